From an optimization exercise on the open Yosys and OpenROAD flow, aimed at small area, a short achievable clock period and few clock cycles per item; shortcuts taken in it are not production practice. Only simulation tests tie the RTL to the original design; equivalence was not proved. Runs are listed by start time; runs that overlapped did not see each other's results, and the first one shown may already differ from the original design. The series may have gaps, and a smaller design here may also do less where the tests do not look. Power figures rest on the tool's default switching activity, not on a simulated workload.

<file path="flow/config.mk">
export PLATFORM = sky130hd
export DESIGN_NAME = array_list_engine_core
export DESIGN_NICKNAME = array_list_engine_core
export VERILOG_FILES = /design/flow/design.v
export SDC_FILE = /design/flow/constraint.sdc
export NUM_CORES = 4
export LEC_CHECK = 0
export CAP_MARGIN = 20
export CORE_MARGIN = 2
export CORE_UTILIZATION = 40
export SLEW_MARGIN = 20
</file>
<file path="flow/constraint.sdc">
create_clock -name core_clock -period 9.0 [get_ports {clk_i}]
set_input_delay 1.8000 -clock core_clock [delete_from_list [all_inputs] [get_ports {clk_i}]]
set_output_delay 1.8000 -clock core_clock [all_outputs]
set_load 0.01 [all_outputs]
</file>
<file path="flow/design.v">
`timescale 1ns / 1ps
`default_nettype none
package alen_pkg;
  localparam int ALEN_DEPTH      = 64;
  localparam int ALEN_WORD_WIDTH = 32;
  localparam int OP_W     = 2;
  localparam int POS_W    = 7;
  localparam int DATA_W   = 32;
  localparam int LENGTH_W = 8;
  localparam int STATUS_W = 2;
  typedef enum logic [OP_W-1:0] {
    OP_APPEND = 2'd0,
    OP_READ   = 2'd1,
    OP_REMOVE = 2'd2
  } alen_op_e;
  typedef enum logic [STATUS_W-1:0] {
    ST_OK    = 2'd0,
    ST_RANGE = 2'd1,
    ST_FULL  = 2'd2
  } alen_status_e;
  typedef struct packed {
    alen_op_e            op;
    logic [POS_W-1:0]    position;
    logic [DATA_W-1:0]   word_in;
  } alen_in_t;
  typedef struct packed {
    logic [DATA_W-1:0]   word_out;
    logic [LENGTH_W-1:0] length;
    alen_status_e        status;
  } alen_out_t;
  typedef struct packed {
    logic         req_load;
    logic         do_append;
    logic         rd_pos;
    logic         rd_ptr_init;
    logic         shift_step;
    logic         cnt_dec;
    logic         res_write;
    logic         res_from_rd;
    alen_status_e res_status;
    logic         out_load;
  } alen_cmd_t;
  typedef struct packed {
    alen_op_e op;
    logic     pos_ok;
    logic     full;
    logic     init_more;
    logic     step_more;
    logic     out_busy;
  } alen_stat_t;
endpackage
`default_nettype wire
`timescale 1ns / 1ps
`default_nettype none
module alen_ctrl
(
  input  logic       clk_i,
  input  logic       rst_ni,
  input  logic       in_valid_i,
  input  alen_pkg::alen_stat_t stat_i,
  output logic       in_stall_o,
  output alen_pkg::alen_cmd_t  cmd_o
);
  typedef enum logic [4:0] {
    S_IDLE   = 5'b00001,
    S_EXEC   = 5'b00010,
    S_RDWAIT = 5'b00100,
    S_SHIFT  = 5'b01000,
    S_DONE   = 5'b10000
  } alen_state_e;
  alen_state_e state_q, state_d;
  always_comb begin
    state_d = state_q;
    cmd_o   = '0;
    cmd_o.res_status = alen_pkg::ST_OK;
    unique case (state_q)
      S_IDLE: begin
        if (in_valid_i) begin
          cmd_o.req_load = 1'b1;
          state_d = S_EXEC;
        end
      end
      S_EXEC: begin
        state_d = S_DONE;
        cmd_o.res_write = 1'b1;
        unique case (stat_i.op)
          alen_pkg::OP_APPEND: begin
            if (stat_i.full) begin
              cmd_o.res_status = alen_pkg::ST_FULL;
            end else begin
              cmd_o.do_append = 1'b1;
            end
          end
          alen_pkg::OP_READ: begin
            if (!stat_i.pos_ok) begin
              cmd_o.res_status = alen_pkg::ST_RANGE;
            end else begin
              cmd_o.res_write = 1'b0;
              cmd_o.rd_pos    = 1'b1;
              state_d = S_RDWAIT;
            end
          end
          alen_pkg::OP_REMOVE: begin
            if (!stat_i.pos_ok) begin
              cmd_o.res_status = alen_pkg::ST_RANGE;
            end else if (stat_i.init_more) begin
              cmd_o.res_write   = 1'b0;
              cmd_o.rd_ptr_init = 1'b1;
              state_d = S_SHIFT;
            end else begin
              cmd_o.cnt_dec = 1'b1;
            end
          end
          default: begin
          end
        endcase
      end
      S_RDWAIT: begin
        cmd_o.res_write   = 1'b1;
        cmd_o.res_from_rd = 1'b1;
        state_d = S_DONE;
      end
      S_SHIFT: begin
        cmd_o.shift_step = 1'b1;
        if (!stat_i.step_more) begin
          cmd_o.cnt_dec   = 1'b1;
          cmd_o.res_write = 1'b1;
          state_d = S_DONE;
        end
      end
      S_DONE: begin
        if (!stat_i.out_busy) begin
          cmd_o.out_load = 1'b1;
          state_d = S_IDLE;
        end
      end
      default: begin
        state_d = S_IDLE;
      end
    endcase
  end
  always_ff @(posedge clk_i or negedge rst_ni) begin
    if (!rst_ni) begin
      state_q <= S_IDLE;
    end else begin
      state_q <= state_d;
    end
  end
  assign in_stall_o = state_q != S_IDLE;
endmodule
`default_nettype wire
`timescale 1ns / 1ps
`default_nettype none
module alen_dpath
#(
  parameter int DEPTH      = alen_pkg::ALEN_DEPTH,
  parameter int WORD_WIDTH = alen_pkg::ALEN_WORD_WIDTH
) (
  input  logic       clk_i,
  input  logic       rst_ni,
  input  alen_pkg::alen_in_t   in_data_i,
  input  logic       out_stall_i,
  input  alen_pkg::alen_cmd_t  cmd_i,
  output alen_pkg::alen_stat_t stat_o,
  output alen_pkg::alen_out_t  out_data_o,
  output logic       out_valid_o
);
  localparam int AW    = $clog2(DEPTH);
  localparam int CNT_W = $clog2(DEPTH + 1);
  localparam int CW    = (CNT_W > alen_pkg::POS_W) ? CNT_W : alen_pkg::POS_W;
  localparam int XW    = (WORD_WIDTH > alen_pkg::DATA_W) ? WORD_WIDTH : alen_pkg::DATA_W;
  logic [WORD_WIDTH-1:0] mem_q [DEPTH];
  logic [WORD_WIDTH-1:0] rdata_q;
  alen_pkg::alen_in_t           req_q;
  logic [CNT_W-1:0]   count_q, count_d;
  logic [AW-1:0]      ptr_q;
  logic [alen_pkg::DATA_W-1:0]  res_word_q;
  alen_pkg::alen_status_e       res_status_q;
  alen_pkg::alen_out_t          out_q;
  logic               out_valid_q, out_valid_d;
  logic [CW-1:0]         pos_ext, cnt_ext, pos_nxt, ptr_nxt;
  logic [XW-1:0]         in_ext, rd_ext;
  logic                  mem_we, mem_re;
  logic [AW-1:0]         mem_waddr, mem_raddr;
  logic [WORD_WIDTH-1:0] mem_wdata;
  assign pos_ext = CW'(req_q.position);
  assign cnt_ext = CW'(count_q);
  assign pos_nxt = pos_ext + CW'(1);
  assign ptr_nxt = CW'(ptr_q) + CW'(1);
  assign in_ext  = XW'(req_q.word_in);
  assign rd_ext  = XW'(rdata_q);
  assign stat_o.op        = req_q.op;
  assign stat_o.pos_ok    = pos_ext < cnt_ext;
  assign stat_o.full      = count_q == CNT_W'(DEPTH);
  assign stat_o.init_more = pos_nxt < cnt_ext;
  assign stat_o.step_more = ptr_nxt < cnt_ext;
  assign stat_o.out_busy  = out_valid_q & out_stall_i;
  always_comb begin
    mem_we    = cmd_i.do_append | cmd_i.shift_step;
    mem_waddr = cmd_i.do_append ? AW'(count_q) : (ptr_q - AW'(1));
    mem_wdata = cmd_i.do_append ? in_ext[WORD_WIDTH-1:0] : rdata_q;
    mem_re    = cmd_i.rd_pos | cmd_i.rd_ptr_init | (cmd_i.shift_step & stat_o.step_more);
    if (cmd_i.rd_pos) begin
      mem_raddr = AW'(pos_ext);
    end else if (cmd_i.rd_ptr_init) begin
      mem_raddr = AW'(pos_nxt);
    end else begin
      mem_raddr = AW'(ptr_nxt);
    end
  end
  always_ff @(posedge clk_i) begin
    if (mem_we) begin
      mem_q[mem_waddr] <= mem_wdata;
    end
    if (mem_re) begin
      rdata_q <= mem_q[mem_raddr];
    end
  end
  always_ff @(posedge clk_i) begin
    if (cmd_i.req_load) begin
      req_q <= in_data_i;
    end
    if (cmd_i.rd_ptr_init) begin
      ptr_q <= AW'(pos_nxt);
    end else if (cmd_i.shift_step) begin
      ptr_q <= AW'(ptr_nxt);
    end
    if (cmd_i.res_write) begin
      res_word_q   <= cmd_i.res_from_rd ? rd_ext[alen_pkg::DATA_W-1:0] : '0;
      res_status_q <= cmd_i.res_status;
    end
    if (cmd_i.out_load) begin
      out_q.word_out <= res_word_q;
      out_q.length   <= alen_pkg::LENGTH_W'(count_q);
      out_q.status   <= res_status_q;
    end
  end
  always_comb begin
    count_d = count_q;
    if (cmd_i.do_append) begin
      count_d = count_q + CNT_W'(1);
    end else if (cmd_i.cnt_dec) begin
      count_d = count_q - CNT_W'(1);
    end
  end
  always_comb begin
    out_valid_d = out_valid_q;
    if (cmd_i.out_load) begin
      out_valid_d = 1'b1;
    end else if (out_valid_q && !out_stall_i) begin
      out_valid_d = 1'b0;
    end
  end
  always_ff @(posedge clk_i or negedge rst_ni) begin
    if (!rst_ni) begin
      count_q     <= '0;
      out_valid_q <= 1'b0;
    end else begin
      count_q     <= count_d;
      out_valid_q <= out_valid_d;
    end
  end
  assign out_data_o  = out_q;
  assign out_valid_o = out_valid_q;
endmodule
`default_nettype wire
`timescale 1ns / 1ps
`default_nettype none
module array_list_engine_core
#(
  parameter int DEPTH      = alen_pkg::ALEN_DEPTH,
  parameter int WORD_WIDTH = alen_pkg::ALEN_WORD_WIDTH
) (
  input  logic      clk_i,
  input  logic      rst_ni,
  input  logic [40:0] in_data_i,
  input  logic        in_valid_i,
  output logic        in_stall_o,
  output logic [41:0] out_data_o,
  output logic        out_valid_o,
  input  logic        out_stall_i
);
  alen_pkg::alen_cmd_t  cmd;
  alen_pkg::alen_stat_t stat;
  alen_pkg::alen_in_t   in_data;
  alen_pkg::alen_out_t  out_data;
  assign in_data    = alen_pkg::alen_in_t'(in_data_i);
  assign out_data_o = out_data;
  alen_ctrl u_ctrl (
    .clk_i      (clk_i),
    .rst_ni     (rst_ni),
    .in_valid_i (in_valid_i),
    .stat_i     (stat),
    .in_stall_o (in_stall_o),
    .cmd_o      (cmd)
  );
  alen_dpath #(
    .DEPTH      (DEPTH),
    .WORD_WIDTH (WORD_WIDTH)
  ) u_dpath (
    .clk_i       (clk_i),
    .rst_ni      (rst_ni),
    .in_data_i   (in_data),
    .out_stall_i (out_stall_i),
    .cmd_i       (cmd),
    .stat_o      (stat),
    .out_data_o  (out_data),
    .out_valid_o (out_valid_o)
  );
endmodule
`default_nettype wire
</file>
<file path="flow/run.sh">
#!/bin/bash
# synth_recipe.tcl (not shown) runs the flow's synth.tcl, then flattens the netlist and writes it again
# the make line also repeats each setting of config.mk as NAME=value (left out here)
make -C /OpenROAD-flow-scripts/flow DESIGN_CONFIG=/design/flow/config.mk WORK_HOME=/design/flow/orfs CLKGATE_MAP_FILE= SYNTH_SCRIPT=/design/flow/synth_recipe.tcl finish
</file>
==> flow_summary.json, run 1 <==
{
  "root_buffer": "clkbuf_16",
  "layout_commonest_cell": "edfxtp_1",
  "critPathTopFamily": "compound AO/OA/AOI/OAI gates",
  "drive_above_1_share": 0.103,
  "p_leak_nw": 33.1,
  "cp-start-kind": "flip-flop",
  "synth_xor_area_frac": 0.00191,
  "post_synth_inst_count": 6127,
  "ys_top_cells_by_area": "edfxtp_1 (76%), nand2_1 (6.5%), mux2i_1 (2.7%)",
  "synthAdderAreaFrac": 0.00454,
  "dieArea_um2": 221000,
  "ioPinCount": 89,
  "syn-cell-area_um2": 87100,
  "die_y_um": 471,
  "hold_viol": 0,
  "maxSlewHeadroom": 0.181,
  "antenna_found_initial": 18,
  "rows": 171,
  "avgSynthCellArea_um2": 14.2,
  "syn-num-nets": 6203,
  "fin_crit_ns": 6.41,
  "first_global_vias": 51812,
  "arrival_ns": 6.99,
  "core_area_um2": 217000,
  "final_nets": 6323,
  "insertion_delay_ns": 0.90,
  "grt-ovfl-total": 0,
  "skew_ns": 0.0807,
  "reg2reg_to": "u_dpath.rdata_q[7]$_DFFE_PP_",
  "post-dp-hpwl_um": 157000,
  "clkTransAtPathRegs_ns": 0.06,
  "yosysWarnings": 2,
  "synth_edf_count": 2202,
  "viasPerCell": 5.99,
  "cts_num_sinks": 2215,
  "synth-main-ff-cell": "edfxtp_1",
  "synth_comb_area_leader": "simple AND/OR/NAND/NOR gates",
  "holdCritPathClass": "reg -> reg",
  "path_buf_inv": 4,
  "ir_drop_uv": 183,
  "yosys_register_bits": 2215,
  "synth_top_area_frac": 0.759,
  "maxSlewViolCount": 0,
  "crit_type": "reg -> reg",
  "port_buffers": 87,
  "ys_seq_area_frac": 0.763,
  "reg2reg_from": "u_dpath.req_q[32]$_DFFE_PP_",
  "worstSetupEndpointType": "flip-flop",
  "yosysTopAreaCell": "edfxtp_1",
  "hold_buffers": 0,
  "setup_viol_count_final": 0,
  "gp_congestion": 0.885,
  "synthToLayoutAreaGrowth_pct": 14.1,
  "min_path_cells": 0,
  "design_area_um2": 99400,
  "track_usage": 0.253,
  "die_w_um": 471,
  "placed_area_um2": 92100,
  "powerDensity_nw_per_um2": 244,
  "fin_crit_sh": 0.712,
  "synthArstFlopShare": 0.00587,
  "grt_max_degree": 170,
  "grt_first_pass_wirelength_um": 400000,
  "drt_iter0_drc": 9072,
  "ys_types": 74,
  "fmax_mhz": 156,
  "crit_chain": "ha_1 > nand3_1 > xor2_1 > inv_1 > ha_1 > a21oi_1 > o21ai_0 > a211oi_1 > o221ai_2 > buf_4 > nand2_8 > buf_12 > buf_16 > mux2i_1 > o22ai_1 > a21oi_1 > a32oi_1 > or3_1",
  "cts_tree": "done",
  "required_ns": 9.59,
  "rsz0062_at_grt": "no",
  "crit_fanout": 134,
  "critPathMaxStageDelay_ns": 0.58,
  "synth-simple-area-share": 0.112,
  "ant_nets": 0,
  "muxShareOfSynthArea": 0.0317,
  "slowest_stage": "edfxtp_1",
  "min_to": "u_dpath.out_q[22]$_DFFE_PP_",
  "start_util": 0.402,
  "drv_cap": 0,
  "numCtsBuffers": 216,
  "drt-wirelength-per-cell_um": 30.8,
  "synth_compound_area_frac": 0.0656,
  "finalWirelength_um": 287000,
  "cts_setup_buffers": 0,
  "drt_pass1_iterations": 6,
  "final_cell_mix": "edfxtp_1 (2202), nand2_1 (1496), nand3_1 (442)",
  "fin_setup_tns_ns": 0,
  "clockBufferDepth": 3,
  "tightest_slew_ns": 1.22,
  "drc": 0,
  "htreeDepth": 4,
  "ctsResizeCount": 0,
  "r2r_cells": 18,
  "min_from": "u_dpath.res_word_q[12]$_SDFFCE_PN0P_",
  "num_vias": 55721,
  "status": "timing/DRC/antenna clean",
  "r2r_setup_slack_ns": 2.59
}
-- cell type report --
class                   instances  area, um2
fillers                     18662     117000
well taps                    2854       3570
multi-input cells            3519      19500
diodes                         18       45.0
clock inverters               147       1610
flip-flops and latches       2215      66500
clock buffers                 260       5640
inverters                      25       93.8
repair buffers                270       2450
-- logic make-up after synthesis --
logic type | Yosys count
AOI/OAI and AO/OA | 907
xor gates and xnor gates | 19
adders and majority gates | 31
buffers and inverters | 393
DFF | 2215
muxes | 271
other | 1
and+or+nand+nor | 2290
-- Yosys cell counts (all sizes together), types with 9 or more instances --
| master | number |
|---|---|
| edfxtp | 2202 |
| a21oi | 378 |
| clkbuf | 129 |
| inv | 25 |
| mux2i | 235 |
| nor3 | 27 |
| xor2 | 10 |
| nor4 | 34 |
| o22ai | 51 |
| o21a | 10 |
| a31oi | 160 |
| a21boi | 11 |
| nand3 | 447 |
| mux2 | 36 |
| o211ai | 17 |
| dfrtp | 12 |
| and2 | 38 |
| ha | 30 |
| a211o | 10 |
| xnor2 | 9 |
| a22oi | 19 |
| a211oi | 46 |
| a221oi | 22 |
| buf | 239 |
| nor2 | 109 |
| nand2 | 1502 |
| nand4 | 72 |
| o21ai | 59 |
| a32oi | 64 |
| and3 | 36 |
-- worst register-to-register path: stages (launching register included) --
cell and delay, ns:
edfxtp_1 0.58, ha_1 0.34, nand3_1 0.13, xor2_1 0.24, inv_1 0.11, ha_1 0.30, a21oi_1 0.26, o21ai_0 0.20
a211oi_1 0.32, o221ai_2 0.14, buf_4 0.25, nand2_8 0.59, buf_12 0.41, buf_16 0.53, mux2i_1 0.51, o22ai_1 0.11
a21oi_1 0.51, a32oi_1 0.21, or3_1 0.41
-- per-layer routing --
metal / part of all wire / GRT usage / vias to the layer above / wire length, um
li1: - / - / 23289 / -
met1: 0.39 / 0.352 / 28321 / 112000
met2: 0.44 / 0.378 / 3538 / 126000
met3: 0.12 / 0.0592 / 569 / 34400
met4: 0.047 / 0.110 / 4 / 13400
met5: 0.00036 / 0.00303 / - / 104
-- metrics by stage --
stage	power, W	hold WS (ns)	setup slack [ns]	std cells	utilization
6_report	0.0242	0.376	2.59	9308	0.459
5_1_grt	0.0249	0.384	2.33	9292	0.458
4_1_cts	0.0242	0.376	2.68	9289	0.458
3_5_place_dp	0.0152	0.407	2.72	8882	0.425
3_3_place_gp	0.0152	0.403	2.74	8881	0.425
2_1_floorplan	0.0138	0.400	4.77	6127	-
-- worst max-delay path by stage --
| stage | cells after the start | from | to | slack [ns] |
|---|---|---|---|---|
| 2_1_floorplan | 1 | out_stall_i | u_dpath.out_q[0]$_DFFE_PP_ | 4.77 |
| 3_3_place_gp | 18 | u_dpath.req_q[32]$_DFFE_PP_ | u_dpath.rdata_q[24]$_DFFE_PP_ | 2.74 |
| 3_5_place_dp | 17 | u_dpath.req_q[32]$_DFFE_PP_ | u_dpath.rdata_q[14]$_DFFE_PP_ | 2.72 |
| 4_1_cts | 17 | u_dpath.req_q[32]$_DFFE_PP_ | u_dpath.rdata_q[14]$_DFFE_PP_ | 2.68 |
| 5_1_grt | 17 | u_dpath.req_q[32]$_DFFE_PP_ | u_dpath.rdata_q[14]$_DFFE_PP_ | 2.33 |
| 6_report | 18 | u_dpath.req_q[32]$_DFFE_PP_ | u_dpath.rdata_q[7]$_DFFE_PP_ | 2.59 |
-- power by group --
part / internal [W] / leakage (nW) / total, W / switching (W)
logic: 0.000888 / 9.59 / 0.00335 / 0.00247
registers: 0.0116 / 20.0 / 0.0117 / 0.000127
clock network: 0.00514 / 3.53 / 0.00919 / 0.00405
-- state kept, by name, summed over array words and instances (netlist names) --
name / flops
u_dpath.res_word_q: 32
u_dpath.count_q: 7
u_dpath.req_q: 41
u_dpath.res_status_q: 2
u_dpath.rdata_q: 32
u_dpath.mem_q: 2048
u_ctrl.state_q: 5
u_dpath.ptr_q: 6
u_dpath.out_q: 41
u_dpath.out_valid_q: 1
Testbench counts, summed over its fixed seeds: cycles 172,394, items 16,000.
==> run 2: changes to the inputs <==
==> flow/design.v (replaced) <==
`timescale 1ns / 1ps
`default_nettype none
package alen_pkg;
  localparam int ALEN_DEPTH      = 64;
  localparam int ALEN_WORD_WIDTH = 32;
  localparam int OP_W     = 2;
  localparam int POS_W    = 7;
  localparam int DATA_W   = 32;
  localparam int LENGTH_W = 8;
  localparam int STATUS_W = 2;
  typedef enum logic [OP_W-1:0] {
    OP_APPEND = 2'd0,
    OP_READ   = 2'd1,
    OP_REMOVE = 2'd2
  } alen_op_e;
  typedef enum logic [STATUS_W-1:0] {
    ST_OK    = 2'd0,
    ST_RANGE = 2'd1,
    ST_FULL  = 2'd2
  } alen_status_e;
  typedef struct packed {
    alen_op_e            op;
    logic [POS_W-1:0]    position;
    logic [DATA_W-1:0]   word_in;
  } alen_in_t;
  typedef struct packed {
    logic [DATA_W-1:0]   word_out;
    logic [LENGTH_W-1:0] length;
    alen_status_e        status;
  } alen_out_t;
endpackage
`default_nettype wire
`timescale 1ns / 1ps
`default_nettype none
module alen_ctrl
(
  input  logic clk_i,
  input  logic rst_ni,
  input  logic in_valid_i,
  input  logic out_stall_i,
  output logic in_stall_o,
  output logic req_load_o,    
  output logic exec_o,        
  output logic skid_sel_o,    
  output logic out_load_o,    
  output logic skid_load_o,   
  output logic out_valid_o
);
  logic req_v_q, skid_v_q, out_v_q;
  logic out_free;
  assign exec_o      = req_v_q & ~skid_v_q;
  assign in_stall_o  = req_v_q & skid_v_q;
  assign req_load_o  = ~in_stall_o;
  assign skid_sel_o  = skid_v_q;
  assign skid_load_o = ~skid_v_q;
  assign out_free    = ~out_v_q | ~out_stall_i;
  assign out_load_o  = out_free;
  assign out_valid_o = out_v_q;
  always_ff @(posedge clk_i or negedge rst_ni) begin
    if (!rst_ni) begin
      req_v_q  <= 1'b0;
      skid_v_q <= 1'b0;
      out_v_q  <= 1'b0;
    end else begin
      if (req_load_o) begin
        req_v_q <= in_valid_i;
      end
      skid_v_q <= ~out_free & (skid_v_q | exec_o);
      if (out_free) begin
        out_v_q <= skid_v_q | exec_o;
      end
    end
  end
endmodule
`default_nettype wire
`timescale 1ns / 1ps
`default_nettype none
module alen_dpath
#(
  parameter int DEPTH      = alen_pkg::ALEN_DEPTH,
  parameter int WORD_WIDTH = alen_pkg::ALEN_WORD_WIDTH
) (
  input  logic                 clk_i,
  input  logic                 rst_ni,
  input  alen_pkg::alen_in_t   in_data_i,
  input  logic                 req_load_i,
  input  logic                 exec_i,
  input  logic                 skid_sel_i,
  input  logic                 out_load_i,
  input  logic                 skid_load_i,
  output alen_pkg::alen_out_t  out_data_o
);
  localparam int AW    = $clog2(DEPTH);
  localparam int CNT_W = $clog2(DEPTH + 1);
  logic [WORD_WIDTH-1:0] mem_q [DEPTH];
  alen_pkg::alen_op_e          op_q;
  logic [alen_pkg::POS_W-1:0]  pos_q;
  logic [WORD_WIDTH-1:0]       word_q;
  logic [DEPTH-1:0]            sel_q;
  logic [CNT_W-1:0]            count_q, count_d;
  alen_pkg::alen_out_t res, skid_q, out_q;
  always_ff @(posedge clk_i) begin
    if (req_load_i) begin
      op_q   <= in_data_i.op;
      pos_q  <= in_data_i.position;
      word_q <= in_data_i.word_in;
      for (int i = 0; i < DEPTH; i++) begin
        sel_q[i] <= in_data_i.position == alen_pkg::POS_W'(i);
      end
    end
  end
  logic is_app, is_rd, is_rm, full, pos_ok, do_app, do_rm;
  assign is_app = op_q == alen_pkg::OP_APPEND;
  assign is_rd  = op_q == alen_pkg::OP_READ;
  assign is_rm  = op_q == alen_pkg::OP_REMOVE;
  assign full   = count_q == CNT_W'(DEPTH);
  assign pos_ok = pos_q < alen_pkg::POS_W'(count_q);
  assign do_app = exec_i & is_app & ~full;
  assign do_rm  = exec_i & is_rm & pos_ok;
  always_comb begin
    count_d = count_q;
    if (do_app) begin
      count_d = count_q + CNT_W'(1);
    end else if (do_rm) begin
      count_d = count_q - CNT_W'(1);
    end
  end
  always_ff @(posedge clk_i or negedge rst_ni) begin
    if (!rst_ni) begin
      count_q <= '0;
    end else begin
      count_q <= count_d;
    end
  end
  for (genvar i = 0; i < DEPTH; i++) begin : g_ent
    logic wr_app, wr_rm;
    assign wr_app = do_app & (count_q[AW-1:0] == AW'(i));
    assign wr_rm  = do_rm & (pos_q[AW-1:0] <= AW'(i));
    if (i < DEPTH - 1) begin : g_sh
      always_ff @(posedge clk_i) begin
        if (wr_app | wr_rm) begin
          mem_q[i] <= is_rm ? mem_q[i+1] : word_q;
        end
      end
    end else begin : g_top
      always_ff @(posedge clk_i) begin
        if (wr_app) begin
          mem_q[i] <= word_q;
        end
      end
    end
  end
  logic [WORD_WIDTH-1:0] rd_word;
  always_comb begin
    rd_word = '0;
    for (int i = 0; i < DEPTH; i++) begin
      rd_word = rd_word | (mem_q[i] & {WORD_WIDTH{sel_q[i]}});
    end
  end
  always_comb begin
    res.word_out = (is_rd & pos_ok) ? rd_word : '0;
    res.length   = alen_pkg::LENGTH_W'(count_d);
    if (is_app) begin
      res.status = full ? alen_pkg::ST_FULL : alen_pkg::ST_OK;
    end else if ((is_rd | is_rm) & ~pos_ok) begin
      res.status = alen_pkg::ST_RANGE;
    end else begin
      res.status = alen_pkg::ST_OK;
    end
  end
  always_ff @(posedge clk_i) begin
    if (skid_load_i) begin
      skid_q <= res;
    end
    if (out_load_i) begin
      out_q <= skid_sel_i ? skid_q : res;
    end
  end
  assign out_data_o = out_q;
endmodule
`default_nettype wire
`timescale 1ns / 1ps
`default_nettype none
module array_list_engine_core
#(
  parameter int DEPTH      = alen_pkg::ALEN_DEPTH,
  parameter int WORD_WIDTH = alen_pkg::ALEN_WORD_WIDTH
) (
  input  logic        clk_i,
  input  logic        rst_ni,
  input  logic [40:0] in_data_i,
  input  logic        in_valid_i,
  output logic        in_stall_o,
  output logic [41:0] out_data_o,
  output logic        out_valid_o,
  input  logic        out_stall_i
);
  alen_pkg::alen_in_t  in_data;
  alen_pkg::alen_out_t out_data;
  logic req_load, exec, skid_sel, out_load, skid_load;
  assign in_data    = alen_pkg::alen_in_t'(in_data_i);
  assign out_data_o = out_data;
  alen_ctrl u_ctrl (
    .clk_i       (clk_i),
    .rst_ni      (rst_ni),
    .in_valid_i  (in_valid_i),
    .out_stall_i (out_stall_i),
    .in_stall_o  (in_stall_o),
    .req_load_o  (req_load),
    .exec_o      (exec),
    .skid_sel_o  (skid_sel),
    .out_load_o  (out_load),
    .skid_load_o (skid_load),
    .out_valid_o (out_valid_o)
  );
  alen_dpath #(
    .DEPTH      (DEPTH),
    .WORD_WIDTH (WORD_WIDTH)
  ) u_dpath (
    .clk_i       (clk_i),
    .rst_ni      (rst_ni),
    .in_data_i   (in_data),
    .req_load_i  (req_load),
    .exec_i      (exec),
    .skid_sel_i  (skid_sel),
    .out_load_i  (out_load),
    .skid_load_i (skid_load),
    .out_data_o  (out_data)
  );
endmodule
`default_nettype wire
==> flow_summary.json, run 2 <==
{
  "required_ns": 9.52,
  "drt_pass1_iterations": 10,
  "synth_most_common_cell": "nand2_1",
  "min_from": "u_dpath.word_q[10]$_DFFE_PN_",
  "syn-cell-area_um2": 97400,
  "yosys_register_bits": 2247,
  "clkTransAtPathRegs_ns": 0.06,
  "ant_nets": 0,
  "drc": 0,
  "setup_viol_count_final": 0,
  "rsz0062_at_grt": "no",
  "ir_drop_uv": 218,
  "min_path_cells": 0,
  "start_util": 0.401,
  "r2r_cells": 9,
  "cp-start-kind": "flip-flop",
  "maxSlewViolCount": 0,
  "final_cell_mix": "nand2_1 (4092), edfxtp_1 (2195), a22o_1 (534)",
  "fin_crit_sh": 0.609,
  "clockBufferDepth": 3,
  "worstSetupEndpointType": "flip-flop",
  "num_vias": 81298,
  "p_leak_nw": 41.0,
  "tightest_slew_ns": 1.35,
  "holdCritPathClass": "reg -> reg",
  "hold_viol": 0,
  "drt-wirelength-per-cell_um": 38.6,
  "rows": 181,
  "htreeDepth": 4,
  "crit_start": "u_dpath.count_q[4]$_DFF_PN0_",
  "regMostFlops": "u_dpath.mem_q",
  "reg2reg_from": "u_dpath.count_q[4]$_DFF_PN0_",
  "grt-ovfl-total": 0,
  "ioPinCount": 89,
  "synth_top_area_frac": 0.676,
  "die_y_um": 498,
  "status": "timing/DRC/antenna clean",
  "powerDensity_nw_per_um2": 239,
  "fmax_mhz": 182,
  "cts_num_sinks": 2247,
  "ys_types": 59,
  "largest_reg_flops": 2048,
  "avgSynthCellArea_um2": 11.3,
  "yosysTopAreaCell": "edfxtp_1",
  "synth_edf_count": 2195,
  "synthToLayoutAreaGrowth_pct": 13.1,
  "crit_type": "reg -> reg",
  "r2r_setup_slack_ns": 3.52,
  "ys_top_cells_by_area": "edfxtp_1 (68%), nand2_1 (16%), a22o_1 (4.8%)",
  "final_nets": 8545,
  "total_power_w": 0.0264,
  "drv_cap": 0,
  "finalWirelength_um": 459000,
  "viasPerCell": 6.83,
  "synth-main-ff-cell": "edfxtp_1",
  "root_buffer": "clkbuf_16",
  "dieArea_um2": 248000,
  "track_usage": 0.358,
  "reg2reg_to": "u_dpath.mem_q[13][7]$_DFFE_PP_",
  "port_buffers": 88,
  "numCtsBuffers": 226,
  "antenna_found_initial": 22,
  "maxSlewHeadroom": 0.0976,
  "crit_fanout": 22,
  "fin_crit_ns": 5.48,
  "largestRegisters": "u_dpath.mem_q (2048), u_dpath.sel_q (64)",
  "yosysWarnings": 3,
  "post_synth_inst_count": 8602,
  "synthArstFlopShare": 0.00445,
  "cts_tree": "done",
  "arrival_ns": 6.00,
  "drt_iter0_drc": 19141,
  "layout_commonest_cell": "nand2_1",
  "gp_congestion": 0.950,
  "first_global_vias": 73055,
  "core_area_um2": 243000,
  "ctsResizeCount": 0,
  "fin_setup_tns_ns": 0,
  "synth_common_cells": "nand2_1 (4094), edfxtp_1 (2195), clkbuf_1 (579)",
  "grt_max_degree": 179,
  "grt_first_pass_wirelength_um": 611000,
  "skew_ns": 0.0642,
  "syn-num-nets": 8661,
  "post-dp-hpwl_um": 254000,
  "min_to": "u_dpath.mem_q[63][10]$_DFFE_PP_",
  "drive_above_1_share": 0.0789,
  "ys_seq_area_frac": 0.688,
  "insertion_delay_ns": 0.92,
  "hold_buffers": 0,
  "placed_area_um2": 103000,
  "die_w_um": 498,
  "cts_setup_buffers": 0,
  "post-route-util": 0.454,
  "design_area_um2": 110000
}
run 2: cell count changes after synthesis, moves of 64 or more:
cell,delta
nand2_1,+2596
a22o_1,+530
a221oi_1,+480
clkbuf_1,+450
nand3_1,-423
a21oi_1,-371
mux2i_1,-232
a31oi_1,-160
buf_2,-94
a32oi_1,-64
run 2: final cells by class:
type,instances,area [um2]
diodes,26,65.1
clock buffers,271,5900
clock inverters,152,1510
fillers,22280,133000
inverters,15,56.3
multi-input cells,5658,28700
flip-flops and latches,2247,67000
well taps,3202,4010
repair buffers,338,2950
run 2: per-stage QoR:
stage	setup slack (ns)	std cells	hold WS, ns
finish	3.52	11909	0.460
floorplan	3.69	8602	0.423
global placement	3.71	11451	0.450
CTS	3.63	11879	0.460
detailed placement	3.62	11456	0.458
global route	3.42	11885	0.474
run 2: critical path, cell delays in order, from the launching register on:
cell and delay, ns:
dfrtp_1 0.59, clkinv_1 0.37, ha_1 0.42, a211o_1 0.28
a21oi_2 0.18, o31ai_4 0.16, or3_2 0.94, or2_1 0.66
o22ai_4 0.90, buf_4 0.57
run 2: metal layers:
metal,share of wire,up-vias,global-route usage
met5,0.00049,-,0.00232
met4,0.088,19,0.246
met3,0.18,2243,0.139
met2,0.40,8801,0.499
met1,0.33,39576,0.456
li1,-,30659,-
run 2: report_power, final:
| group | switching, W | total (W) | internal [W] | leakage, nW |
|---|---|---|---|---|
| Sequential | 0.000415 | 0.0127 | 0.0123 | 20.6 |
| Clock | 0.00439 | 0.00970 | 0.00531 | 3.63 |
| Combinational | 0.00298 | 0.00395 | 0.000964 | 16.8 |
run 2: worst max-delay path by stage:
stage / end / slack (ns) / cells past startpoint
6_report: u_dpath.mem_q[13][7]$_DFFE_PP_ / 3.52 / 9
2_1_floorplan: u_dpath.mem_q[1][0]$_DFFE_PP_ / 3.69 / 9
5_1_grt: u_dpath.mem_q[13][7]$_DFFE_PP_ / 3.42 / 9
4_1_cts: u_dpath.mem_q[13][7]$_DFFE_PP_ / 3.63 / 9
3_5_place_dp: u_dpath.mem_q[13][7]$_DFFE_PP_ / 3.62 / 9
3_3_place_gp: u_dpath.mem_q[13][7]$_DFFE_PP_ / 3.71 / 9
run 2: cell families (layout without fill, tap and decap cells):
kind of cell / after synthesis / count (layout) / synth area share
multiplexers: 4 / 4 / 0.000424
other: 0 / 26 / 0
adder cells (fa/ha/maj): 14 / 14 / 0.00180
AND/OR/NAND/NOR: 4464 / 4464 / 0.179
flip-flops: 2247 / 2247 / 0.688
buffers and inverters: 697 / 776 / 0.0279
XOR/XNOR: 4 / 4 / 0.000359
AO/OA/AOI/OAI: 1172 / 1172 / 0.103
Testbench counts for the RTL of run 2, summed over its fixed seeds: cycles 16,016, items 16,000.
==> run 3: changes to the inputs <==
--- a/flow/design.v
+++ b/flow/design.v
@@ -47,9 +47,9 @@
   output logic out_valid_o
 );
-  logic req_v_q, skid_v_q, out_v_q;
-  logic out_free;
+  logic req_v_q, skid_v_q, out_v_q, stall_q;
+  logic req_v_d, skid_v_d, out_free;
   assign exec_o      = req_v_q & ~skid_v_q;
-  assign in_stall_o  = req_v_q & skid_v_q;
-  assign req_load_o  = ~in_stall_o;
+  assign in_stall_o  = stall_q;
+  assign req_load_o  = ~stall_q;
   assign skid_sel_o  = skid_v_q;
   assign skid_load_o = ~skid_v_q;
@@ -57,4 +57,6 @@
   assign out_load_o  = out_free;
   assign out_valid_o = out_v_q;
+  assign req_v_d  = stall_q ? req_v_q : in_valid_i;
+  assign skid_v_d = ~out_free & (skid_v_q | exec_o);
   always_ff @(posedge clk_i or negedge rst_ni) begin
     if (!rst_ni) begin
@@ -62,9 +64,9 @@
       skid_v_q <= 1'b0;
       out_v_q  <= 1'b0;
+      stall_q  <= 1'b0;
     end else begin
-      if (req_load_o) begin
-        req_v_q <= in_valid_i;
-      end
-      skid_v_q <= ~out_free & (skid_v_q | exec_o);
+      req_v_q  <= req_v_d;
+      skid_v_q <= skid_v_d;
+      stall_q  <= req_v_d & skid_v_d;
       if (out_free) begin
         out_v_q <= skid_v_q | exec_o;
@@ -93,29 +95,16 @@
   localparam int AW    = $clog2(DEPTH);
   localparam int CNT_W = $clog2(DEPTH + 1);
+  localparam int GW    = 8;                
+  localparam int NG    = DEPTH / GW;
   logic [WORD_WIDTH-1:0] mem_q [DEPTH];
-  alen_pkg::alen_op_e          op_q;
-  logic [alen_pkg::POS_W-1:0]  pos_q;
-  logic [WORD_WIDTH-1:0]       word_q;
-  logic [DEPTH-1:0]            sel_q;
-  logic [CNT_W-1:0]            count_q, count_d;
-  alen_pkg::alen_out_t res, skid_q, out_q;
-  always_ff @(posedge clk_i) begin
-    if (req_load_i) begin
-      op_q   <= in_data_i.op;
-      pos_q  <= in_data_i.position;
-      word_q <= in_data_i.word_in;
-      for (int i = 0; i < DEPTH; i++) begin
-        sel_q[i] <= in_data_i.position == alen_pkg::POS_W'(i);
-      end
-    end
-  end
-  logic is_app, is_rd, is_rm, full, pos_ok, do_app, do_rm;
-  assign is_app = op_q == alen_pkg::OP_APPEND;
-  assign is_rd  = op_q == alen_pkg::OP_READ;
-  assign is_rm  = op_q == alen_pkg::OP_REMOVE;
-  assign full   = count_q == CNT_W'(DEPTH);
-  assign pos_ok = pos_q < alen_pkg::POS_W'(count_q);
-  assign do_app = exec_i & is_app & ~full;
-  assign do_rm  = exec_i & is_rm & pos_ok;
+  logic [AW-1:0]         pos_q;
+  logic [WORD_WIDTH-1:0] word_q;
+  logic [GW-1:0]         lo_q;
+  logic [NG-1:0]         hi_q;
+  logic                  app_ok_q, rm_ok_q, rd_ok_q, st_full_q, st_range_q;
+  logic [CNT_W-1:0]      count_q, count_d;
+  logic                  do_app, do_rm;
+  assign do_app = exec_i & app_ok_q;
+  assign do_rm  = exec_i & rm_ok_q;
   always_comb begin
     count_d = count_q;
@@ -133,12 +122,43 @@
     end
   end
+  logic [alen_pkg::POS_W-1:0] in_pos;
+  logic [CNT_W-1:0]           count_dec;
+  logic lt_same, lt_inc, lt_dec, pos_ok_d, full_d;
+  logic in_app, in_rd, in_rm;
+  assign in_pos    = in_data_i.position;
+  assign count_dec = count_q - CNT_W'(1);
+  assign lt_same   = in_pos <  alen_pkg::POS_W'(count_q);
+  assign lt_inc    = in_pos <= alen_pkg::POS_W'(count_q);
+  assign lt_dec    = in_pos <  alen_pkg::POS_W'(count_dec);
+  assign pos_ok_d  = do_app ? lt_inc : (do_rm ? lt_dec : lt_same);
+  assign full_d    = count_d == CNT_W'(DEPTH);
+  assign in_app    = in_data_i.op == alen_pkg::OP_APPEND;
+  assign in_rd     = in_data_i.op == alen_pkg::OP_READ;
+  assign in_rm     = in_data_i.op == alen_pkg::OP_REMOVE;
+  always_ff @(posedge clk_i) begin
+    if (req_load_i) begin
+      pos_q      <= in_pos[AW-1:0];
+      word_q     <= in_data_i.word_in;
+      app_ok_q   <= in_app & ~full_d;
+      rm_ok_q    <= in_rm & pos_ok_d;
+      rd_ok_q    <= in_rd & pos_ok_d;
+      st_full_q  <= in_app & full_d;
+      st_range_q <= (in_rd | in_rm) & ~pos_ok_d;
+      for (int g = 0; g < NG; g++) begin
+        hi_q[g] <= in_pos[AW-1:3] == 3'(g);
+      end
+      for (int j = 0; j < GW; j++) begin
+        lo_q[j] <= in_pos[2:0] == 3'(j);
+      end
+    end
+  end
   for (genvar i = 0; i < DEPTH; i++) begin : g_ent
     logic wr_app, wr_rm;
     assign wr_app = do_app & (count_q[AW-1:0] == AW'(i));
-    assign wr_rm  = do_rm & (pos_q[AW-1:0] <= AW'(i));
+    assign wr_rm  = do_rm & (pos_q <= AW'(i));
     if (i < DEPTH - 1) begin : g_sh
       always_ff @(posedge clk_i) begin
         if (wr_app | wr_rm) begin
-          mem_q[i] <= is_rm ? mem_q[i+1] : word_q;
+          mem_q[i] <= rm_ok_q ? mem_q[i+1] : word_q;
         end
       end
@@ -151,22 +171,21 @@
     end
   end
+  logic [WORD_WIDTH-1:0] grp [NG];
   logic [WORD_WIDTH-1:0] rd_word;
   always_comb begin
     rd_word = '0;
-    for (int i = 0; i < DEPTH; i++) begin
-      rd_word = rd_word | (mem_q[i] & {WORD_WIDTH{sel_q[i]}});
-    end
-  end
-  always_comb begin
-    res.word_out = (is_rd & pos_ok) ? rd_word : '0;
-    res.length   = alen_pkg::LENGTH_W'(count_d);
-    if (is_app) begin
-      res.status = full ? alen_pkg::ST_FULL : alen_pkg::ST_OK;
-    end else if ((is_rd | is_rm) & ~pos_ok) begin
-      res.status = alen_pkg::ST_RANGE;
-    end else begin
-      res.status = alen_pkg::ST_OK;
-    end
-  end
+    for (int g = 0; g < NG; g++) begin
+      grp[g] = '0;
+      for (int j = 0; j < GW; j++) begin
+        grp[g] = grp[g] | (mem_q[g*GW+j] & {WORD_WIDTH{lo_q[j]}});
+      end
+      rd_word = rd_word | (grp[g] & {WORD_WIDTH{hi_q[g]}});
+    end
+  end
+  alen_pkg::alen_out_t res, skid_q, out_q;
+  assign res.word_out = rd_ok_q ? rd_word : '0;
+  assign res.length   = alen_pkg::LENGTH_W'(count_d);
+  assign res.status   = st_full_q ? alen_pkg::ST_FULL :
+                        (st_range_q ? alen_pkg::ST_RANGE : alen_pkg::ST_OK);
   always_ff @(posedge clk_i) begin
     if (skid_load_i) begin
==> flow/flow/run.sh (new file) <==
#!/bin/bash
set -euo pipefail
bash standard.sh SETUP_SLACK_MARGIN=5.6 finish > make_finish.log 2>&1 || { tail -40 make_finish.log; exit 1; }
==> flow/standard.sh (new file) <==
#!/bin/bash
# synth_recipe.tcl (not shown) runs the flow's synth.tcl, then flattens the netlist and writes it again
# the make line also repeats each setting of config.mk as NAME=value (left out here)
make -C /OpenROAD-flow-scripts/flow DESIGN_CONFIG=/design/flow/config.mk WORK_HOME=/design/flow/orfs CLKGATE_MAP_FILE= SYNTH_SCRIPT=/design/flow/synth_recipe.tcl "${@:-finish}"
removed: flow/run.sh
==> flow_summary.json, run 3 <==
{
  "required_ns": 7.20,
  "grtUsageMet3": 0.0468,
  "numCtsBuffers": 217,
  "first_global_vias": 66477,
  "core_area_um2": 241000,
  "drt_iter0_drc": 11309,
  "num_vias": 70703,
  "tightest_slew_ns": 1.11,
  "yosysWarnings": 4,
  "htreeDepth": 4,
  "ir_drop_uv": 185,
  "use_met1": 0.343,
  "viasPerCell": 5.93,
  "rsz0062_at_grt": "yes",
  "final_nets": 8622,
  "maxSlewViolCount": 0,
  "use_met2": 0.382,
  "grt_first_pass_wirelength_um": 450000,
  "hold_viol": 0,
  "ys_types": 58,
  "drt-wirelength-per-cell_um": 25.7,
  "skew_ns": 0.0277,
  "grt_busiest_layer": "met2",
  "synth-main-ff-cell": "edfxtp_1",
  "synth_most_common_cell": "nand2_1",
  "gp_congestion": 0.889,
  "crit_chain": "buf_2",
  "crit_fanout": 1,
  "min_from": "u_dpath.skid_q[9]$_DFF_P_",
  "drive_above_1_share": 0.0703,
  "design_area_um2": 108000,
  "cts_num_sinks": 2202,
  "grt-ovfl-total": 0,
  "start_util": 0.403,
  "drt_pass1_iterations": 6,
  "port_buffers": 88,
  "syn-cell-area_um2": 96800,
  "yosys_register_bits": 2202,
  "reg2reg_from": "u_dpath.lo_q[7]$_DFFE_PN_",
  "fin_setup_tns_ns": 0,
  "clkTransAtPathRegs_ns": 0.06,
  "fin_crit_ns": 3.65,
  "post-route-util": 0.449,
  "slowest_stage": "edfxtp_1",
  "pwr-share-clk": 0.323,
  "post-dp-hpwl_um": 168000,
  "ys_seq_area_frac": 0.678,
  "synth_edf_count": 2149,
  "final_cell_mix": "nand2_1 (4087), edfxtp_1 (2149), a22oi_1 (1145)",
  "dieArea_um2": 246000,
  "ioPinCount": 89,
  "post_synth_inst_count": 8807,
  "critPathMaxStageDelay_ns": 0.73,
  "setup_viol_count_final": 0,
  "cts_tree": "done",
  "worstSetupEndpointType": "output pin",
  "p_seq_frac": 0.481,
  "finalWirelength_um": 306000,
  "switchingPower_w": 0.00822,
  "synth_common_cells": "nand2_1 (4088), edfxtp_1 (2149), a22oi_1 (1152)",
  "yosysTopAreaCell": "edfxtp_1",
  "avgSynthCellArea_um2": 11.0,
  "die_y_um": 496,
  "clockBufferDepth": 3,
  "synthArstFlopShare": 0.00500,
  "status": "timing/DRC/antenna clean",
  "holdCritPathClass": "reg -> reg",
  "arrival_ns": 1.85,
  "fill_cells": 22155,
  "drv_cap": 0,
  "syn-num-nets": 8874,
  "ant_nets": 0,
  "comb_power_share": 0.196,
  "grt_max_degree": 217,
  "path_buf_inv": 1,
  "ys_top_cells_by_area": "edfxtp_1 (67%), nand2_1 (16%), a22oi_1 (8.9%)",
  "largest_reg_flops": 2048,
  "insertion_delay_ns": 0.89,
  "powerDensity_nw_per_um2": 249,
  "placed_area_um2": 101000,
  "p_leak_nw": 39.0,
  "antenna_found_initial": 9,
  "drc": 0,
  "hold_buffers": 0,
  "crit_start": "u_dpath.out_q[17]$_DFFE_PP_",
  "synth_top_area_frac": 0.667,
  "largestRegisters": "u_dpath.mem_q (2048), u_dpath.out_q (42), u_dpath.skid_q (42)",
  "synthToLayoutAreaGrowth_pct": 11.4,
  "p_int_w": 0.0187,
  "layout_commonest_cell": "nand2_1",
  "track_usage": 0.244,
  "p_sw_frac": 0.306,
  "regMostFlops": "u_dpath.mem_q",
  "root_buffer": "clkbuf_16",
  "critPathTopFamily": "flip-flops",
  "rows": 180,
  "cp-start-kind": "flip-flop",
  "die_w_um": 496,
  "crit_type": "reg -> out",
  "fmax_mhz": 274,
  "fin_crit_sh": 0.405,
  "maxSlewHeadroom": 0.258
}
==> run 3: cell types whose count changed after synthesis, sizes merged, moves of 104 or more <==
cell,previous run,this run
a22oi,21,1152
nand4,135,289
buf,103,259
a22o,534,33
clkbuf,579,475
a221oi,502,0
==> run 3: worst reg2reg max path, stage by stage (launching register included) <==
cell	delay, ns
edfxtp_1	0.61
buf_4	0.45
buf_6	0.42
a22oi_1	0.29
nand4_1	0.46
a22oi_1	0.34
nand4_1	0.38
a22o_1	0.35
==> run 3: power by group through the flow <==
stage                     combinational (W)  sequential (W)  clock [W]
after detailed placement            0.00517          0.0131          0
after floorplan                     0.00336          0.0130          0
final                               0.00528          0.0129    0.00868
after CTS                           0.00517          0.0129    0.00879
after global routing                0.00577          0.0130    0.00916
after global placement              0.00504          0.0131          0
==> run 3: final timing paths <==
path	end	slack (ns)	cells past startpoint
max	out_data_o[17]	5.35	1
min	u_dpath.skid_q[9]$_DFF_P_	0.46	1
max reg2reg	u_dpath.out_q[20]$_DFFE_PP_	5.46	7
min reg2reg	u_dpath.skid_q[9]$_DFF_P_	0.46	1
max in group asynchronous	u_ctrl.skid_v_q$_DFF_PN0_	7.30	1
min in group asynchronous	u_dpath.count_q[6]$_DFF_PN0_	1.28	1
==> run 3: cells by family (layout without fill, tap and decap cells) <==
logic type | count (synthesis) | in the layout | synth area share
compound gates | 1314 | 1314 | 0.100
other cells | 0 | 3 | 0
xor+xnor | 11 | 11 | 0.00107
mux | 6 | 6 | 0.000698
simple gates | 4496 | 4496 | 0.185
fa+ha+maj | 22 | 22 | 0.00284
flops | 2202 | 2202 | 0.678
buf+inv | 756 | 680 | 0.0322
==> run 3: what timing repair did <==
item | CTS | global route
cloned | 1 | 1
setup buffers | 1 | 0
gates resized for setup | 146 | 39
endpoints found under the setup margin | 1956 | 1626
==> run 3: metrics by stage <==
step | hold WS [ns] | std cells | worst slack, ns | total power (W)
floorplan | 0.428 | 8807 | 5.01 | 0.0164
global placement | 0.444 | 11518 | 5.01 | 0.0182
detailed placement | 0.444 | 11518 | 5.01 | 0.0183
CTS | 0.464 | 11915 | 5.27 | 0.0269
global route | 0.480 | 11918 | 5.32 | 0.0279
finish | 0.461 | 11919 | 5.35 | 0.0269
==> run 3: cell type report <==
| cell class | count | area, um2 | share of cell area |
|---|---|---|---|
| inverters | 22 | 83.8 | 0.000777 |
| clock inverters | 114 | 821 | 0.00761 |
| well taps | 3185 | 3990 | 0.0369 |
| diodes | 3 | 7.51 | 0.0000696 |
| repair buffers | 263 | 2540 | 0.0236 |
| clock buffers | 281 | 5770 | 0.0535 |
| flip-flops and latches | 2202 | 65600 | 0.609 |
| multi-input cells | 5849 | 29000 | 0.269 |
==> run 3: routing by layer <==
metal  wire length [um]  up-vias
met5                156        -
met1             124000    35055
li1                   -    30818
met4               7940        6
met3              33000      501
met2             142000     4323
Testbench counts for the RTL of run 3, summed over its fixed seeds: cycles 16,016, items 16,000.
==> run 4: changes to the inputs <==
--- a/flow/design.v
+++ b/flow/design.v
@@ -47,7 +47,7 @@
   output logic out_valid_o
 );
-  logic req_v_q, skid_v_q, out_v_q, stall_q;
+  logic req_v_q, skid_v_q, out_v_q, stall_q, exec_q;
   logic req_v_d, skid_v_d, out_free;
-  assign exec_o      = req_v_q & ~skid_v_q;
+  assign exec_o      = exec_q;
   assign in_stall_o  = stall_q;
   assign req_load_o  = ~stall_q;
@@ -58,5 +58,5 @@
   assign out_valid_o = out_v_q;
   assign req_v_d  = stall_q ? req_v_q : in_valid_i;
-  assign skid_v_d = ~out_free & (skid_v_q | exec_o);
+  assign skid_v_d = ~out_free & (skid_v_q | exec_q);
   always_ff @(posedge clk_i or negedge rst_ni) begin
     if (!rst_ni) begin
@@ -65,10 +65,12 @@
       out_v_q  <= 1'b0;
       stall_q  <= 1'b0;
+      exec_q   <= 1'b0;
     end else begin
       req_v_q  <= req_v_d;
       skid_v_q <= skid_v_d;
       stall_q  <= req_v_d & skid_v_d;
+      exec_q   <= req_v_d & ~skid_v_d;
       if (out_free) begin
-        out_v_q <= skid_v_q | exec_o;
+        out_v_q <= skid_v_q | exec_q;
       end
     end
@@ -95,6 +97,7 @@
   localparam int AW    = $clog2(DEPTH);
   localparam int CNT_W = $clog2(DEPTH + 1);
-  localparam int GW    = 8;                
+  localparam int GW    = 16;                
   localparam int NG    = DEPTH / GW;
+  localparam int LW    = $clog2(GW);
   logic [WORD_WIDTH-1:0] mem_q [DEPTH];
   logic [AW-1:0]         pos_q;
@@ -146,11 +149,14 @@
       st_range_q <= (in_rd | in_rm) & ~pos_ok_d;
       for (int g = 0; g < NG; g++) begin
-        hi_q[g] <= in_pos[AW-1:3] == 3'(g);
+        hi_q[g] <= in_pos[AW-1:LW] == (AW-LW)'(g);
       end
       for (int j = 0; j < GW; j++) begin
-        lo_q[j] <= in_pos[2:0] == 3'(j);
-      end
-    end
-  end
+        lo_q[j] <= in_pos[LW-1:0] == LW'(j);
+      end
+    end
+  end
+  logic [WORD_WIDTH-1:0] wterm_even, wterm_odd;
+  assign wterm_even = word_q & {WORD_WIDTH{~rm_ok_q}};      
+  assign wterm_odd  = ~(word_q | {WORD_WIDTH{rm_ok_q}});    
   for (genvar i = 0; i < DEPTH; i++) begin : g_ent
     logic wr_app, wr_rm;
@@ -158,7 +164,9 @@
     assign wr_rm  = do_rm & (pos_q <= AW'(i));
     if (i < DEPTH - 1) begin : g_sh
+      logic [WORD_WIDTH-1:0] wterm;
+      assign wterm = (i % 2 == 0) ? wterm_even : wterm_odd;
       always_ff @(posedge clk_i) begin
         if (wr_app | wr_rm) begin
-          mem_q[i] <= rm_ok_q ? mem_q[i+1] : word_q;
+          mem_q[i] <= ~((mem_q[i+1] & {WORD_WIDTH{rm_ok_q}}) | wterm);
         end
       end
@@ -178,5 +186,5 @@
       grp[g] = '0;
       for (int j = 0; j < GW; j++) begin
-        grp[g] = grp[g] | (mem_q[g*GW+j] & {WORD_WIDTH{lo_q[j]}});
+        grp[g] = grp[g] | ((((g*GW+j) % 2 == 0) ? ~mem_q[g*GW+j] : mem_q[g*GW+j]) & {WORD_WIDTH{lo_q[j]}});
       end
       rd_word = rd_word | (grp[g] & {WORD_WIDTH{hi_q[g]}});
@@ -192,5 +200,9 @@
       skid_q <= res;
     end
-    if (out_load_i) begin
+  end
+  always_ff @(posedge clk_i or negedge rst_ni) begin
+    if (!rst_ni) begin
+      out_q <= '0;
+    end else if (out_load_i) begin
       out_q <= skid_sel_i ? skid_q : res;
     end
==> flow_summary.json, run 4 <==
{
  "status": "timing/DRC/antenna clean",
  "yosys_register_bits": 2207,
  "drc": 0,
  "ys_seq_area_frac": 0.710,
  "slowest_stage": "o41ai_1",
  "fin_crit_sh": 0.387,
  "regMostFlops": "u_dpath.mem_q",
  "post_synth_inst_count": 7155,
  "synth_common_cells": "edfxtp_1 (2111), o21ai_0 (1232), a21oi_1 (1105)",
  "finalWirelength_um": 388000,
  "skew_ns": 0.0388,
  "arrival_ns": 4.22,
  "ys_top_cells_by_area": "edfxtp_1 (69%), o21ai_0 (6.7%), a21oi_1 (6.0%)",
  "core_area_um2": 230000,
  "crit_fanout": 52,
  "drt-wirelength-per-cell_um": 38.0,
  "hold_buffers": 0,
  "powerDensity_nw_per_um2": 270,
  "ys_types": 65,
  "required_ns": 9.73,
  "drt_pass1_iterations": 6,
  "first_global_vias": 68194,
  "worst_slack_ns": 5.51,
  "largest_reg_flops": 2048,
  "gp_congestion": 0.901,
  "die_w_um": 485,
  "maxSlewViolCount": 0,
  "drv_cap": 0,
  "grt_max_degree": 139,
  "grt-ovfl-total": 0,
  "post-dp-hpwl_um": 196000,
  "fill_cells": 20562,
  "ant_nets": 0,
  "die_y_um": 485,
  "start_util": 0.402,
  "numCtsBuffers": 223,
  "port_buffers": 88,
  "hold_viol": 0,
  "synth_most_common_cell": "edfxtp_1",
  "fmax_mhz": 287,
  "clockBufferDepth": 3,
  "cp-start-kind": "flip-flop",
  "root_buffer": "clkbuf_16",
  "yosysWarnings": 4,
  "drt_iter0_drc": 13644,
  "maxSlewHeadroom": 0.189,
  "dieArea_um2": 235000,
  "synthToLayoutAreaGrowth_pct": 13.7,
  "final_cells": 10214,
  "crit_chain": "inv_12 > buf_12 > o211ai_1 > o41ai_1 > and4_2 > o21ai_0",
  "holdCritPathClass": "reg -> reg",
  "rsz0062_at_grt": "yes",
  "syn-cell-area_um2": 92400,
  "p_leak_nw": 32.7,
  "final_cell_mix": "edfxtp_1 (2111), o21ai_0 (1204), a21oi_1 (1105)",
  "viasPerCell": 7.13,
  "synth_edf_count": 2111,
  "insertion_delay_ns": 0.88,
  "setup_viol_count_final": 0,
  "synth_top_area_frac": 0.686,
  "rows": 176,
  "syn-num-nets": 7222,
  "ir_drop_uv": 195,
  "fin_setup_tns_ns": 0,
  "crit_type": "reg -> reg",
  "clkTransAtPathRegs_ns": 0.06,
  "fin_crit_ns": 3.49,
  "tightest_slew_ns": 1.22,
  "grt_first_pass_wirelength_um": 533000,
  "antenna_found_initial": 18,
  "layout_commonest_cell": "edfxtp_1",
  "yosysTopAreaCell": "edfxtp_1",
  "largestRegisters": "u_dpath.mem_q (2048), u_dpath.out_q (42), u_dpath.skid_q (42)",
  "drive_above_1_share": 0.109,
  "htreeDepth": 4,
  "worstSetupEndpointType": "flip-flop",
  "final_nets": 7048,
  "ioPinCount": 89,
  "cts_tree": "done",
  "synthArstFlopShare": 0.0245,
  "pre_cts_slack_ns": 4.68,
  "num_vias": 72839,
  "total_power_w": 0.0284,
  "critPathMaxStageDelay_ns": 0.76,
  "avgSynthCellArea_um2": 12.9,
  "track_usage": 0.318,
  "dp_cells": 9745,
  "cts_num_sinks": 2207,
  "synth-main-ff-cell": "edfxtp_1"
}
run 4: worst max-delay path: cells and delay by family (launching register included):
family,cells,cell delay [ns]
buf+inv,2,0.90
flops,1,0.69
simple gates,1,0.57
compound gates,3,1.08
run 4: timing repair:
item | 4_1_cts | 5_1_grt
hold endpoints to repair | 0 | 0
gates resized for setup | 234 | 41
endpoints found under the setup margin | 2005 | 1200
setup buffers | 18 | 13
cloned | 5 | 1
pin swaps | 5 | 9
run 4: where the power goes:
group / switching, W / total (W) / leakage (nW) / internal, W
clock: 0.00413 / 0.00941 / 3.55 / 0.00528
sequential: 0.000524 / 0.0132 / 20.2 / 0.0127
combinational: 0.00432 / 0.00579 / 8.97 / 0.00147
total: 0.00898 / 0.0284 / 32.7 / 0.0194
run 4: cell type report:
type                            instances  area [um2]  area share
Antenna cell                           14        35.0    0.000333
Timing Repair Buffer                  325        3180      0.0303
Sequential cell                      2207       65600       0.625
Timing Repair inverter                  2        17.5    0.000167
Clock inverter                        112         991     0.00943
Clock buffer                          306        6230      0.0593
Tap cell                             3026        3790      0.0360
Multi-Input combinational cell       4182       24900       0.237
Inverter                               40         277     0.00263
run 4: per-layer routing:
layer  vias up  part of all wire  track usage
li1      27836                 -            -
met1     36344              0.34        0.405
met2      7217              0.43        0.468
met3      1432              0.15       0.0946
met4        10             0.078        0.219
met5         -           0.00030      0.00204
run 4: kinds of logic (layout without fill, tap and decap cells):
kind of cell	count (synthesis)	after routing	share of synthesized area
AND/OR/NAND/NOR	765	765	0.0366
adder cells (fa/ha/maj)	22	22	0.00298
buffers and inverters	766	785	0.0312
XOR/XNOR	9	9	0.000853
AO/OA/AOI/OAI	3369	3369	0.217
flip-flops	2207	2207	0.710
other	0	14	0
multiplexers	17	17	0.00214
run 4: worst paths after layout:
check	start	end	slack, ns	cells past startpoint
max	u_dpath.lo_q[14]$_DFFE_PN_	u_dpath.out_q[36]$_DFFE_PN0P_	5.51	6
min	u_dpath.skid_q[40]$_DFF_P_	u_dpath.skid_q[40]$_DFF_P_	0.45	2
max reg2reg	u_dpath.lo_q[14]$_DFFE_PN_	u_dpath.out_q[36]$_DFFE_PN0P_	5.51	6
min reg2reg	u_dpath.skid_q[40]$_DFF_P_	u_dpath.skid_q[40]$_DFF_P_	0.45	2
max in group asynchronous	rst_ni	u_dpath.out_q[30]$_DFFE_PN0P_	6.65	2
min in group asynchronous	rst_ni	u_dpath.out_q[19]$_DFFE_PN0P_	1.05	1
run 4: metrics by stage:
stage	util	hold WS, ns	cell area [um2]
after floorplan	-	0.420	92400
after global placement	0.422	0.434	96900
after CTS	0.456	0.455	105000
final	0.457	0.452	105000
after detailed placement	0.422	0.440	97000
after global routing	0.457	0.470	105000
Testbench counts for the RTL of run 4, summed over its fixed seeds: cycles 16,016, items 16,000.
==> run 5: changes to the inputs <==
--- a/flow/config.mk
+++ b/flow/config.mk
@@ -9,3 +9,5 @@
 export CORE_MARGIN = 2
 export CORE_UTILIZATION = 40
+export CTS_CLUSTER_DIAMETER = 120
+export CTS_CLUSTER_SIZE = 24
 export SLEW_MARGIN = 20
==> flow_summary.json, run 5 <==
{
  "hold_buffers": 0,
  "clockBufferDepth": 3,
  "fin_crit_ns": 3.49,
  "grt_first_pass_wirelength_um": 529000,
  "viasPerCell": 7.20,
  "p_int_w": 0.0163,
  "htreeDepth": 3,
  "ys_types": 65,
  "drt_iter0_drc": 14432,
  "ioPinCount": 89,
  "maxSlewViolCount": 0,
  "drt-wirelength-per-cell_um": 38.6,
  "p_seq_frac": 0.538,
  "ys_top_cells_by_area": "edfxtp_1 (69%), o21ai_0 (6.7%), a21oi_1 (6.0%)",
  "skew_ns": 0.0470,
  "synthArstFlopShare": 0.0245,
  "crit_type": "reg -> reg",
  "first_global_vias": 66990,
  "root_buffer": "clkbuf_16",
  "fmax_mhz": 287,
  "post_synth_inst_count": 7155,
  "maxSlewHeadroom": 0.188,
  "rsz0062_at_grt": "yes",
  "synth_edf_count": 2111,
  "final_cell_mix": "edfxtp_1 (2111), o21ai_0 (1204), a21oi_1 (1105)",
  "start_util": 0.402,
  "drt_pass1_iterations": 8,
  "die_w_um": 485,
  "drv_cap": 0,
  "ant_nets": 0,
  "required_ns": 9.62,
  "antenna_found_initial": 17,
  "tightest_slew_ns": 1.22,
  "final_nets": 6929,
  "synth_top_area_frac": 0.686,
  "clkTransAtPathRegs_ns": 0.10,
  "setup_viol_count_final": 0,
  "status": "timing/DRC/antenna clean",
  "drc": 0,
  "largestRegisters": "u_dpath.mem_q (2048), u_dpath.out_q (42), u_dpath.skid_q (42)",
  "arrival_ns": 4.11,
  "numCtsBuffers": 102,
  "p_leak_nw": 30.6,
  "holdCritPathClass": "reg -> reg",
  "comb_power_share": 0.236,
  "grt-ovfl-total": 0,
  "dieArea_um2": 235000,
  "cts_num_sinks": 2207,
  "hold_viol": 0,
  "switchingPower_w": 0.00821,
  "ys_seq_area_frac": 0.710,
  "dp_cells": 9745,
  "num_vias": 71917,
  "yosysWarnings": 4,
  "grt_max_degree": 139,
  "track_usage": 0.316,
  "synth_common_cells": "edfxtp_1 (2111), o21ai_0 (1232), a21oi_1 (1105)",
  "yosys_register_bits": 2207,
  "layout_commonest_cell": "edfxtp_1",
  "drive_above_1_share": 0.0803,
  "post-dp-hpwl_um": 196000,
  "final_cells": 9983,
  "powerDensity_nw_per_um2": 243,
  "cp-start-kind": "flip-flop",
  "worstSetupEndpointType": "flip-flop",
  "synth-main-ff-cell": "edfxtp_1",
  "ir_drop_uv": 194,
  "die_y_um": 485,
  "pwr-share-clk": 0.227,
  "finalWirelength_um": 385000,
  "gp_congestion": 0.901,
  "cts_tree": "done",
  "regMostFlops": "u_dpath.mem_q",
  "core_area_um2": 230000,
  "yosysTopAreaCell": "edfxtp_1",
  "fin_setup_tns_ns": 0,
  "synthToLayoutAreaGrowth_pct": 9.04,
  "synth_most_common_cell": "edfxtp_1",
  "hold_slack_ns": 0.459,
  "crit_fanout": 25,
  "largest_reg_flops": 2048,
  "port_buffers": 88,
  "insertion_delay_ns": 0.80,
  "avgSynthCellArea_um2": 12.9,
  "fill_cells": 20910,
  "rows": 176,
  "syn-num-nets": 7222,
  "syn-cell-area_um2": 92400,
  "p_sw_frac": 0.335,
  "fin_crit_sh": 0.388
}
-- run 5: final timing paths --
| path | from | endpoint | slack, ns | cells past startpoint |
|---|---|---|---|---|
| max | u_dpath.lo_q[4]$_DFFE_PN_ | u_dpath.out_q[14]$_DFFE_PN0P_ | 5.51 | 7 |
| min | u_dpath.skid_q[14]$_DFF_P_ | u_dpath.skid_q[14]$_DFF_P_ | 0.46 | 2 |
| min reg2reg | u_dpath.skid_q[14]$_DFF_P_ | u_dpath.skid_q[14]$_DFF_P_ | 0.46 | 2 |
| max in group asynchronous | rst_ni | u_dpath.out_q[30]$_DFFE_PN0P_ | 6.59 | 2 |
| min in group asynchronous | rst_ni | u_dpath.out_q[19]$_DFFE_PN0P_ | 1.13 | 1 |
| max reg2reg | u_dpath.lo_q[4]$_DFFE_PN_ | u_dpath.out_q[14]$_DFFE_PN0P_ | 5.51 | 7 |
-- run 5: cell families after synthesis --
group | share of synthesized area
fa+ha+maj | 0.00298
mux | 0.00214
xor+xnor | 0.000853
buf+inv | 0.0312
simple gates | 0.0366
flops | 0.710
compound gates | 0.217
-- run 5: area by class of cell --
cell class	count	area [um2]	share of cell area
Antenna cell	9	22.5	0.000223
Clock buffer	184	2860	0.0284
Clock inverter	6	86.3	0.000857
Inverter	40	277	0.00274
Multi-Input combinational cell	4182	25000	0.248
Sequential cell	2207	65600	0.651
Tap cell	3026	3790	0.0376
Timing Repair Buffer	327	3150	0.0313
Timing Repair inverter	2	17.5	0.000174
-- run 5: worst max-delay path, cell delays in order (launching register included) --
cell,delay [ns]
edfxtp_1,0.49
inv_6,0.40
buf_4,0.56
a2bb2oi_1,0.23
o221ai_1,0.14
o41ai_1,0.69
and4_1,0.58
o21ai_0,0.19
-- run 5: routing by layer --
metal / global-route usage / part of all wire / wire length [um] / up-vias
li1: - / - / - / 27476
met1: 0.408 / 0.34 / 131000 / 36039
met2: 0.468 / 0.43 / 166000 / 6986
met3: 0.0850 / 0.15 / 57000 / 1406
met4: 0.208 / 0.080 / 30700 / 10
met5: 0 / 0.00015 / 58 / -
-- run 5: metrics by stage --
stage | util | setup slack [ns] | area [um2] | power [W]
after floorplan | - | 5.07 | 92400 | 0.0162
after global placement | 0.422 | 4.73 | 96900 | 0.0187
after detailed placement | 0.422 | 4.68 | 97000 | 0.0188
after CTS | 0.437 | 5.58 | 100000 | 0.0242
after global routing | 0.438 | 5.57 | 101000 | 0.0251
final | 0.438 | 5.51 | 101000 | 0.0245
-- run 5: power by group through the flow --
stage / clock network (W) / logic [W] / registers, W
after detailed placement: 0 / 0.00542 / 0.0134
after CTS: 0.00555 / 0.00551 / 0.0131
after floorplan: 0 / 0.00310 / 0.0132
after global placement: 0 / 0.00532 / 0.0134
final: 0.00556 / 0.00578 / 0.0132
after global routing: 0.00586 / 0.00599 / 0.0132
-- run 5: repair_timing --
action,4_1_cts,5_1_grt
cloned,6,0
setup buffers,18,14
pin swaps,6,7
resized for setup,208,43
setup endpoints to repair,2120,1139
==> run 6: changes to the inputs <==
--- a/flow/config.mk
+++ b/flow/config.mk
@@ -8,5 +8,5 @@
 export CAP_MARGIN = 20
 export CORE_MARGIN = 2
-export CORE_UTILIZATION = 40
+export CORE_UTILIZATION = 50
 export CTS_CLUSTER_DIAMETER = 120
 export CTS_CLUSTER_SIZE = 24
==> flow_summary.json, run 6 <==
{
  "grt_max_degree": 180,
  "reg2reg_from": "u_dpath.lo_q[11]$_DFFE_PN_",
  "min_to": "u_dpath.skid_q[23]$_DFF_P_",
  "pwr-share-clk": 0.227,
  "core_area_um2": 183000,
  "min_from": "u_dpath.skid_q[23]$_DFF_P_",
  "crit_type": "reg -> reg",
  "drc": 0,
  "reg2reg_to": "u_dpath.out_q[11]$_DFFE_PN0P_",
  "ys_seq_area_frac": 0.710,
  "ant_nets": 0,
  "p_sw_frac": 0.332,
  "p_seq_frac": 0.537,
  "synth_common_cells": "edfxtp_1 (2111), o21ai_0 (1232), a21oi_1 (1105)",
  "worstSetupEndpointType": "flip-flop",
  "drive_above_1_share": 0.0740,
  "htreeDepth": 3,
  "fin_crit_sh": 0.388,
  "syn-cell-area_um2": 92400,
  "regMostFlops": "u_dpath.mem_q",
  "rsz0062_at_grt": "yes",
  "p_leak_nw": 30.7,
  "fin_setup_tns_ns": 0,
  "required_ns": 9.66,
  "post_synth_inst_count": 7155,
  "synth-main-ff-cell": "edfxtp_1",
  "r2r_setup_slack_ns": 5.50,
  "min_path_cells": 2,
  "synthToLayoutAreaGrowth_pct": 8.17,
  "cts_num_sinks": 2207,
  "r2r_cells": 8,
  "ir_drop_uv": 201,
  "status": "timing/DRC/antenna clean",
  "dp_cells": 9179,
  "die_y_um": 434,
  "numCtsBuffers": 102,
  "grt_first_pass_wirelength_um": 524000,
  "ys_types": 65,
  "synth_edf_count": 2111,
  "crit_fanout": 70,
  "skew_ns": 0.0460,
  "synthArstFlopShare": 0.0245,
  "maxSlewViolCount": 0,
  "synth_top_area_frac": 0.686,
  "layout_commonest_cell": "edfxtp_1",
  "p_int_w": 0.0163,
  "drt_pass1_iterations": 7,
  "track_usage": 0.398,
  "dieArea_um2": 188000,
  "drv_cap": 0,
  "insertion_delay_ns": 0.81,
  "maxSlewHeadroom": 0.159,
  "largestRegisters": "u_dpath.mem_q (2048), u_dpath.out_q (42), u_dpath.skid_q (42)",
  "syn-num-nets": 7222,
  "gp_congestion": 0.895,
  "yosysWarnings": 4,
  "ys_top_cells_by_area": "edfxtp_1 (69%), o21ai_0 (6.7%), a21oi_1 (6.0%)",
  "final_cells": 9380,
  "fin_crit_ns": 3.50,
  "hold_buffers": 0,
  "post-route-util": 0.545,
  "first_global_vias": 65990,
  "design_area_um2": 100000,
  "final_nets": 6916,
  "switchingPower_w": 0.00812,
  "synth_most_common_cell": "edfxtp_1",
  "num_vias": 71399,
  "largest_reg_flops": 2048,
  "rows": 157,
  "clockBufferDepth": 3,
  "final_cell_mix": "edfxtp_1 (2111), o21ai_0 (1204), a21oi_1 (1105)",
  "holdCritPathClass": "reg -> reg",
  "cp-start-kind": "flip-flop",
  "yosysTopAreaCell": "edfxtp_1",
  "placed_area_um2": 96300,
  "yosys_register_bits": 2207,
  "hold_viol": 0,
  "tightest_slew_ns": 1.26,
  "viasPerCell": 7.61,
  "ioPinCount": 89,
  "clkTransAtPathRegs_ns": 0.10,
  "cts_tree": "done",
  "drt-wirelength-per-cell_um": 40.6,
  "post-dp-hpwl_um": 188000,
  "avgSynthCellArea_um2": 12.9,
  "start_util": 0.504,
  "fill_cells": 15183,
  "setup_viol_count_final": 0,
  "root_buffer": "clkbuf_16",
  "port_buffers": 88,
  "hold_slack_ns": 0.465,
  "drt_iter0_drc": 15463,
  "fmax_mhz": 286,
  "finalWirelength_um": 381000,
  "die_w_um": 434,
  "antenna_found_initial": 17,
  "powerDensity_nw_per_um2": 244,
  "comb_power_share": 0.237,
  "grt-ovfl-total": 0,
  "arrival_ns": 4.16
}
==> run 6: changes by cell type in the layout (fill, tap and decap cells not counted), sizes merged <==
| cell | change |
|---|---|
| clkinv | +3 |
| buf | -31 |
| bufinv | +2 |
| inv | -5 |
| clkbuf | -25 |
| clkdlybuf4s15 | +8 |
| bufbuf | +2 |
| diode | -2 |
| dlygate4sd2 | +7 |
==> run 6: layout make-up <==
type	instances	area [um2]	share of cell area
Multi-Input combinational cell	4182	24900	0.249
Timing Repair inverter	3	26.3	0.000263
Sequential cell	2207	65600	0.656
Timing Repair Buffer	313	3160	0.0316
Clock buffer	159	2850	0.0285
Inverter	40	303	0.00303
Tap cell	2464	3080	0.0308
Antenna cell	7	17.5	0.000175
Clock inverter	5	62.6	0.000626
==> run 6: cells by family after synthesis <==
logic type / Yosys count / share of synthesized area
simple gates: 765 / 0.0366
compound gates: 3369 / 0.217
mux: 17 / 0.00214
flops: 2207 / 0.710
buf+inv: 766 / 0.0312
xor+xnor: 9 / 0.000853
fa+ha+maj: 22 / 0.00298
==> run 6: worst max-delay path by stage <==
stage                                       to                       start
2_1_floorplan   u_dpath.mem_q[32][0]$_DFFE_PP_  u_dpath.app_ok_q$_DFFE_PN_
6_report         u_dpath.out_q[11]$_DFFE_PN0P_  u_dpath.lo_q[11]$_DFFE_PN_
5_1_grt        u_dpath.mem_q[20][27]$_DFFE_PP_   u_dpath.rm_ok_q$_DFFE_PN_
3_3_place_gp      u_dpath.st_range_q$_DFFE_PN_               in_data_i[33]
4_1_cts          u_dpath.mem_q[7][5]$_DFFE_PP_   u_dpath.rm_ok_q$_DFFE_PN_
3_5_place_dp    u_dpath.mem_q[22][7]$_DFFE_PP_   u_dpath.rm_ok_q$_DFFE_PN_
==> run 6: through the flow <==
stage	total power [W]	setup slack [ns]
finish	0.0244	5.50
global route	0.0250	5.57
CTS	0.0241	5.57
detailed placement	0.0188	4.78
global placement	0.0187	4.81
floorplan	0.0162	5.07
==> run 6: per-layer routing <==
metal	global-route usage	vias to the layer above	wire length [um]
met5	0	-	117
met4	0.221	18	27100
met3	0.126	1287	59900
met2	0.573	6821	161000
met1	0.535	35859	132000
li1	-	27414	-
==> run 6: power by group through the flow <==
stage | Clock [W] | Sequential [W] | Combinational (W)
after floorplan | 0 | 0.0132 | 0.00310
after global placement | 0 | 0.0133 | 0.00536
after detailed placement | 0 | 0.0133 | 0.00546
after CTS | 0.00552 | 0.0131 | 0.00553
after global routing | 0.00583 | 0.0132 | 0.00601
final | 0.00554 | 0.0131 | 0.00579
==> run 6: worst max-delay path, cell delays in order (launching register included) <==
cell and delay [ns]:
edfxtp_1 0.43, buf_12 0.26, buf_4 0.48, a22o_1 0.30, a221oi_1 0.28, o2111ai_1 0.16, o41ai_1 0.55, o2111a_1 0.57
o21ai_0 0.16
==> run 6: timing repair <==
action,CTS,global route
hold endpoints to repair,0,0
pin swaps,9,3
gates resized for setup,135,25
endpoints found under the setup margin,1039,688
setup buffers,15,6
cloned,9,0
==> run 7: changes to the inputs <==
==> flow/flow/run.sh (replaced) <==
#!/bin/bash
set -euo pipefail
bash standard.sh SETUP_SLACK_MARGIN=5.8 finish > make_finish.log 2>&1 || { tail -40 make_finish.log; exit 1; }
--- a/flow/config.mk
+++ b/flow/config.mk
@@ -8,5 +8,5 @@
 export CAP_MARGIN = 20
 export CORE_MARGIN = 2
-export CORE_UTILIZATION = 50
+export CORE_UTILIZATION = 40
 export CTS_CLUSTER_DIAMETER = 120
 export CTS_CLUSTER_SIZE = 24
==> flow_summary.json, run 7 <==
{
  "powerDensity_nw_per_um2": 242,
  "rsz0062_at_grt": "yes",
  "status": "timing/DRC/antenna clean",
  "final_cell_mix": "edfxtp_1 (2111), o21ai_0 (1203), a21oi_1 (1105)",
  "synth-simple-area-share": 0.0366,
  "synth_compound_area_frac": 0.217,
  "cts_num_sinks": 2207,
  "regMostFlops": "u_dpath.mem_q",
  "cp-start-kind": "flip-flop",
  "syn-cell-area_um2": 92400,
  "first_global_vias": 66556,
  "synth_most_common_cell": "edfxtp_1",
  "clockBufferDepth": 3,
  "ant_nets": 0,
  "fin_crit_sh": 0.369,
  "fin_crit_ns": 3.32,
  "yosys_register_bits": 2207,
  "maxSlewHeadroom": 0.188,
  "tightest_slew_ns": 1.22,
  "endpoint": "out_data_o[32]",
  "largestRegisters": "u_dpath.mem_q (2048), u_dpath.out_q (42), u_dpath.skid_q (42)",
  "ys_types": 65,
  "ir_drop_uv": 173,
  "synth-main-ff-cell": "edfxtp_1",
  "root_buffer": "clkbuf_16",
  "synthArstFlopShare": 0.0245,
  "grt_first_pass_wirelength_um": 521000,
  "cts_tree": "done",
  "crit_start": "u_dpath.out_q[32]$_DFFE_PN0P_",
  "synth_edf_count": 2111,
  "largest_reg_flops": 2048,
  "drt-wirelength-per-cell_um": 38.2,
  "port_buffers": 88,
  "synth_top_area_frac": 0.686,
  "antenna_found_initial": 17,
  "critPathMaxStageDelay_ns": 0.56,
  "ys_seq_area_frac": 0.710,
  "rows": 176,
  "drc": 0,
  "synthToLayoutAreaGrowth_pct": 9.64,
  "slowest_stage": "dfrtp_2",
  "die_y_um": 485,
  "syn-num-nets": 7222,
  "critPathTopFamily": "flip-flops",
  "required_ns": 7.20,
  "drt_pass1_iterations": 9,
  "holdCritPathClass": "reg -> reg",
  "num_vias": 70967,
  "synth_comb_area_leader": "compound AO/OA/AOI/OAI gates",
  "path_buf_inv": 1,
  "total_power_w": 0.0245,
  "r2r_setup_slack_ns": 5.68,
  "arrival_ns": 1.52,
  "crit_type": "reg -> out",
  "track_usage": 0.311,
  "htreeDepth": 3,
  "synthAdderAreaFrac": 0.00298,
  "reg2reg_to": "u_dpath.out_q[38]$_DFFE_PN0P_",
  "avgSynthCellArea_um2": 12.9,
  "hold_viol": 0,
  "grt-ovfl-total": 0,
  "synth_common_cells": "edfxtp_1 (2111), o21ai_0 (1232), a21oi_1 (1105)",
  "fmax_mhz": 301,
  "synth_xor_area_frac": 0.000853,
  "die_w_um": 485,
  "crit_fanout": 2,
  "start_util": 0.402,
  "post-dp-hpwl_um": 197000,
  "skew_ns": 0.0451,
  "gp_congestion": 0.905,
  "insertion_delay_ns": 0.82,
  "fin_setup_tns_ns": 0,
  "reg2reg_from": "u_dpath.lo_q[8]$_DFFE_PN_",
  "drive_above_1_share": 0.0909,
  "maxSlewViolCount": 0,
  "r2r_cells": 6,
  "crit_chain": "buf_6",
  "drv_cap": 0,
  "core_area_um2": 230000,
  "fill_cells": 20848,
  "ys_top_cells_by_area": "edfxtp_1 (69%), o21ai_0 (6.7%), a21oi_1 (6.0%)",
  "drt_iter0_drc": 13836,
  "muxShareOfSynthArea": 0.00214,
  "yosysWarnings": 4,
  "viasPerCell": 7.11,
  "dieArea_um2": 235000,
  "p_leak_nw": 30.9,
  "finalWirelength_um": 381000,
  "grt_max_degree": 202,
  "setup_viol_count_final": 0,
  "hold_buffers": 0,
  "worstSetupEndpointType": "output pin",
  "crit_cells": 1,
  "ioPinCount": 89,
  "layout_commonest_cell": "edfxtp_1",
  "post_synth_inst_count": 7155,
  "yosysTopAreaCell": "edfxtp_1",
  "clkTransAtPathRegs_ns": 0.10,
  "final_nets": 6962,
  "numCtsBuffers": 102
}
==> run 7: worst min path at each step <==
stage / endpoint / from / cells after the start / slack (ns)
after detailed placement: u_dpath.skid_q[31]$_DFF_P_ / u_dpath.skid_q[31]$_DFF_P_ / 2 / 0.44
after CTS: u_dpath.skid_q[31]$_DFF_P_ / u_dpath.skid_q[31]$_DFF_P_ / 2 / 0.47
after global routing: u_dpath.skid_q[9]$_DFF_P_ / u_dpath.skid_q[9]$_DFF_P_ / 1 / 0.49
after global placement: u_dpath.skid_q[40]$_DFF_P_ / u_dpath.skid_q[40]$_DFF_P_ / 2 / 0.43
final: u_dpath.skid_q[22]$_DFF_P_ / u_dpath.skid_q[22]$_DFF_P_ / 2 / 0.46
after floorplan: u_dpath.skid_q[40]$_DFF_P_ / u_dpath.skid_q[40]$_DFF_P_ / 2 / 0.42
==> run 7: worst reg2reg max path: cells and delay by family, from the launching register on <==
kind	cells	cell delay, ns
compound gates	3	0.94
buf+inv	2	0.85
simple gates	1	0.79
flops	1	0.57
==> run 7: cells by family after synthesis <==
logic type      count (synthesis)
compound gates               3369
xor+xnor                        9
fa+ha+maj                      22
buf+inv                       766
flops                        2207
mux                            17
simple gates                  765
==> run 7: final cells by class <==
| class | instances | area [um2] | share of cell area |
|---|---|---|---|
| tap | 3026 | 3790 | 0.0374 |
| multi-input combinational | 4182 | 25100 | 0.248 |
| inverter | 40 | 309 | 0.00305 |
| timing repair buffer | 359 | 3660 | 0.0361 |
| clock buffer | 146 | 2790 | 0.0275 |
| timing repair inverter | 3 | 26.3 | 0.000259 |
| clock inverter | 3 | 32.5 | 0.000321 |
| antenna | 11 | 27.5 | 0.000272 |
| sequential | 2207 | 65600 | 0.647 |
==> run 7: power breakdown <==
group          total (W)  leakage [nW]  internal, W  switching, W
logic            0.00592          9.33      0.00156       0.00436
registers         0.0131          20.2       0.0127      0.000457
clock network    0.00546          1.36      0.00216       0.00330
total             0.0245          30.9       0.0164       0.00812
==> run 7: per-stage QoR <==
step                hold slack, ns   util  area [um2]  setup slack, ns  std cells
detailed placement           0.441  0.422       97100             4.08       9752
global placement             0.433  0.422       97100             4.10       9750
global route                 0.486  0.441      101000             5.64       9966
CTS                          0.466  0.439      101000             5.64       9950
finish                       0.463  0.441      101000             5.68       9977
floorplan                    0.420      -       92500             5.07       7155
==> run 7: metal layers <==
| metal | share of wire | track usage | up-vias |
|---|---|---|---|
| li1 | - | - | 27509 |
| met1 | 0.34 | 0.398 | 35585 |
| met2 | 0.43 | 0.465 | 6535 |
| met3 | 0.14 | 0.0862 | 1336 |
| met4 | 0.081 | 0.199 | 2 |
| met5 | 0.000034 | 0 | - |
==> run 7: what timing repair did <==
action                                  4_1_cts  5_1_grt
setup buffers                                44       13
pin swaps                                    20        4
endpoints found under the setup margin     2797     1036
gates cloned                                  5        3
gates resized for setup                     367       55
==> run 8: changes to the inputs <==
--- a/flow/config.mk
+++ b/flow/config.mk
@@ -8,5 +8,5 @@
 export CAP_MARGIN = 20
 export CORE_MARGIN = 2
-export CORE_UTILIZATION = 40
+export CORE_UTILIZATION = 50
 export CTS_CLUSTER_DIAMETER = 120
 export CTS_CLUSTER_SIZE = 24
==> flow_summary.json, run 8 <==
{
  "holdCritPathClass": "reg -> reg",
  "start_util": 0.504,
  "dieArea_um2": 188000,
  "largestRegisters": "u_dpath.mem_q (2048), u_dpath.out_q (42), u_dpath.skid_q (42)",
  "drive_above_1_share": 0.0881,
  "rsz0062_at_grt": "yes",
  "ioPinCount": 89,
  "layout_commonest_cell": "edfxtp_1",
  "die_y_um": 434,
  "crit_type": "reg -> out",
  "hold_viol": 0,
  "final_cells": 9428,
  "rows": 157,
  "status": "timing/DRC/antenna clean",
  "clkTransAtPathRegs_ns": 0.10,
  "grt-ovfl-total": 0,
  "clockBufferDepth": 3,
  "avgSynthCellArea_um2": 12.9,
  "port_buffers": 88,
  "reg2reg_to": "u_dpath.out_q[35]$_DFFE_PN0P_",
  "fin_crit_sh": 0.368,
  "min_from": "u_dpath.skid_q[17]$_DFF_P_",
  "p_leak_nw": 30.9,
  "syn-num-nets": 7222,
  "synthToLayoutAreaGrowth_pct": 8.94,
  "fin_crit_ns": 3.31,
  "cp-start-kind": "flip-flop",
  "num_vias": 71814,
  "final_nets": 6949,
  "finalWirelength_um": 381000,
  "critPathTopFamily": "flip-flops",
  "path_buf_inv": 1,
  "ys_seq_area_frac": 0.710,
  "hold_slack_ns": 0.461,
  "grt_first_pass_wirelength_um": 520000,
  "antenna_found_initial": 14,
  "reg2reg_from": "u_dpath.lo_q[14]$_DFFE_PN_",
  "fill_cells": 15139,
  "slowest_stage": "dfrtp_2",
  "first_global_vias": 66864,
  "grt_max_degree": 184,
  "die_w_um": 434,
  "min_to": "u_dpath.skid_q[17]$_DFF_P_",
  "largest_reg_flops": 2048,
  "yosysTopAreaCell": "edfxtp_1",
  "track_usage": 0.394,
  "maxSlewHeadroom": 0.0920,
  "yosys_register_bits": 2207,
  "numCtsBuffers": 102,
  "viasPerCell": 7.62,
  "multi_input_area_um2": 25100,
  "min_path_cells": 2,
  "hold_buffers": 0,
  "post-route-util": 0.549,
  "r2r_cells": 7,
  "synth_most_common_cell": "edfxtp_1",
  "drt_pass1_iterations": 9,
  "powerDensity_nw_per_um2": 244,
  "worstSetupEndpointType": "output pin",
  "design_area_um2": 101000,
  "ys_top_cells_by_area": "edfxtp_1 (69%), o21ai_0 (6.7%), a21oi_1 (6.0%)",
  "required_ns": 7.20,
  "cts_num_sinks": 2207,
  "synthArstFlopShare": 0.0245,
  "post-dp-hpwl_um": 192000,
  "register_area_um2": 65600,
  "root_buffer": "clkbuf_16",
  "crit_fanout": 2,
  "core_area_um2": 183000,
  "ant_nets": 0,
  "fin_setup_tns_ns": 0,
  "critPathMaxStageDelay_ns": 0.54,
  "fmax_mhz": 302,
  "post_synth_inst_count": 7155,
  "yosysWarnings": 4,
  "drc": 0,
  "crit_cells": 1,
  "synth-main-ff-cell": "edfxtp_1",
  "ys_types": 65,
  "cts_tree": "done",
  "r2r_setup_slack_ns": 5.74,
  "drt-wirelength-per-cell_um": 40.4,
  "synth_common_cells": "edfxtp_1 (2111), o21ai_0 (1232), a21oi_1 (1105)",
  "crit_chain": "buf_6",
  "htreeDepth": 3,
  "maxSlewViolCount": 0,
  "synth_top_area_frac": 0.686,
  "synth_edf_count": 2111,
  "regMostFlops": "u_dpath.mem_q",
  "skew_ns": 0.0757,
  "gp_congestion": 0.912,
  "drv_cap": 0,
  "final_cell_mix": "edfxtp_1 (2111), o21ai_0 (1203), a21oi_1 (1105)",
  "drt_iter0_drc": 14788,
  "placed_area_um2": 96400,
  "syn-cell-area_um2": 92400,
  "tightest_slew_ns": 1.36,
  "arrival_ns": 1.51,
  "dp_cells": 9179,
  "setup_viol_count_final": 0,
  "ir_drop_uv": 242,
  "insertion_delay_ns": 0.83
}
==> run 8: cell counts after synthesis <==
Identical to the previous run, type by type.
==> run 8: kinds of logic after synthesis <==
family                     Yosys count  share of synthesized area
adders and majority gates           22                    0.00298
buffers and inverters              766                     0.0312
DFF                               2207                      0.710
muxes                               17                    0.00214
and+or+nand+nor                    765                     0.0366
AOI/OAI and AO/OA                 3369                      0.217
xor gates and xnor gates             9                   0.000853
==> run 8: how the worst max path moves through the flow <==
stage / start / to / slack (ns)
2_1_floorplan: u_dpath.app_ok_q$_DFFE_PN_ / u_dpath.mem_q[32][0]$_DFFE_PP_ / 5.07
3_3_place_gp: u_dpath.rm_ok_q$_DFFE_PN_ / u_dpath.mem_q[9][27]$_DFFE_PP_ / 4.54
3_5_place_dp: u_dpath.rm_ok_q$_DFFE_PN_ / u_dpath.mem_q[9][28]$_DFFE_PP_ / 4.60
4_1_cts: u_dpath.out_q[37]$_DFFE_PN0P_ / out_data_o[37] / 5.68
5_1_grt: u_dpath.out_q[36]$_DFFE_PN0P_ / out_data_o[36] / 5.68
6_report: u_dpath.out_q[36]$_DFFE_PN0P_ / out_data_o[36] / 5.69
==> run 8: metrics by stage <==
stage	setup WS, ns	power [W]
2_1_floorplan	5.07	0.0163
3_3_place_gp	4.54	0.0187
3_5_place_dp	4.60	0.0188
4_1_cts	5.68	0.0243
5_1_grt	5.68	0.0252
6_report	5.69	0.0246
==> run 8: metal layers <==
layer  global-route usage  up-vias  routed length [um]
li1                     -    27474                   -
met1                0.526    36032              131000
met2                0.569     6927              162000
met3                0.115     1359               58100
met4                0.245       22               29800
met5                    0        -                 150
==> run 8: cell type report <==
type                       instances  share of cell area
timing repair buffer             340              0.0343
tap                             2464              0.0306
sequential                      2207               0.651
timing repair inverter             9            0.000783
antenna                            9            0.000224
inverter                          40             0.00359
clock buffer                     173              0.0289
multi-input combinational       4182               0.249
clock inverter                     4            0.000659
==> run 8: repair_timing <==
| item | 4_1_cts | 5_1_grt |
|---|---|---|
| pin swaps | 9 | 4 |
| gates cloned | 8 | 5 |
| setup endpoints to repair | 2986 | 1083 |
| setup buffers | 36 | 14 |
| gates resized for setup | 329 | 60 |
| endpoints found under the hold margin | 0 | 0 |
==> run 8: power breakdown <==
part / switching [W] / internal, W
combinational: 0.00439 / 0.00153
clock: 0.00335 / 0.00223
sequential: 0.000450 / 0.0127
total: 0.00819 / 0.0164
==> run 9: changes to the inputs <==
--- a/flow/config.mk
+++ b/flow/config.mk
@@ -9,5 +9,5 @@
 export CORE_MARGIN = 2
 export CORE_UTILIZATION = 50
-export CTS_CLUSTER_DIAMETER = 120
-export CTS_CLUSTER_SIZE = 24
+export CTS_CLUSTER_DIAMETER = 100
+export CTS_CLUSTER_SIZE = 20
 export SLEW_MARGIN = 20
==> flow_summary.json, run 9 <==
{
  "synth-main-ff-cell": "edfxtp_1",
  "synth_compound_area_frac": 0.217,
  "p_leak_nw": 31.2,
  "drive_above_1_share": 0.0905,
  "avgSynthCellArea_um2": 12.9,
  "status": "timing/DRC/antenna clean",
  "min_path_cells": 2,
  "core_area_um2": 183000,
  "first_global_vias": 67003,
  "ys_types": 65,
  "finalWirelength_um": 380000,
  "fmax_mhz": 300,
  "synthArstFlopShare": 0.0245,
  "maxSlewViolCount": 0,
  "grt_first_pass_wirelength_um": 521000,
  "setup_viol_count_final": 0,
  "syn-cell-area_um2": 92400,
  "yosysWarnings": 4,
  "r2r_cells": 7,
  "synthAdderAreaFrac": 0.00298,
  "synth_comb_area_leader": "compound AO/OA/AOI/OAI gates",
  "yosysTopAreaCell": "edfxtp_1",
  "regMostFlops": "u_dpath.mem_q",
  "powerDensity_nw_per_um2": 248,
  "syn-num-nets": 7222,
  "arrival_ns": 4.04,
  "post-route-util": 0.552,
  "synth_top_area_frac": 0.686,
  "maxSlewHeadroom": 0.153,
  "start_util": 0.504,
  "drv_cap": 0,
  "fill_cells": 15091,
  "skew_ns": 0.0599,
  "synth_most_common_cell": "edfxtp_1",
  "die_y_um": 434,
  "layout_commonest_cell": "edfxtp_1",
  "numCtsBuffers": 121,
  "worstSetupEndpointType": "flip-flop",
  "drt_iter0_drc": 14501,
  "cts_num_sinks": 2207,
  "final_nets": 6972,
  "ioPinCount": 89,
  "num_vias": 71831,
  "ys_seq_area_frac": 0.710,
  "rows": 157,
  "gp_congestion": 0.912,
  "grt-ovfl-total": 0,
  "crit_type": "reg -> reg",
  "synth_xor_area_frac": 0.000853,
  "fin_crit_sh": 0.370,
  "hold_viol": 0,
  "drc": 0,
  "fin_crit_ns": 3.33,
  "ant_nets": 0,
  "final_cell_mix": "edfxtp_1 (2111), o21ai_0 (1203), a21oi_1 (1105)",
  "ys_top_cells_by_area": "edfxtp_1 (69%), o21ai_0 (6.7%), a21oi_1 (6.0%)",
  "clkTransAtPathRegs_ns": 0.09,
  "insertion_delay_ns": 0.85,
  "crit_fanout": 35,
  "root_buffer": "clkbuf_16",
  "grt_max_degree": 184,
  "dieArea_um2": 188000,
  "post-dp-hpwl_um": 192000,
  "post_synth_inst_count": 7155,
  "register_area_um2": 65600,
  "cp-start-kind": "flip-flop",
  "required_ns": 9.71,
  "drt-wirelength-per-cell_um": 40.1,
  "synthToLayoutAreaGrowth_pct": 9.51,
  "port_buffers": 88,
  "total_power_w": 0.0251,
  "multi_input_area_um2": 25100,
  "largest_reg_flops": 2048,
  "htreeDepth": 3,
  "track_usage": 0.394,
  "synth-simple-area-share": 0.0366,
  "hold_buffers": 0,
  "tightest_slew_ns": 1.27,
  "antenna_found_initial": 9,
  "synth_edf_count": 2111,
  "drt_pass1_iterations": 7,
  "largestRegisters": "u_dpath.mem_q (2048), u_dpath.out_q (42), u_dpath.skid_q (42)",
  "holdCritPathClass": "reg -> reg",
  "yosys_register_bits": 2207,
  "muxShareOfSynthArea": 0.00214,
  "viasPerCell": 7.58,
  "synth_common_cells": "edfxtp_1 (2111), o21ai_0 (1232), a21oi_1 (1105)",
  "cts_tree": "done",
  "die_w_um": 434,
  "clockBufferDepth": 3,
  "rsz0062_at_grt": "yes",
  "ir_drop_uv": 245,
  "fin_setup_tns_ns": 0
}
run 9: worst paths after layout:
check / startpoint / to / slack (ns)
max in group asynchronous: rst_ni / u_ctrl.skid_v_q$_DFF_PN0_ / 6.89
setup reg to reg: u_dpath.lo_q[5]$_DFFE_PN_ / u_dpath.out_q[28]$_DFFE_PN0P_ / 5.67
hold / removal: u_dpath.skid_q[17]$_DFF_P_ / u_dpath.skid_q[17]$_DFF_P_ / 0.46
min in group asynchronous: rst_ni / u_dpath.out_q[29]$_DFFE_PN0P_ / 0.98
setup / recovery: u_dpath.lo_q[5]$_DFFE_PN_ / u_dpath.out_q[28]$_DFFE_PN0P_ / 5.67
hold reg to reg: u_dpath.skid_q[17]$_DFF_P_ / u_dpath.skid_q[17]$_DFF_P_ / 0.46
run 9: through the flow:
stage          cell area [um2]  setup slack, ns  std cells  hold slack [ns]
3_3_place_gp             96200             4.54       9174            0.433
4_1_cts                 101000             5.67       9437            0.462
2_1_floorplan            92500             5.07       7155            0.420
3_5_place_dp             96400             4.60       9179            0.441
5_1_grt                 101000             5.67       9456            0.488
6_report                101000             5.67       9479            0.458
run 9: power by group:
part	internal [W]	switching [W]	total, W
Sequential	0.0127	0.000447	0.0131
Clock	0.00256	0.00348	0.00604
Combinational	0.00153	0.00438	0.00590
Total	0.0168	0.00830	0.0251
run 9: layout make-up:
type                            count  area share
Antenna cell                       23    0.000569
Timing Repair Buffer              345      0.0344
Inverter                           40     0.00344
Tap cell                         2464      0.0305
Clock inverter                      8     0.00113
Clock buffer                      202      0.0332
Multi-Input combinational cell   4182       0.248
Timing Repair inverter              8    0.000692
Sequential cell                  2207       0.648
run 9: metal layers:
metal | GRT usage | wire, um | vias to the layer above
met5 | 0 | 114 | -
met4 | 0.241 | 28300 | 6
met3 | 0.112 | 57500 | 1327
met2 | 0.571 | 164000 | 6830
met1 | 0.527 | 130000 | 36092
li1 | - | - | 27576
run 9: critical path, cell delays in order, from the launching register on:
cell and delay (ns):
edfxtp_1 0.42, buf_4 0.42, buf_6 0.42, a22oi_1 0.24
o221ai_1 0.17, o41ai_1 0.69, o2111a_1 0.63, o21ai_0 0.16
run 9: what timing repair did:
item,4_1_cts,5_1_grt
cloned,8,3
pin swaps,9,5
gates resized for setup,317,66
setup buffers,40,15
setup endpoints to repair,2850,1107
run 9: logic make-up after synthesis:
| logic type | Yosys count |
|---|---|
| xor gates and xnor gates | 9 |
| AOI/OAI and AO/OA | 3369 |
| adders and majority gates | 22 |
| and+or+nand+nor | 765 |
| buffers and inverters | 766 |
| muxes | 17 |
| DFF | 2207 |

## re-timing with driven ports
Ports are ideal in the flow. The routed layouts listed here were re-timed in OpenROAD.
Step 1 sets driving cells, clkbuf_16 on the clock port and buf_2 on the other inputs (assumed; they add their load-dependent delay and slew).
Step 2 adds t to the input delays and takes it off the output delays; t is the mean of the earliest and latest rising clock arrival at the registers after step 1. Input paths then give back, and output paths get back, about the clock's delay inside the block.
Three values: ideal, step 1, step 2; two values: the first two.
| run | t, ns | setup slack, ns | worst setup path after step 2 | worst slew at a driven data input, ns |
|---|---|---|---|---|
| run 1 | 0.953 | 2.595 / 2.595 / 2.595 | register to register | 0.07 |
| run 2 | 0.985 | 3.516 / 3.516 / 3.516 | register to register | 0.06 |
| run 3 | 0.969 | 5.354 / 5.254 / 5.008 | input to register | 0.05 |
| run 4 | 0.956 | 5.514 / 5.453 / 4.856 | input to register | 0.05 |
| run 5 | 0.877 | 5.511 / 5.511 / 4.874 | input to register | 0.05 |
| run 6 | 0.883 | 5.504 / 5.504 / 4.977 | input to register | 0.18 |
| run 7 | 0.895 | 5.680 / 5.585 / 5.030 | input to register | 0.05 |
| run 8 | 0.881 | 5.691 / 5.598 / 5.044 | input to register | 0.10 |
| run 9 | 0.908 | 5.667 / 5.585 / 4.987 | input to register | 0.10 |
After both steps every run listed still meets setup and hold. For run 9, which loses most, drivers alone change the setup slack by -0.082 ns; drivers and shift together by -0.680 ns.
